What follows belongs to an exercise in optimizing a design on an open flow for small area, a short achievable clock period and few clock cycles; a production flow would make more cautious choices. Function was checked by simulation only, so behaviour that the tests miss may differ from the original. The runs stand in the order in which they began. Some may have run side by side, so a run need not build on the results above it, and the first need not be the original design. Some runs may be left out. An edit can pass the tests and still lose a function that they never use. No activity file was given, so power comes from the tool's default toggle rates.

### flow/run.sh
#!/bin/bash
# synth_recipe.tcl (not shown) runs the flow's synth.tcl, then flattens the netlist and writes it again
# the make line also repeats each setting of config.mk as NAME=value (left out here)
make -C /OpenROAD-flow-scripts/flow DESIGN_CONFIG=/design/flow/config.mk WORK_HOME=/design/flow/orfs CLKGATE_MAP_FILE= SYNTH_SCRIPT=/design/flow/synth_recipe.tcl finish
### flow/config.mk
export PLATFORM = sky130hd
export DESIGN_NAME = box_smoothing_3x3_edge_mean
export DESIGN_NICKNAME = box_smoothing_3x3_edge_mean
export VERILOG_FILES = /design/flow/design.v
export SDC_FILE = /design/flow/constraint.sdc
export NUM_CORES = 4
export LEC_CHECK = 0
export ABC_AREA = 1
export CAP_MARGIN = 0
export CORE_MARGIN = 2
export CORE_UTILIZATION = 65
export CTS_CLUSTER_DIAMETER = 100
export CTS_CLUSTER_SIZE = 24
export PLACE_DENSITY = 0.75
export SETUP_SLACK_MARGIN = 4.0
export SLEW_MARGIN = 0
### flow/constraint.sdc
create_clock -name core_clock -period 6.5 [get_ports {clk}]
set_input_delay 1.3000 -clock core_clock [delete_from_list [all_inputs] [get_ports {clk}]]
set_output_delay 1.3000 -clock core_clock [all_outputs]
set_load 0.01 [all_outputs]
### flow/design.v
package bsm_pkg;
  localparam int PIX_W  = 8;    
  localparam int POS_W  = 4;    
  localparam int SIZE_W = 5;    
  localparam int CS_W   = 10;   
  localparam int SUM_W  = 12;   
endpackage
module bsm_ram #(
  parameter int WIDTH = 8
) (
  input  logic             clk,
  input  logic             wr,
  input  logic [WIDTH-1:0] wdata,
  input  logic [3:0]       seg,
  output logic [WIDTH-1:0] tail,
  output logic [WIDTH-1:0] tail_next
);
  logic [WIDTH-1:0] head;
  logic [WIDTH-1:0] s1;
  logic [WIDTH-1:0] sg2 [2];
  logic [WIDTH-1:0] sg4 [4];
  logic [WIDTH-1:0] sg6 [6];
  logic [WIDTH-1:0] t0;
  logic [WIDTH-1:0] m1, m2, m3, m4;
  assign m1 = seg[0] ? s1     : head;
  assign m2 = seg[1] ? sg2[1] : m1;
  assign m3 = seg[2] ? sg4[3] : m2;
  assign m4 = seg[3] ? sg6[5] : m3;
  assign tail_next = t0;
  always_ff @(posedge clk) begin
    head   <= wr ? wdata : tail;
    s1     <= head;
    sg2[0] <= m1;
    sg2[1] <= sg2[0];
    sg4[0] <= m2;
    for (int i = 1; i < 4; i++) sg4[i] <= sg4[i-1];
    sg6[0] <= m3;
    for (int i = 1; i < 6; i++) sg6[i] <= sg6[i-1];
    t0     <= m4;
    tail   <= tail_next;
  end
endmodule
import bsm_pkg::*;
module bsm_div
(
  input  logic              clk,
  input  logic              rst,
  input  logic              adv,
  input  logic              sv,
  input  logic [SUM_W-1:0]  s,
  input  logic              n9,       
  input  logic              n6,
  input  logic              n4,
  output logic              dv,
  output logic [PIX_W-1:0]  q
);
  logic        xv, x9, y9;
  logic [13:0] xa, xb, xs;
  logic [11:0] x;
  logic [14:0] x7;
  logic [11:0] y;
  logic [17:0] m;
  assign xa = n4 ? {s[10:0], 3'd0} : {s, 2'd0};
  assign xb = (n6 ? 14'({s, 1'b0}) : 14'd0) | (n4 ? 14'(s) : 14'd0);
  assign xs = xa + xb;
  assign x7 = {x, 3'd0} - 15'(x);
  assign m  = {y, 6'd0} + 18'(y) + (y9 ? 18'd568 : 18'd682);
  assign q  = m[17:10];
  always_ff @(posedge clk) begin
    if (adv) begin
      x  <= xs[13:2];
      x9 <= n9;
      y  <= x7[13:2];
      y9 <= x9;
    end
    if (rst) begin
      xv <= 1'b0;
      dv <= 1'b0;
    end else if (adv) begin
      xv <= sv;
      dv <= xv;
    end
  end
endmodule
import bsm_pkg::*;
module bsm_dp
(
  input  logic              clk,
  input  logic              rst,
  input  logic              adv,
  input  logic              ev,
  input  logic              flush,
  input  logic              mask_b,
  input  logic              rows3,
  input  logic              c0,
  input  logic              c1,
  input  logic              cl,
  input  logic [PIX_W-1:0]  pix,
  input  logic [PIX_W-1:0]  up1,
  input  logic [PIX_W-1:0]  up1_next,
  input  logic [PIX_W-1:0]  up2_next,
  output logic              sv,       
  output logic [SUM_W-1:0]  s,
  output logic              s_n9,     
  output logic              s_n6,
  output logic              s_n4
);
  logic [PIX_W:0]    ab;
  logic [CS_W-1:0]   cs, w0, w1;
  logic [CS_W:0]     pair;
  logic              jv, jc1, jcl, jrows3, ep, hr3, r3, c3;
  assign r3 = jv ? jrows3 : hr3;
  assign c3 = jv && !jc1;
  assign cs = CS_W'(flush ? '0 : pix) + (mask_b ? CS_W'(up1) : CS_W'(ab));
  always_ff @(posedge clk) begin
    ab <= (PIX_W+1)'(up1_next) + (PIX_W+1)'(up2_next);
    if (adv) begin
      if (ev) begin
        w0 <= cs;
        w1 <= w0;
      end
      pair   <= (ev && c1) ? (CS_W+1)'(w0) : (CS_W+1)'(w0) + (CS_W+1)'(w1);
      jc1    <= c1;
      jcl    <= cl;
      jrows3 <= rows3;
      s       <= SUM_W'(ep ? '0 : w0) + SUM_W'(pair);
      if (jv) begin
        hr3 <= jrows3;
      end
      s_n9 <= r3 && c3;
      s_n6 <= r3 != c3;
      s_n4 <= !r3 && !c3;
    end
    if (rst) begin
      jv <= 1'b0;
      ep <= 1'b0;
      sv <= 1'b0;
    end else if (adv) begin
      jv <= ev && !c0;
      ep <= jv && jcl;
      sv <= jv || ep;
    end
  end
endmodule
import bsm_pkg::*;
module bsm_ctrl
(
  input  logic              clk,
  input  logic              rst,
  input  logic              cfg_write,
  input  logic [SIZE_W-1:0] image_size,
  input  logic              in_valid,
  output logic              in_stall,
  input  logic [PIX_W-1:0]  pixel,
  input  logic              adv,        
  input  logic              adv_next,   
  output logic [3:0]        side_m1,
  output logic [3:0]        seg,
  output logic [PIX_W-1:0]  pix_q,
  output logic              wr,         
  output logic              ev,         
  output logic              ev_fl,      
  output logic              flushing,   
  output logic              mask_b,     
  output logic              rows3,      
  output logic              c0,         
  output logic              c1,         
  output logic              cl          
);
  logic              pv;
  logic [3:0]        row, col, hd, fcol;
  logic              r1, rg1;    
  logic              s2;         
  logic              acc, pv_n, aligned, flush_ok, last_w, fl_done;
  logic [3:0]        row_n, col_n, hd_n, fcol_n;
  logic              flushing_n, ok_next;
  logic              row0, col0, col_last, row_last, hd_last, hd_wrap, rephase;
  assign row0     = (row == 4'd0);
  assign col0     = (col == 4'd0);
  assign col_last = (col == side_m1);
  assign row_last = (row == side_m1);
  assign hd_last  = (hd == side_m1);
  assign hd_wrap  = s2 ? (hd == 4'd2) : hd_last;
  assign rephase  = row0 && col0 && !flushing;
  assign aligned  = (hd == col) || rephase;
  assign flush_ok = !flushing || row0;
  assign wr       = pv && adv && aligned && flush_ok;
  assign ev_fl    = flushing && adv && (hd == fcol);
  assign ev       = (wr && !row0) || ev_fl;
  assign mask_b   = !flushing && r1;
  assign rows3    = !flushing && rg1;
  assign c0       = (hd == 4'd0);
  assign c1       = (hd == 4'd1);
  assign cl       = hd_last;
  assign last_w   = wr && row_last && col_last;
  assign fl_done  = ev_fl && hd_last;
  assign acc  = in_valid && !in_stall;
  assign pv_n = acc || (pv && !wr);
  always_comb begin
    row_n = row;
    col_n = col;
    if (wr) begin
      if (col_last) begin
        col_n = 4'd0;
        row_n = row_last ? 4'd0 : row + 4'd1;
      end else begin
        col_n = col + 4'd1;
      end
    end
    if (cfg_write) begin
      row_n = 4'd0;
      col_n = 4'd0;
    end
    if (wr && rephase) begin
      hd_n = 4'd1;
    end else begin
      hd_n = hd_wrap ? 4'd0 : hd + 4'd1;
    end
    flushing_n = flushing;
    fcol_n     = fcol;
    if (ev_fl) begin
      fcol_n = fcol + 4'd1;
    end
    if (fl_done) begin
      flushing_n = 1'b0;
    end
    if (last_w) begin
      flushing_n = 1'b1;
      fcol_n     = 4'd0;
    end
  end
  assign ok_next = acc && ((wr && !(s2 && col_last)) || (!pv && rephase));
  always_ff @(posedge clk) begin
    if (acc) begin
      pix_q <= pixel;
    end
    s2     <= (side_m1 == 4'd1);
    seg[3] <= (side_m1 >= 4'd8);
    seg[2:0] <= (side_m1 >= 4'd8) ? 3'(side_m1 - 4'd8) :
                (side_m1 == 4'd1) ? 3'd0 : 3'(side_m1 - 4'd2);
    if (rst) begin
      side_m1  <= 4'd15;
      pv       <= 1'b0;
      row      <= 4'd0;
      r1       <= 1'b0;
      rg1      <= 1'b0;
      col      <= 4'd0;
      hd       <= 4'd0;
      fcol     <= 4'd0;
      flushing <= 1'b0;
      in_stall <= 1'b0;
    end else begin
      if (cfg_write) begin
        if (image_size[4]) begin
          side_m1 <= 4'd15;
        end else if (image_size[3:1] == 3'd0) begin
          side_m1 <= 4'd1;
        end else begin
          side_m1 <= image_size[3:0] - 4'd1;
        end
      end
      pv       <= pv_n;
      row      <= row_n;
      r1       <= (row_n == 4'd1);
      rg1      <= (row_n > 4'd1);
      col      <= col_n;
      hd       <= hd_n;
      fcol     <= fcol_n;
      flushing <= flushing_n;
      in_stall <= pv_n && !(adv_next && ok_next);
    end
  end
endmodule
import bsm_pkg::*;
module box_smoothing_3x3_edge_mean
#(
  parameter int MAX_SIDE = 16
) (
  input  logic              clk,
  input  logic              rst,
  input  logic              cfg_write,
  input  logic [SIZE_W-1:0] image_size,
  input  logic              in_valid,
  output logic              in_stall,
  input  logic [PIX_W-1:0]  pixel,
  output logic              out_valid,
  input  logic              out_stall,
  output logic [PIX_W-1:0]  smoothed,
  output logic [POS_W-1:0]  out_row,
  output logic [POS_W-1:0]  out_col,
  output logic              last_of_run,
  output logic              frame_done
);
  logic             adv, adv_next, skid_v, skid_v_n;
  logic [PIX_W-1:0] skid_q;
  logic [3:0]       side_m1, seg;
  logic [PIX_W-1:0] pix_q, up1, up2, up1_next, up2_next;
  logic             wr, ev, ev_fl, flush, mask_b, rows3, c0, c1, cl;
  logic             sv, s_n9, s_n6, s_n4, dv;
  logic [SUM_W-1:0] s;
  logic [PIX_W-1:0] q;
  logic             out_free, inc, xfer;
  logic [3:0]       nrow, ncol;
  assign adv      = !skid_v;
  assign inc      = dv && adv;
  assign out_free = !out_valid || !out_stall;
  assign xfer     = out_valid && !out_stall;
  assign skid_v_n = skid_v ? !out_free : (inc && !out_free);
  assign adv_next = !skid_v_n;
  bsm_ctrl u_ctrl (
    .clk       (clk),
    .rst       (rst),
    .cfg_write (cfg_write),
    .image_size(image_size),
    .in_valid  (in_valid),
    .in_stall  (in_stall),
    .pixel     (pixel),
    .adv       (adv),
    .adv_next  (adv_next),
    .side_m1   (side_m1),
    .seg       (seg),
    .pix_q     (pix_q),
    .wr        (wr),
    .ev        (ev),
    .ev_fl     (ev_fl),
    .flushing  (flush),
    .mask_b    (mask_b),
    .rows3     (rows3),
    .c0        (c0),
    .c1        (c1),
    .cl        (cl)
  );
  bsm_ram #(.WIDTH(PIX_W)) u_up1 (
    .clk  (clk),
    .wr   (wr),
    .wdata(pix_q),
    .seg  (seg),
    .tail (up1),
    .tail_next(up1_next)
  );
  bsm_ram #(.WIDTH(PIX_W)) u_up2 (
    .clk  (clk),
    .wr   (wr),
    .wdata(up1),
    .seg  (seg),
    .tail (up2),
    .tail_next(up2_next)
  );
  bsm_dp u_dp (
    .clk    (clk),
    .rst    (rst),
    .adv    (adv),
    .ev     (ev),
    .flush  (flush),
    .mask_b (mask_b),
    .rows3  (rows3),
    .c0     (c0),
    .c1     (c1),
    .cl     (cl),
    .pix    (pix_q),
    .up1    (up1),
    .up1_next(up1_next),
    .up2_next(up2_next),
    .sv     (sv),
    .s      (s),
    .s_n9   (s_n9),
    .s_n6   (s_n6),
    .s_n4   (s_n4)
  );
  bsm_div u_div (
    .clk  (clk),
    .rst  (rst),
    .adv  (adv),
    .sv   (sv),
    .s    (s),
    .n9   (s_n9),
    .n6   (s_n6),
    .n4   (s_n4),
    .dv   (dv),
    .q    (q)
  );
  always_comb begin
    if (out_col == side_m1) begin
      ncol = 4'd0;
      nrow = (out_row == side_m1) ? 4'd0 : out_row + 4'd1;
    end else begin
      ncol = out_col + 4'd1;
      nrow = out_row;
    end
  end
  always_ff @(posedge clk) begin
    if (adv) begin
      skid_q <= q;
    end
    if (out_free) begin
      smoothed <= skid_v ? skid_q : q;
    end
    if (rst) begin
      skid_v      <= 1'b0;
      out_valid   <= 1'b0;
      out_row     <= 4'd0;
      out_col     <= 4'd0;
      last_of_run <= 1'b1;
      frame_done  <= 1'b0;
    end else begin
      skid_v <= skid_v_n;
      if (out_free) begin
        out_valid <= skid_v || inc;
      end
      if (cfg_write) begin
        out_row     <= 4'd0;
        out_col     <= 4'd0;
        last_of_run <= !(image_size <= SIZE_W'(2));
        frame_done  <= 1'b0;
      end else if (xfer) begin
        out_row     <= nrow;
        out_col     <= ncol;
        frame_done  <= (nrow == side_m1) && (ncol == side_m1);
        if (ncol == side_m1) begin
          last_of_run <= (nrow != side_m1 - 4'd1);
        end else if (ncol == side_m1 - 4'd1) begin
          last_of_run <= 1'b0;
        end else begin
          last_of_run <= (nrow != side_m1);
        end
      end
    end
  end
endmodule
==> flow_metrics.py, run 1 <==
metrics = {
    "timing": {
        "holdWs_ns": 0.320,
        "worstMarginPinSlew_ns": 1.05,
        "clock_skew_ns": 0.0246,
        "clock.fmax_ghz": 0.406,
        "finalCriticalPeriod_ns": 2.46,
        "slew_headroom_pct": 29.9,
        "fin_ws_ns": 4.04,
        "final_hold_viol_count": 0,
        "fin_tns_setup_ns": 0,
        "maxSlewViolCount": 0,
        "setup_violations": 0,
        "finalCritPeriodShare_pct": 37.9,
        "rsz0062_at_grt": "true",
    },
    "die": {
        "start_util_pct": 66.4,
        "die_y_um": 159,
        "die_x_um": 159,
        "fp.dieArea_mm2": 0.0253,
        "row_count": 56,
        "core_mm2": 0.0235,
        "io_pins": 38,
    },
    "logic_synthesis": {
        "netlist_instances": 1593,
        "synth_top_area_share_pct": 41.0,
        "synth_edf_count": 92,
        "synth-async-reset-ratio_pct": 0,
        "ys_ff_latch": 412,
        "ys_warn_count": 8,
        "seq_area_frac_synth_pct": 58.6,
        "yosysUniqueCellTypes": 51,
        "netlist_area_mm2": 0.0156,
        "ys_top_cells_by_area": "dfxtp_1, edfxtp_1, nand2_1, ha_1, inv_1",
        "avgSynthCellArea_um2": 9.81,
        "syn_nets": 1709,
        "synth_area_leader_cell": "dfxtp_1",
        "yosys_most_used_dff": "dfxtp_1",
    },
    "finish": {
        "final_common_cell": "nand2_1",
        "instances_no_fill": 1967,
        "fin_area_mm2": 0.0172,
        "final_nets": 1756,
        "final_core_util_pct": 72.9,
        "drive_gt1_share_pct": 9.04,
        "antenna_cells": 0,
        "layout_common_cells": "nand2_1, dfxtp_1, inv_1",
        "fillers": 1723,
        "area_delta_synth_final_pct": 9.79,
    },
    "setup_path": {
        "crit_fanout": 5,
        "cp.required_ns": 6.78,
        "end_kind": "flip-flop",
        "arrival_ns": 2.74,
        "criticalPathCategory": "reg -> reg",
        "start_kind": "flip-flop",
    },
    "global_routing": {
        "grt_pass1_vias": 9872,
        "grt_pass1_wl_um": 46700,
        "gr-total-overflow": 0,
        "antenna_found_initial": 0,
        "grt_max_degree": 71,
        "grt_usage_pct": 22.2,
    },
    "routing": {
        "detail-route-antenna-nets": 0,
        "wl_um": 28900,
        "drt_pre_antenna_iters": 5,
        "wire_per_inst_um": 14.7,
        "route.detailed.drc": 0,
        "drtIter0Drc": 615,
        "viasPerCell": 5.22,
        "vias": 10300,
    },
    "clocking": {
        "cts_num_sinks": 412,
        "clkTransAtPathRegs_ns": 0.10,
        "htree_levels": 1,
        "clockBufferDepth": 3,
        "clock_latency_ns": 0.53,
        "tritoncts": "done",
        "root_buffer": "clkbuf_16",
        "ctsHoldBuffers": 0,
        "tritoncts.num_buffers": 21,
    },
    "placed_design": {
        "placed_area_mm2": 0.0162,
        "place_hpwl_um": 19700,
        "place_ws_ns": 3.03,
        "place.gp.congestion": 0.866,
        "port_buffers": 37,
        "numPlacedInstances": 1914,
    },
    "power": {
        "power_leakage_nw": 7.81,
        "report.power.total_mw": 7.15,
        "p_per_area_mw_per_mm2": 416,
        "max-vdd-ir-drop_mv": 0.366,
    },
    "worst_hold_path": {
        "hold_path_class": "reg -> reg",
    },
    "outcome": {
        "status": "complete, no violations",
    },
    "flow_run": {
        "drv_cap": 0,
    },
}
kinds of logic after synthesis:
| group | after synthesis | share of synthesized area, % |
|---|---|---|
| simple gates | 562 | 14.7 |
| flops | 412 | 58.6 |
| compound gates | 225 | 7.93 |
| buf+inv | 204 | 5.19 |
| fa+ha+maj | 98 | 8.13 |
| xor+xnor | 76 | 4.26 |
| mux | 16 | 1.15 |
path summary, 6_finish.rpt:
kind | from | to | slack [ns] | cells past startpoint
worst max-delay path | u_dp.s_n6 | u_div.x[11] | 4.04 | 13
worst min-delay path | u_up2.sg4[2][4] | u_up2.sg4[3][4] | 0.32 | 0
worst max register to register | u_dp.s_n6 | u_div.x[11] | 4.04 | 13
worst min register to register | u_up2.sg4[2][4] | u_up2.sg4[3][4] | 0.32 | 0
registers in the layout (all words and copies together) (netlist names), 9 cells and up:
signal / count
u_div.x: 12
u_dp.w0: 10
u_dp.ab: 9
u_up1.sg6: 48
u_dp.pair: 11
u_up2.sg4: 32
u_up1.sg2: 16
u_dp.s: 12
u_up2.sg6: 48
u_div.y: 12
u_up1.sg4: 32
u_dp.w1: 10
u_up2.sg2: 16
cell usage after synthesis, drive strengths merged, types with 3 or more instances:
cell type  count
nor3          10
or2            6
a31oi         21
nand3         53
nor2         112
edfxtp        92
a21o           8
mux2          16
a211oi         3
xor2          57
dfxtp        320
nand2        364
clkbuf        22
nand4          9
fa             6
nor3b          3
buf           14
xnor2         19
inv          167
o21a           5
a21oi         80
o21ai         97
ha            92
final cells by class:
type / count / area [um^2] / area share [%]
multi-input combinational: 978 / 5830 / 34.0
timing repair inverter: 1 / 7.51 / 0.0437
inverter: 168 / 636 / 3.70
sequential: 412 / 9210 / 53.6
tap: 319 / 399 / 2.33
clock inverter: 1 / 20.0 / 0.117
timing repair buffer: 58 / 504 / 2.94
clock buffer: 30 / 559 / 3.26
metal layers:
metal / wire [um] / share of wire, % / track usage (%) / vias up
li1: - / - / - / 5272
met1: 13000 / 45 / 28.4 / 4789
met2: 14400 / 50 / 40.1 / 159
met3: 957 / 3.3 / 2.71 / 50
met4: 582 / 2.0 / 5.33 / 0
met5: 0 / 0 / 0 / -
worst max-delay path, cell delays in order (launching register included):
cell and delay (ns):
edfxtp_1 0.47, inv_2 0.08, buf_4 0.14, o21ai_0 0.23, ha_1 0.33, a21oi_1 0.15
o21ai_0 0.12, a21oi_2 0.19, o21ai_2 0.10, nand2_1 0.08, nand2_1 0.05, nand2_1 0.05
nand2_1 0.05, xor2_1 0.16
power breakdown:
part | internal [mW] | switching [mW] | total (mW)
logic | 0.788 | 1.09 | 1.88
registers | 3.58 | 0.313 | 3.90
clock network | 0.609 | 0.763 | 1.37
total | 4.98 | 2.17 | 7.15
repair_timing:
action,CTS,global route
hold endpoints to repair,0,0
cloned,2,0
setup buffers,7,13
resized for setup,69,56
pin swaps,1,14
endpoints found under the setup margin,70,42
Testbench counts, summed over its fixed seeds: cycles 10,935.
==> run 2: changes to the inputs <==
--- a/flow/config.mk
+++ b/flow/config.mk
@@ -8,9 +8,9 @@
 export ABC_AREA = 1
 export CAP_MARGIN = 0
 export CORE_MARGIN = 2
-export CORE_UTILIZATION = 65
+export CORE_UTILIZATION = 55
 export CTS_CLUSTER_DIAMETER = 100
-export CTS_CLUSTER_SIZE = 24
-export PLACE_DENSITY = 0.75
+export CTS_CLUSTER_SIZE = 30
+export PLACE_DENSITY = 0.7
 export SETUP_SLACK_MARGIN = 4.0
 export SLEW_MARGIN = 0
==> flow_metrics.py, run 2 <==
metrics = {
    "global_routing": {
        "grt_max_degree": 71,
        "grt_usage_pct": 18.5,
        "antenna_found_initial": 0,
        "gr-total-overflow": 0,
        "grt_pass1_wl_um": 46100,
        "grt_pass1_vias": 9815,
    },
    "clocking": {
        "clock_latency_ns": 0.52,
        "tritoncts": "done",
        "clkTransAtPathRegs_ns": 0.11,
        "htree_levels": 1,
        "cts_num_sinks": 412,
        "tritoncts.num_buffers": 17,
        "clockBufferDepth": 3,
        "root_buffer": "clkbuf_16",
    },
    "setup_path": {
        "path_cells": "dlygate4sd2_1",
        "cp.buffers_inverters": 1,
        "arrival_ns": 1.17,
        "end_kind": "primary output",
        "crit_family": "flip-flops",
        "start_kind": "flip-flop",
        "cp_slowest_cell": "edfxtp_1",
        "critPathMaxStageDelay_ns": 0.37,
        "cp.required_ns": 5.20,
        "reg2reg_depth": 12,
        "crit_cells": 1,
        "criticalPathCategory": "reg -> out",
        "crit_fanout": 1,
    },
    "die": {
        "fp.dieArea_mm2": 0.0298,
        "start_util_pct": 56.1,
        "die_x_um": 173,
        "row_count": 61,
        "die_y_um": 173,
        "io_pins": 38,
        "core_mm2": 0.0279,
    },
    "timing": {
        "final_hold_viol_count": 0,
        "holdWs_ns": 0.331,
        "maxSlewViolCount": 0,
        "slew_headroom_pct": 28.9,
        "finalCritPeriodShare_pct": 38.0,
        "clock_skew_ns": 0.0249,
        "fin_ws_ns": 4.03,
        "setup_violations": 0,
        "clock.fmax_ghz": 0.405,
        "worstMarginPinSlew_ns": 1.07,
        "finalCriticalPeriod_ns": 2.47,
        "rsz0062_at_grt": "true",
        "fin_tns_setup_ns": 0,
    },
    "logic_synthesis": {
        "yosys_most_used_dff": "dfxtp_1",
        "yosysUniqueCellTypes": 51,
        "ys_ff_latch": 412,
        "netlist_top_cells_count": "nand2_1, dfxtp_1, inv_1",
        "yosysMostFrequentCell": "nand2_1",
        "synth_edf_count": 92,
        "syn_nets": 1709,
        "ys_top_cells_by_area": "dfxtp_1, edfxtp_1, nand2_1, ha_1, inv_1",
        "netlist_area_mm2": 0.0156,
        "synth_area_leader_cell": "dfxtp_1",
        "synth_top_area_share_pct": 41.0,
        "synth-async-reset-ratio_pct": 0,
        "ys_warn_count": 8,
        "avgSynthCellArea_um2": 9.81,
        "netlist_instances": 1593,
        "seq_area_frac_synth_pct": 58.6,
    },
    "power": {
        "power_leakage_nw": 7.78,
        "max-vdd-ir-drop_mv": 0.303,
        "seq_power_share_pct": 56.0,
        "p_sw_share_pct": 29.9,
        "power_switching_mw": 2.07,
        "internal_power_mw": 4.85,
        "p_clk_share_pct": 17.6,
        "report.power.total_mw": 6.92,
        "p_comb_share_pct": 26.5,
        "p_per_area_mw_per_mm2": 404,
    },
    "routing": {
        "drt_pre_antenna_iters": 6,
        "met2_length_um": 13500,
        "wl_um": 27900,
        "wire_per_inst_um": 13.8,
        "route.detailed.drc": 0,
        "vias": 10200,
        "top_layer": "met4",
        "detail-route-antenna-nets": 0,
        "met1_length_um": 13100,
        "dr_wl_met3_um": 792,
        "viasPerCell": 5.05,
        "drtIter0Drc": 546,
    },
    "finish": {
        "instances_no_fill": 2019,
        "antenna_cells": 0,
        "layout_common_cells": "nand2_1, dfxtp_1, inv_1",
        "area_delta_synth_final_pct": 9.50,
        "fin_area_mm2": 0.0171,
        "drive_gt1_share_pct": 8.29,
        "fillers": 2345,
        "final_core_util_pct": 61.5,
        "final_common_cell": "nand2_1",
        "final_nets": 1751,
        "top_regs": "u_up1.sg6 x48, u_up2.sg6 x48",
    },
    "placed_design": {
        "numPlacedInstances": 1973,
        "place.gp.congestion": 0.861,
        "port_buffers": 37,
        "placed_area_mm2": 0.0163,
        "place_ws_ns": 3.02,
        "place_hpwl_um": 19100,
    },
    "outcome": {
        "status": "complete, no violations",
    },
    "worst_hold_path": {
        "hold_path_class": "reg -> reg",
        "whs_path_depth": 0,
    },
    "flow_run": {
        "drv_cap": 0,
    },
}
==> run 2: repair_timing <==
action | in CTS | in global routing
hold buffers | 0 | 0
pin swaps | 2 | 16
cloned | 1 | 1
hold endpoints to repair | 0 | 0
gates resized for setup | 58 | 48
setup buffers | 10 | 9
endpoints found under the setup margin | 71 | 39
==> run 2: worst paths after layout <==
path	end	slack [ns]	from
worst min register to register	u_up2.sg6[5][4]	0.33	u_up2.sg6[4][4]
worst max-delay path	smoothed[4]	4.03	smoothed[4]
worst min-delay path	u_up2.sg6[5][4]	0.33	u_up2.sg6[4][4]
worst max register to register	smoothed[6]	4.09	u_div.y9
==> run 2: kinds of logic after synthesis <==
group                    synth area share (%)
AND/OR/NAND/NOR                          14.7
XOR/XNOR                                 4.26
buffers and inverters                    5.19
flip-flops                               58.6
multiplexers                             1.15
adder cells (fa/ha/maj)                  8.13
AO/OA/AOI/OAI                            7.93
==> run 2: layer usage <==
layer  global-route usage (%)  vias to the layer above
met5                        0                        -
met4                     3.99                        0
met3                     1.89                       47
met2                     32.8                      138
met1                     24.5                     4760
li1                         -                     5245
==> run 2: final cells by class <==
cell class / count / area [um^2] / area share, %
Multi-Input combinational cell: 979 / 5840 / 34.1
Tap cell: 378 / 473 / 2.76
Timing Repair Buffer: 57 / 500 / 2.92
Sequential cell: 412 / 9210 / 53.8
Clock inverter: 2 / 12.5 / 0.0731
Inverter: 168 / 636 / 3.71
Clock buffer: 23 / 448 / 2.62
==> run 2: power groups by stage <==
| stage | Sequential [mW] | Clock (mW) | Combinational (mW) |
|---|---|---|---|
| floorplan | 3.83 | 0 | 1.30 |
| global placement | 3.92 | 0 | 1.64 |
| detailed placement | 3.95 | 0 | 1.68 |
| CTS | 3.88 | 1.25 | 1.71 |
| global route | 3.96 | 1.33 | 2.08 |
| finish | 3.87 | 1.22 | 1.83 |
==> run 3: changes to the inputs <==
--- a/flow/config.mk
+++ b/flow/config.mk
@@ -8,9 +8,9 @@
 export ABC_AREA = 1
 export CAP_MARGIN = 0
 export CORE_MARGIN = 2
-export CORE_UTILIZATION = 55
-export CTS_CLUSTER_DIAMETER = 100
-export CTS_CLUSTER_SIZE = 30
-export PLACE_DENSITY = 0.7
+export CORE_UTILIZATION = 65
+export CTS_CLUSTER_DIAMETER = 80
+export CTS_CLUSTER_SIZE = 34
+export PLACE_DENSITY = 0.75
 export SETUP_SLACK_MARGIN = 4.0
 export SLEW_MARGIN = 0
==> flow_metrics.py, run 3 <==
metrics = {
    "logic_synthesis": {
        "netlist_top_cells_count": "nand2_1, dfxtp_1, inv_1",
        "syn_nets": 1709,
        "yosysUniqueCellTypes": 51,
        "synth-async-reset-ratio_pct": 0,
        "netlist_area_mm2": 0.0156,
        "netlist_instances": 1593,
        "synth_edf_count": 92,
        "synth_top_area_share_pct": 41.0,
        "yosysMostFrequentCell": "nand2_1",
        "avgSynthCellArea_um2": 9.81,
        "yosys_most_used_dff": "dfxtp_1",
        "ys_warn_count": 8,
        "synth_area_leader_cell": "dfxtp_1",
        "ys_top_cells_by_area": "dfxtp_1, edfxtp_1, nand2_1, ha_1, inv_1",
        "ys_ff_latch": 412,
        "seq_area_frac_synth_pct": 58.6,
    },
    "placed_design": {
        "port_buffers": 37,
        "place_hpwl_um": 19700,
        "numPlacedInstances": 1914,
        "place_ws_ns": 3.03,
        "placed_area_mm2": 0.0162,
        "place.gp.congestion": 0.866,
    },
    "global_routing": {
        "antenna_found_initial": 0,
        "grt_pass1_wl_um": 46300,
        "grt_pass1_vias": 9885,
        "gr-total-overflow": 0,
        "grt_usage_pct": 21.9,
        "grt_max_degree": 71,
    },
    "timing": {
        "rsz0062_at_grt": "true",
        "setup_violations": 0,
        "worstMarginPinSlew_ns": 1.06,
        "finalCriticalPeriod_ns": 2.49,
        "fin_tns_setup_ns": 0,
        "clock_skew_ns": 0.0317,
        "clock.fmax_ghz": 0.401,
        "final_hold_viol_count": 0,
        "slew_headroom_pct": 29.4,
        "maxSlewViolCount": 0,
        "fin_ws_ns": 4.01,
        "finalCritPeriodShare_pct": 38.4,
    },
    "setup_path": {
        "start_kind": "flip-flop",
        "end_kind": "flip-flop",
        "reg2reg_depth": 10,
        "r2r-end": "smoothed[0]",
        "crit_end": "smoothed[0]",
        "startpoint": "u_div.y[1]",
        "criticalPathCategory": "reg -> reg",
        "r2r_start": "u_div.y[1]",
        "cp.required_ns": 6.77,
        "arrival_ns": 2.77,
        "crit_fanout": 3,
        "rrSetupSlack_ns": 4.01,
    },
    "worst_hold_path": {
        "hold_path_class": "reg -> reg",
        "min_from": "u_up2.sg6[3][0]",
        "whs_path_depth": 0,
    },
    "routing": {
        "wire_per_inst_um": 14.4,
        "drtIter0Drc": 664,
        "drt_pre_antenna_iters": 7,
        "route.detailed.drc": 0,
        "vias": 10300,
        "detail-route-antenna-nets": 0,
        "viasPerCell": 5.25,
        "wl_um": 28300,
    },
    "finish": {
        "final_common_cell": "nand2_1",
        "top_regs": "u_up1.sg6 x48, u_up2.sg6 x48",
        "antenna_cells": 0,
        "instances_no_fill": 1962,
        "layout_common_cells": "nand2_1, dfxtp_1, inv_1",
        "area_delta_synth_final_pct": 9.55,
        "drive_gt1_share_pct": 9.07,
        "fin_area_mm2": 0.0171,
        "final_nets": 1753,
    },
    "die": {
        "core_mm2": 0.0235,
        "start_util_pct": 66.4,
        "die_y_um": 159,
        "io_pins": 38,
        "row_count": 56,
        "fp.dieArea_mm2": 0.0253,
        "die_x_um": 159,
    },
    "clocking": {
        "clock_latency_ns": 0.52,
        "root_buffer": "clkbuf_16",
        "htree_levels": 1,
        "ctsHoldBuffers": 0,
        "clkTransAtPathRegs_ns": 0.11,
        "tritoncts": "done",
        "tritoncts.num_buffers": 17,
        "clockBufferDepth": 3,
        "cts_num_sinks": 412,
    },
    "power": {
        "max-vdd-ir-drop_mv": 0.360,
        "p_per_area_mw_per_mm2": 411,
        "report.power.total_mw": 7.04,
        "power_leakage_nw": 7.79,
    },
    "flow_run": {
        "drv_cap": 0,
    },
    "outcome": {
        "status": "complete, no violations",
    },
}
==> run 3: kinds of logic (layout without fill, tap and decap cells) <==
logic type / after synthesis / count (layout) / share of synthesized area [%]
flip-flops: 412 / 412 / 58.6
adder cells (fa/ha/maj): 98 / 98 / 8.13
AND/OR/NAND/NOR: 562 / 562 / 14.7
AO/OA/AOI/OAI: 225 / 226 / 7.93
multiplexers: 16 / 16 / 1.15
buffers and inverters: 204 / 253 / 5.19
XOR/XNOR: 76 / 76 / 4.26
==> run 3: worst min-delay path by stage <==
stage / to / slack, ns
6_report: u_up2.sg6[4][0] / 0.30
2_1_floorplan: u_up1.sg2[1][0] / 0.31
4_1_cts: u_up2.sg6[4][0] / 0.30
3_5_place_dp: u_up2.sg6[2][0] / 0.31
3_3_place_gp: u_up2.sg4[3][3] / 0.31
5_1_grt: u_up1.sg6[1][0] / 0.29
==> run 3: what timing repair did <==
action                                  CTS  global route
resized for setup                        62            61
pin swaps                                 2            16
endpoints found under the setup margin   70            38
setup buffers                            11            10
gates cloned                              2             0
==> run 3: per-layer routing <==
layer	GRT usage (%)	vias to the layer above	routed length, um
met5	0	-	0
met4	5.66	0	614
met3	2.06	45	990
met2	39.6	174	14200
met1	28.2	4814	12500
li1	-	5266	-
==> run 3: final cells by class <==
type                       instances  area, um^2
multi-input combinational        978        5850
clock inverter                     5        75.1
tap                              319         399
timing repair buffer              59         510
inverter                         168         638
timing repair inverter             1        7.51
fill                            1726        6420
clock buffer                      20         437
sequential                       412        9210
==> run 3: critical path, stage by stage, from the launching register on <==
cell and delay (ns):
edfxtp_1 0.46, fa_1 0.62, ha_4 0.23, a21oi_2 0.13, o21a_1 0.16, nand2_2 0.09, nand3_2 0.07, nand2_1 0.06
or2_2 0.27, nand3_1 0.08, nand2_1 0.08
==> run 3: stage by stage <==
step / utilization, % / hold slack, ns
after floorplan: - / 0.310
after global placement: 69.0 / 0.310
after detailed placement: 69.0 / 0.312
after CTS: 71.8 / 0.303
after global routing: 72.7 / 0.294
final: 72.7 / 0.303
==> run 3: where the power goes <==
part	total, mW	leakage (nW)	internal (mW)	switching, mW
clock	1.27	0.248	0.511	0.757
sequential	3.88	3.63	3.58	0.302
combinational	1.89	3.92	0.792	1.10
total	7.04	7.79	4.88	2.16
==> run 4: changes to the inputs <==
--- a/flow/config.mk
+++ b/flow/config.mk
@@ -9,8 +9,8 @@
 export CAP_MARGIN = 0
 export CORE_MARGIN = 2
 export CORE_UTILIZATION = 65
-export CTS_CLUSTER_DIAMETER = 80
-export CTS_CLUSTER_SIZE = 34
+export CTS_CLUSTER_DIAMETER = 100
+export CTS_CLUSTER_SIZE = 30
 export PLACE_DENSITY = 0.75
 export SETUP_SLACK_MARGIN = 4.0
 export SLEW_MARGIN = 0
==> flow_metrics.py, run 4 <==
metrics = {
    "power": {
        "p_per_area_mw_per_mm2": 407,
        "internal_power_mw": 4.83,
        "power_switching_mw": 2.10,
        "report.power.total_mw": 6.93,
        "p_clk_share_pct": 17.5,
        "power_leakage_nw": 7.77,
        "p_sw_share_pct": 30.3,
        "max-vdd-ir-drop_mv": 0.308,
        "seq_power_share_pct": 56.1,
        "p_comb_share_pct": 26.5,
    },
    "setup_path": {
        "crit_family": "flip-flops",
        "critPathMaxStageDelay_ns": 0.38,
        "crit_end": "out_col[2]",
        "cp.required_ns": 5.20,
        "cp.buffers_inverters": 1,
        "startpoint": "out_col[2]",
        "r2r_start": "u_dp.s_n6",
        "rrSetupSlack_ns": 4.03,
        "crit_cells": 1,
        "end_kind": "primary output",
        "criticalPathCategory": "reg -> out",
        "r2r-end": "u_div.x[11]",
        "path_cells": "dlygate4sd2_1",
        "cp_slowest_cell": "dfxtp_4",
        "reg2reg_depth": 13,
        "arrival_ns": 1.17,
        "start_kind": "flip-flop",
        "crit_fanout": 5,
    },
    "routing": {
        "wl_um": 28400,
        "drt_pre_antenna_iters": 5,
        "vias": 10300,
        "wire_per_inst_um": 14.5,
        "drtIter0Drc": 674,
        "viasPerCell": 5.23,
        "detail-route-antenna-nets": 0,
        "route.detailed.drc": 0,
    },
    "finish": {
        "final_common_cell": "nand2_1",
        "top_regs": "u_up1.sg6 x48, u_up2.sg6 x48",
        "instances_no_fill": 1960,
        "fin_area_mm2": 0.0170,
        "area_delta_synth_final_pct": 8.92,
        "drive_gt1_share_pct": 8.53,
        "layout_common_cells": "nand2_1, dfxtp_1, inv_1",
        "final_nets": 1753,
        "antenna_cells": 0,
    },
    "placed_design": {
        "numPlacedInstances": 1914,
        "placed_area_mm2": 0.0162,
        "place_hpwl_um": 19700,
        "port_buffers": 37,
        "place.gp.congestion": 0.866,
    },
    "logic_synthesis": {
        "netlist_area_mm2": 0.0156,
        "synth_top_area_share_pct": 41.0,
        "yosysMostFrequentCell": "nand2_1",
        "ys_top_cells_by_area": "dfxtp_1, edfxtp_1, nand2_1, ha_1, inv_1",
        "netlist_top_cells_count": "nand2_1, dfxtp_1, inv_1",
        "syn_nets": 1709,
        "synth-async-reset-ratio_pct": 0,
        "seq_area_frac_synth_pct": 58.6,
        "ys_ff_latch": 412,
        "synth_edf_count": 92,
        "avgSynthCellArea_um2": 9.81,
        "yosysUniqueCellTypes": 51,
        "synth_area_leader_cell": "dfxtp_1",
        "yosys_most_used_dff": "dfxtp_1",
        "ys_warn_count": 8,
        "netlist_instances": 1593,
    },
    "global_routing": {
        "antenna_found_initial": 0,
        "grt_pass1_wl_um": 46000,
        "gr-total-overflow": 0,
        "grt_max_degree": 71,
        "grt_usage_pct": 21.8,
        "grt_pass1_vias": 9818,
    },
    "timing": {
        "fin_tns_setup_ns": 0,
        "clock.fmax_ghz": 0.405,
        "worstMarginPinSlew_ns": 1.07,
        "finalCriticalPeriod_ns": 2.47,
        "holdWs_ns": 0.326,
        "final_hold_viol_count": 0,
        "rsz0062_at_grt": "true",
        "slew_headroom_pct": 28.4,
        "finalCritPeriodShare_pct": 38.0,
        "clock_skew_ns": 0.0148,
        "maxSlewViolCount": 0,
        "setup_violations": 0,
    },
    "clocking": {
        "cts_num_sinks": 412,
        "tritoncts": "done",
        "root_buffer": "clkbuf_16",
        "htree_levels": 1,
        "clkTransAtPathRegs_ns": 0.11,
        "clockBufferDepth": 3,
        "ctsHoldBuffers": 0,
        "clock_latency_ns": 0.51,
        "tritoncts.num_buffers": 17,
    },
    "worst_hold_path": {
        "whs_path_depth": 0,
        "hold_path_class": "reg -> reg",
    },
    "die": {
        "fp.dieArea_mm2": 0.0253,
        "core_mm2": 0.0235,
        "die_y_um": 159,
        "row_count": 56,
        "start_util_pct": 66.4,
        "io_pins": 38,
        "die_x_um": 159,
    },
    "outcome": {
        "status": "complete, no violations",
    },
    "flow_run": {
        "drv_cap": 0,
    },
}
[run 4: cell type report]
| type | instances | area (um^2) |
|---|---|---|
| Inverter | 168 | 636 |
| Clock buffer | 22 | 444 |
| Clock inverter | 1 | 8.76 |
| Timing Repair Buffer | 59 | 509 |
| Fill cell | 1750 | 6510 |
| Multi-Input combinational cell | 978 | 5820 |
| Timing Repair inverter | 1 | 7.51 |
| Tap cell | 319 | 399 |
| Sequential cell | 412 | 9210 |
[run 4: how the worst min path moves through the flow]
stage,start,to,slack (ns)
global route,u_up2.sg4[0][1],u_up2.sg4[1][1],0.33
floorplan,u_up1.sg2[0][0],u_up1.sg2[1][0],0.31
global placement,u_up2.sg4[2][3],u_up2.sg4[3][3],0.31
finish,u_up1.sg6[4][1],u_up1.sg6[5][1],0.33
CTS,u_up2.sg6[2][1],u_up2.sg6[3][1],0.33
detailed placement,u_up2.sg6[1][0],u_up2.sg6[2][0],0.31
[run 4: timing repair]
| action | CTS | global route |
|---|---|---|
| resized for setup | 60 | 53 |
| setup buffers | 9 | 12 |
| pin swaps | 1 | 10 |
| cloned | 2 | 0 |
| endpoints found under the setup margin | 70 | 45 |
[run 4: power by group through the flow]
stage	clock, mW	combinational (mW)	sequential, mW
2_1_floorplan	0	1.30	3.83
3_3_place_gp	0	1.66	3.91
3_5_place_dp	0	1.71	3.95
4_1_cts	1.23	1.75	3.90
5_1_grt	1.33	2.07	3.98
6_report	1.21	1.84	3.89
[run 4: routing by layer]
| layer | vias up | global-route usage (%) | share of wire [%] |
|---|---|---|---|
| met4 | 0 | 5.62 | 2.2 |
| met3 | 50 | 2.16 | 3.1 |
| met5 | - | 0 | 0 |
| li1 | 5265 | - | - |
| met2 | 165 | 39.2 | 49 |
| met1 | 4780 | 28.2 | 46 |
[run 4: metrics by stage]
step | utilization [%] | setup WS [ns]
5_1_grt | 72.3 | 3.89
3_5_place_dp | 69.0 | 3.03
4_1_cts | 71.5 | 4.00
2_1_floorplan | - | 4.01
6_report | 72.3 | 4.03
3_3_place_gp | 69.0 | 3.13
[run 4: cells by family after synthesis]
group | share of synthesized area, %
muxes | 1.15
adders and majority gates | 8.13
xor gates and xnor gates | 4.26
DFF | 58.6
buffers and inverters | 5.19
and+or+nand+nor | 14.7
AOI/OAI and AO/OA | 7.93
==> run 5: changes to the inputs <==
--- a/flow/config.mk
+++ b/flow/config.mk
@@ -8,9 +8,9 @@
 export ABC_AREA = 1
 export CAP_MARGIN = 0
 export CORE_MARGIN = 2
-export CORE_UTILIZATION = 65
+export CORE_UTILIZATION = 48
 export CTS_CLUSTER_DIAMETER = 100
-export CTS_CLUSTER_SIZE = 30
-export PLACE_DENSITY = 0.75
+export CTS_CLUSTER_SIZE = 24
+export PLACE_DENSITY = 0.65
 export SETUP_SLACK_MARGIN = 4.0
 export SLEW_MARGIN = 0
==> flow_metrics.py, run 5 <==
metrics = {
    "outcome": {
        "status": "complete, no violations",
    },
    "setup_path": {
        "arrival_ns": 2.82,
        "path_cells": "nand2_1 > o21ai_0 > ha_2 > fa_2 > nand3_1 > nand2_1 > a21oi_2 > o21ai_2 > a21oi_1 > o21ai_1 > xor2_1",
        "end_kind": "flip-flop",
        "critPathMostFrequentCell": "nand2_1",
        "criticalPathCategory": "reg -> reg",
        "critPathMaxStageDelay_ns": 0.49,
        "startpoint": "u_dp.s_n4",
        "cp_slowest_cell": "edfxtp_1",
        "r2r_start": "u_dp.s_n4",
        "cp.required_ns": 6.84,
        "crit_fanout": 6,
        "start_kind": "flip-flop",
    },
    "power": {
        "max-vdd-ir-drop_mv": 0.280,
        "power_switching_mw": 2.12,
        "p_clk_share_pct": 19.7,
        "power_leakage_nw": 7.85,
        "p_per_area_mw_per_mm2": 408,
        "report.power.total_mw": 7.10,
        "internal_power_mw": 4.97,
        "seq_power_share_pct": 54.5,
        "p_comb_share_pct": 25.8,
        "p_sw_share_pct": 29.9,
    },
    "finish": {
        "drive_gt1_share_pct": 10.0,
        "area_delta_synth_final_pct": 11.4,
        "fillers": 2893,
        "layout_common_cells": "nand2_1, dfxtp_1, inv_1",
        "final_nets": 1767,
        "top_regs": "u_up1.sg6 x48, u_up2.sg6 x48",
        "antenna_cells": 0,
        "final_common_cell": "nand2_1",
        "fin_area_mm2": 0.0174,
    },
    "logic_synthesis": {
        "ys_ff_latch": 412,
        "yosysMostFrequentCell": "nand2_1",
        "seq_area_frac_synth_pct": 58.6,
        "synth-async-reset-ratio_pct": 0,
        "ys_top_cells_by_area": "dfxtp_1, edfxtp_1, nand2_1, ha_1, inv_1",
        "avgSynthCellArea_um2": 9.81,
        "ys_warn_count": 8,
        "syn_nets": 1709,
        "netlist_instances": 1593,
        "yosysUniqueCellTypes": 51,
        "netlist_top_cells_count": "nand2_1, dfxtp_1, inv_1",
        "synth_top_area_share_pct": 41.0,
        "netlist_area_mm2": 0.0156,
        "yosys_most_used_dff": "dfxtp_1",
        "synth_area_leader_cell": "dfxtp_1",
        "synth_edf_count": 92,
    },
    "clocking": {
        "clockBufferDepth": 3,
        "tritoncts": "done",
        "tritoncts.num_buffers": 21,
        "clock_latency_ns": 0.54,
        "htree_levels": 1,
        "cts_num_sinks": 412,
        "clkTransAtPathRegs_ns": 0.10,
        "root_buffer": "clkbuf_16",
        "ctsHoldBuffers": 0,
    },
    "routing": {
        "wire_per_inst_um": 13.3,
        "drt_pre_antenna_iters": 4,
        "wl_um": 27900,
        "detail-route-antenna-nets": 0,
        "drtIter0Drc": 546,
        "vias": 10100,
        "viasPerCell": 4.80,
        "route.detailed.drc": 0,
    },
    "worst_hold_path": {
        "hold_path_class": "reg -> reg",
        "min_from": "u_up1.sg6[4][1]",
    },
    "timing": {
        "slew_headroom_pct": 43.3,
        "clock_skew_ns": 0.0197,
        "final_hold_viol_count": 0,
        "rsz0062_at_grt": "true",
        "finalCritPeriodShare_pct": 38.1,
        "maxSlewViolCount": 0,
        "worstMarginPinSlew_ns": 0.849,
        "finalCriticalPeriod_ns": 2.48,
        "clock.fmax_ghz": 0.404,
        "setup_violations": 0,
        "fin_tns_setup_ns": 0,
        "holdWs_ns": 0.318,
    },
    "global_routing": {
        "met1_usage_pct": 22.0,
        "use_met3_pct": 2.33,
        "grt_pass1_vias": 9552,
        "grt_pass1_wl_um": 46300,
        "grt_usage_pct": 16.7,
        "gr-total-overflow": 0,
        "grt.busiest_layer": "met2",
        "use_met2_pct": 29.0,
        "antenna_found_initial": 0,
        "grt_max_degree": 71,
    },
    "placed_design": {
        "place_hpwl_um": 18900,
        "placed_area_mm2": 0.0164,
        "place.gp.congestion": 0.838,
        "port_buffers": 37,
    },
    "die": {
        "core_mm2": 0.0323,
        "start_util_pct": 48.4,
        "io_pins": 38,
        "die_y_um": 184,
        "die_x_um": 184,
        "row_count": 66,
        "fp.dieArea_mm2": 0.0340,
    },
    "flow_run": {
        "drv_cap": 0,
    },
}
==> run 5: cell counts after synthesis <==
Identical to the previous run, type by type.
==> run 5: path summary, 6_finish.rpt <==
| check | endpoint | slack [ns] | depth (start not counted) |
|---|---|---|---|
| max | u_div.x[10] | 4.02 | 11 |
| max reg2reg | u_div.x[10] | 4.02 | 11 |
| min reg2reg | u_up1.sg6[5][1] | 0.32 | 0 |
| min | u_up1.sg6[5][1] | 0.32 | 0 |
==> run 5: worst max-delay path, delay by kind of cell (launching register included) <==
family / cells / cell delay (ns)
and+or+nand+nor: 3 / 0.33
adders and majority gates: 2 / 0.57
DFF: 1 / 0.49
AOI/OAI and AO/OA: 5 / 0.65
xor gates and xnor gates: 1 / 0.26
==> run 5: per-layer routing <==
| metal | share of wire [%] | vias up | wire length, um |
|---|---|---|---|
| li1 | - | 5297 | - |
| met1 | 47 | 4649 | 13100 |
| met2 | 48 | 114 | 13400 |
| met3 | 3.0 | 41 | 838 |
| met4 | 2.1 | 0 | 572 |
| met5 | 0 | - | 0 |
==> run 5: repair_timing <==
action                                  CTS  global route
resized for setup                        74            60
endpoints found under the setup margin   70            63
pin swaps                                 2            22
cloned                                    1             0
setup buffers                            11            20
==> run 5: area by class of cell <==
class	count	area, um^2	share of cell area [%]
timing repair buffer	70	594	3.41
multi-input combinational	978	5830	33.5
clock inverter	3	32.5	0.187
inverter	168	636	3.65
tap	442	553	3.18
clock buffer	31	563	3.23
sequential	412	9210	52.9
==> run 5: through the flow <==
step / cells / worst slack (ns) / util [%]
global route: 2104 / 3.90 / 53.9
floorplan: 1593 / 4.01 / -
detailed placement: 2038 / 3.16 / 50.8
global placement: 2038 / 3.21 / 50.8
finish: 2104 / 4.02 / 53.9
CTS: 2084 / 4.00 / 53.2
==> run 5: cell families after synthesis <==
| group | Yosys count | share of synthesized area (%) |
|---|---|---|
| adder cells (fa/ha/maj) | 98 | 8.13 |
| AND/OR/NAND/NOR | 562 | 14.7 |
| multiplexers | 16 | 1.15 |
| buffers and inverters | 204 | 5.19 |
| AO/OA/AOI/OAI | 225 | 7.93 |
| XOR/XNOR | 76 | 4.26 |
| flip-flops | 412 | 58.6 |
==> run 5: power groups by stage <==
stage	clock network [mW]	registers (mW)	logic, mW
floorplan	0	3.83	1.30
global placement	0	3.92	1.67
detailed placement	0	3.94	1.69
CTS	1.45	3.89	1.73
global route	1.54	3.96	2.11
finish	1.40	3.87	1.83
==> run 6: changes to the inputs <==
--- a/flow/config.mk
+++ b/flow/config.mk
@@ -8,9 +8,9 @@
 export ABC_AREA = 1
 export CAP_MARGIN = 0
 export CORE_MARGIN = 2
-export CORE_UTILIZATION = 48
+export CORE_UTILIZATION = 55
 export CTS_CLUSTER_DIAMETER = 100
-export CTS_CLUSTER_SIZE = 24
-export PLACE_DENSITY = 0.65
+export CTS_CLUSTER_SIZE = 27
+export PLACE_DENSITY = 0.7
 export SETUP_SLACK_MARGIN = 4.0
 export SLEW_MARGIN = 0
==> flow_metrics.py, run 6 <==
metrics = {
    "outcome": {
        "status": "complete, no violations",
    },
    "timing": {
        "worstMarginPinSlew_ns": 1.06,
        "maxSlewViolCount": 0,
        "fin_tns_setup_ns": 0,
        "final_hold_viol_count": 0,
        "slew_headroom_pct": 29.1,
        "finalCriticalPeriod_ns": 2.45,
        "clock_skew_ns": 0.0332,
        "finalCritPeriodShare_pct": 37.8,
        "setup_violations": 0,
        "clock.fmax_ghz": 0.407,
        "rsz0062_at_grt": "true",
    },
    "setup_path": {
        "r2r_start": "u_div.y9",
        "path_cells": "clkdlybuf4s15_1",
        "end_kind": "primary output",
        "crit_fanout": 1,
        "cp.required_ns": 5.20,
        "critPathMaxStageDelay_ns": 0.38,
        "start_kind": "flip-flop",
        "criticalPathCategory": "reg -> out",
        "rrSetupSlack_ns": 4.10,
        "arrival_ns": 1.15,
        "crit_cells": 1,
        "crit_family": "flip-flops",
        "cp_slowest_cell": "edfxtp_1",
        "r2r-end": "smoothed[6]",
        "cp.buffers_inverters": 1,
        "reg2reg_depth": 12,
    },
    "clocking": {
        "clock_latency_ns": 0.54,
        "cts_num_sinks": 412,
        "clockBufferDepth": 3,
        "root_buffer": "clkbuf_16",
        "tritoncts.num_buffers": 19,
        "ctsHoldBuffers": 0,
        "tritoncts": "done",
        "htree_levels": 1,
        "clkTransAtPathRegs_ns": 0.10,
    },
    "logic_synthesis": {
        "synth_area_leader_cell": "dfxtp_1",
        "netlist_top_cells_count": "nand2_1, dfxtp_1, inv_1",
        "netlist_area_mm2": 0.0156,
        "ys_ff_latch": 412,
        "seq_area_frac_synth_pct": 58.6,
        "ys_top_cells_by_area": "dfxtp_1, edfxtp_1, nand2_1, ha_1, inv_1",
        "avgSynthCellArea_um2": 9.81,
        "synth_top_area_share_pct": 41.0,
        "ys_warn_count": 8,
        "yosysMostFrequentCell": "nand2_1",
        "synth_edf_count": 92,
        "yosys_most_used_dff": "dfxtp_1",
        "syn_nets": 1709,
        "synth-async-reset-ratio_pct": 0,
        "netlist_instances": 1593,
        "yosysUniqueCellTypes": 51,
    },
    "die": {
        "row_count": 61,
        "die_y_um": 173,
        "fp.dieArea_mm2": 0.0298,
        "die_x_um": 173,
        "core_mm2": 0.0279,
        "io_pins": 38,
        "start_util_pct": 56.1,
    },
    "placed_design": {
        "place.gp.congestion": 0.861,
        "numPlacedInstances": 1973,
        "place_hpwl_um": 19100,
        "port_buffers": 37,
    },
    "power": {
        "power_leakage_nw": 7.80,
        "max-vdd-ir-drop_mv": 0.316,
        "seq_power_share_pct": 55.5,
        "p_sw_share_pct": 29.7,
        "p_per_area_mw_per_mm2": 406,
        "power_switching_mw": 2.07,
        "p_clk_share_pct": 18.9,
        "internal_power_mw": 4.91,
        "report.power.total_mw": 6.98,
        "p_comb_share_pct": 25.6,
    },
    "routing": {
        "wire_per_inst_um": 13.8,
        "drt_pre_antenna_iters": 4,
        "drtIter0Drc": 506,
        "detail-route-antenna-nets": 0,
        "route.detailed.drc": 0,
        "vias": 10200,
        "viasPerCell": 5.03,
        "wl_um": 27800,
    },
    "worst_hold_path": {
        "whs_path_depth": 0,
        "hold_path_class": "reg -> reg",
        "hold_path_end": "u_up2.sg6[3][6]",
        "min_from": "u_up2.sg6[2][6]",
    },
    "global_routing": {
        "gr-total-overflow": 0,
        "grt_max_degree": 71,
        "grt_pass1_vias": 9786,
        "antenna_found_initial": 0,
        "grt_usage_pct": 18.6,
        "grt_pass1_wl_um": 46000,
    },
    "finish": {
        "area_delta_synth_final_pct": 10.0,
        "register_area_mm2": 0.00921,
        "final_nets": 1752,
        "drive_gt1_share_pct": 8.45,
        "top_regs": "u_up1.sg6 x48, u_up2.sg6 x48",
        "multi_input_area_mm2": 0.00581,
        "layout_common_cells": "nand2_1, dfxtp_1, inv_1",
        "antenna_cells": 0,
        "fillers": 2335,
        "instances_no_fill": 2022,
        "final_common_cell": "nand2_1",
    },
    "flow_run": {
        "drv_cap": 0,
    },
}
## run 6: cell types whose count changed in the layout (fill, tap and decap cells not counted), moves of 4 or more
cell	change
o21ai_1	-6
clkbuf_2	-4
buf_4	-13
o21ai_0	+7
clkdlybuf4s15_1	+6
a21oi_2	-4
## run 6: logic make-up (layout without fill, tap and decap cells)
kind of cell | Yosys count | in the layout | synth area share [%]
AOI/OAI and AO/OA | 225 | 226 | 7.93
xor gates and xnor gates | 76 | 76 | 4.26
adders and majority gates | 98 | 98 | 8.13
buffers and inverters | 204 | 254 | 5.19
DFF | 412 | 412 | 58.6
muxes | 16 | 16 | 1.15
and+or+nand+nor | 562 | 562 | 14.7
## run 6: routing by layer
layer / vias to the layer above / share of wire (%) / GRT usage, % / wire, um
met3: 39 / 2.6 / 2.13 / 727
met1: 4758 / 47 / 24.4 / 13100
met4: 0 / 1.9 / 4.88 / 530
met5: - / 0 / 0 / 0
li1: 5251 / - / - / -
met2: 115 / 48 / 32.6 / 13400
## run 6: stage by stage
stage	setup slack [ns]	util (%)	hold WS (ns)	area, um^2
after detailed placement	3.02	58.5	0.312	16300
after CTS	3.99	61.0	0.328	17000
after global placement	3.10	58.5	0.310	16300
final	4.05	61.7	0.325	17200
after global routing	3.92	61.7	0.331	17200
after floorplan	4.01	-	0.310	15600
## run 6: repair_timing
action / 4_1_cts / 5_1_grt
setup buffers: 10 / 9
gates cloned: 1 / 0
endpoints found under the setup margin: 71 / 49
gates resized for setup: 65 / 51
pin swaps: 2 / 13
## run 6: how the worst max path moves through the flow
stage                    start            end  slack [ns]
2_1_floorplan  u_ctrl.flushing     u_dp.w0[8]        4.01
3_3_place_gp               rst  u_ctrl.col[3]        3.10
3_5_place_dp               rst  u_ctrl.col[3]        3.02
4_1_cts        u_ctrl.in_stall       in_stall        3.99
5_1_grt               u_div.y9    smoothed[4]        3.92
6_report           smoothed[6]    smoothed[6]        4.05
## run 6: power groups by stage
stage	clock, mW	sequential (mW)	combinational, mW
2_1_floorplan	0	3.83	1.30
3_3_place_gp	0	3.92	1.64
3_5_place_dp	0	3.95	1.68
4_1_cts	1.35	3.89	1.71
5_1_grt	1.44	3.96	2.03
6_report	1.32	3.87	1.79
## run 6: cell type report
cell class	count	share of cell area, %
clock buffer	26	2.92
sequential	412	53.5
tap	378	2.75
timing repair buffer	57	3.05
clock inverter	3	0.247
multi-input combinational	978	33.8
inverter	168	3.70
==> run 7: changes to the inputs <==
--- a/flow/config.mk
+++ b/flow/config.mk
@@ -10,7 +10,7 @@
 export CORE_MARGIN = 2
 export CORE_UTILIZATION = 55
 export CTS_CLUSTER_DIAMETER = 100
-export CTS_CLUSTER_SIZE = 27
+export CTS_CLUSTER_SIZE = 24
 export PLACE_DENSITY = 0.7
 export SETUP_SLACK_MARGIN = 4.0
 export SLEW_MARGIN = 0
==> flow_metrics.py, run 7 <==
metrics = {
    "setup_path": {
        "end_kind": "primary output",
        "criticalPathCategory": "reg -> out",
        "start_kind": "flip-flop",
        "cp_slowest_cell": "edfxtp_1",
        "critPathMaxStageDelay_ns": 0.36,
        "reg2reg_depth": 12,
        "crit_fanout": 1,
        "arrival_ns": 1.18,
        "crit_cells": 1,
        "crit_family": "flip-flops",
        "cp.required_ns": 5.20,
        "cp.buffers_inverters": 1,
        "path_cells": "dlygate4sd2_1",
    },
    "die": {
        "row_count": 61,
        "start_util_pct": 56.1,
        "fp.dieArea_mm2": 0.0298,
        "die_y_um": 173,
        "io_pins": 38,
        "die_x_um": 173,
        "core_mm2": 0.0279,
    },
    "timing": {
        "worstMarginPinSlew_ns": 1.07,
        "finalCritPeriodShare_pct": 38.1,
        "clock_skew_ns": 0.0205,
        "slew_headroom_pct": 28.5,
        "holdWs_ns": 0.315,
        "fin_tns_setup_ns": 0,
        "fin_ws_ns": 4.02,
        "final_hold_viol_count": 0,
        "clock.fmax_ghz": 0.403,
        "setup_violations": 0,
        "maxSlewViolCount": 0,
        "finalCriticalPeriod_ns": 2.48,
        "rsz0062_at_grt": "true",
    },
    "placed_design": {
        "port_buffers": 37,
        "place.gp.congestion": 0.861,
        "place_hpwl_um": 19100,
        "placed_area_mm2": 0.0163,
        "place_ws_ns": 3.02,
    },
    "power": {
        "power_switching_mw": 2.10,
        "max-vdd-ir-drop_mv": 0.299,
        "seq_power_share_pct": 55.0,
        "p_comb_share_pct": 25.6,
        "p_clk_share_pct": 19.4,
        "p_per_area_mw_per_mm2": 410,
        "internal_power_mw": 4.95,
        "report.power.total_mw": 7.04,
        "power_leakage_nw": 7.79,
        "p_sw_share_pct": 29.8,
    },
    "finish": {
        "drive_gt1_share_pct": 8.28,
        "final_nets": 1750,
        "top_regs": "u_up1.sg6 x48, u_up2.sg6 x48",
        "fin_area_mm2": 0.0172,
        "layout_common_cells": "nand2_1, dfxtp_1, inv_1",
        "area_delta_synth_final_pct": 10.0,
        "final_common_cell": "nand2_1",
        "antenna_cells": 0,
    },
    "clocking": {
        "clkTransAtPathRegs_ns": 0.10,
        "tritoncts": "done",
        "root_buffer": "clkbuf_16",
        "clockBufferDepth": 3,
        "clock_latency_ns": 0.53,
        "tritoncts.num_buffers": 21,
        "cts_num_sinks": 412,
        "htree_levels": 1,
    },
    "logic_synthesis": {
        "ys_ff_latch": 412,
        "synth_area_leader_cell": "dfxtp_1",
        "yosysUniqueCellTypes": 51,
        "yosys_most_used_dff": "dfxtp_1",
        "ys_top_cells_by_area": "dfxtp_1, edfxtp_1, nand2_1, ha_1, inv_1",
        "seq_area_frac_synth_pct": 58.6,
        "syn_nets": 1709,
        "ys_warn_count": 8,
        "synth_top_area_share_pct": 41.0,
        "netlist_instances": 1593,
        "synth_edf_count": 92,
        "avgSynthCellArea_um2": 9.81,
        "yosysMostFrequentCell": "nand2_1",
        "synth-async-reset-ratio_pct": 0,
        "netlist_area_mm2": 0.0156,
        "netlist_top_cells_count": "nand2_1, dfxtp_1, inv_1",
    },
    "routing": {
        "wl_um": 27900,
        "vias": 10100,
        "drt_pre_antenna_iters": 5,
        "viasPerCell": 5.01,
        "detail-route-antenna-nets": 0,
        "route.detailed.drc": 0,
        "wire_per_inst_um": 13.8,
        "drtIter0Drc": 502,
    },
    "global_routing": {
        "antenna_found_initial": 0,
        "grt_max_degree": 71,
        "gr-total-overflow": 0,
        "grt_usage_pct": 18.5,
        "grt_pass1_wl_um": 46100,
        "grt_pass1_vias": 9863,
    },
    "flow_run": {
        "drv_cap": 0,
    },
    "outcome": {
        "status": "complete, no violations",
    },
    "worst_hold_path": {
        "hold_path_class": "reg -> reg",
        "whs_path_depth": 0,
    },
}
## run 7: final timing paths
| path | from | slack, ns | endpoint |
|---|---|---|---|
| worst max register to register | u_div.y9 | 4.09 | smoothed[6] |
| worst max-delay path | smoothed[4] | 4.02 | smoothed[4] |
| worst min-delay path | u_up1.sg6[2][0] | 0.31 | u_up1.sg6[3][0] |
| worst min register to register | u_up1.sg6[2][0] | 0.31 | u_up1.sg6[3][0] |
## run 7: cell families after synthesis
kind of cell,after synthesis,synth area share [%]
AND/OR/NAND/NOR,562,14.7
multiplexers,16,1.15
buffers and inverters,204,5.19
flip-flops,412,58.6
adder cells (fa/ha/maj),98,8.13
AO/OA/AOI/OAI,225,7.93
XOR/XNOR,76,4.26
## run 7: area by class of cell
class                   instances  area [um^2]
repair buffers                 53          473
flip-flops and latches        412         9210
well taps                     378          473
inverters                     168          638
fillers                      2341        10700
multi-input cells             978         5830
clock inverters                 2         27.5
clock buffers                  29          556
## run 7: per-layer routing
layer / global-route usage, % / up-vias / wire (um)
met4: 4.59 / 0 / 506
met2: 33.1 / 116 / 13500
met5: 0 / - / 0
li1: - / 5246 / -
met1: 24.3 / 4717 / 13100
met3: 1.91 / 43 / 764
## run 7: repair_timing
action | 4_1_cts | 5_1_grt
resized for setup | 67 | 46
setup buffers | 8 | 7
setup endpoints to repair | 71 | 41
hold buffers | 0 | 0
gates cloned | 1 | 0
pin swaps | 3 | 14
## run 7: power groups by stage
stage                     clock network, mW  registers, mW  logic (mW)
after floorplan                           0           3.83        1.30
after global placement                    0           3.92        1.64
after detailed placement                  0           3.95        1.68
after CTS                              1.40           3.89        1.71
after global routing                   1.48           3.97        2.05
final                                  1.37           3.88        1.80
## run 7: per-stage QoR
step | instances | util, %
floorplan | 1593 | -
global placement | 1973 | 58.5
detailed placement | 1973 | 58.5
CTS | 2013 | 61.1
global route | 2020 | 61.7
finish | 2020 | 61.7
==> run 8: changes to the inputs <==
--- a/flow/config.mk
+++ b/flow/config.mk
@@ -10,7 +10,7 @@
 export CORE_MARGIN = 2
 export CORE_UTILIZATION = 55
 export CTS_CLUSTER_DIAMETER = 100
-export CTS_CLUSTER_SIZE = 24
+export CTS_CLUSTER_SIZE = 27
 export PLACE_DENSITY = 0.7
-export SETUP_SLACK_MARGIN = 4.0
+export SETUP_SLACK_MARGIN = 4.1
 export SLEW_MARGIN = 0
==> flow_metrics.py, run 8 <==
metrics = {
    "timing": {
        "finalCritPeriodShare_pct": 37.3,
        "final_hold_viol_count": 0,
        "slew_headroom_pct": 26.1,
        "setup_violations": 0,
        "maxSlewViolCount": 0,
        "finalCriticalPeriod_ns": 2.43,
        "fin_tns_setup_ns": 0,
        "worstMarginPinSlew_ns": 1.11,
        "clock.fmax_ghz": 0.412,
        "rsz0062_at_grt": "true",
        "clock_skew_ns": 0.0258,
    },
    "setup_path": {
        "r2r-end": "smoothed[6]",
        "criticalPathCategory": "reg -> reg",
        "end_kind": "flip-flop",
        "crit_fanout": 3,
        "start_kind": "flip-flop",
        "rrSetupSlack_ns": 4.07,
        "cp.required_ns": 6.78,
        "reg2reg_depth": 11,
        "r2r_start": "u_div.y[1]",
        "arrival_ns": 2.71,
    },
    "routing": {
        "vias": 10400,
        "route.detailed.drc": 0,
        "met1_length_um": 13400,
        "drt_pre_antenna_iters": 5,
        "wl_um": 29000,
        "detail-route-antenna-nets": 0,
        "viasPerCell": 5.04,
        "dr_wl_met3_um": 904,
        "met2_length_um": 14200,
        "top_layer": "met4",
        "wire_per_inst_um": 14.1,
        "drtIter0Drc": 570,
    },
    "clocking": {
        "cts_num_sinks": 412,
        "clock_latency_ns": 0.52,
        "clkTransAtPathRegs_ns": 0.11,
        "root_buffer": "clkbuf_16",
        "clockBufferDepth": 3,
        "tritoncts.num_buffers": 19,
        "tritoncts": "done",
        "htree_levels": 1,
    },
    "placed_design": {
        "place.gp.congestion": 0.882,
        "place_hpwl_um": 19500,
        "numPlacedInstances": 1973,
        "placed_area_mm2": 0.0163,
        "port_buffers": 37,
    },
    "finish": {
        "fillers": 2281,
        "final_common_cell": "nand2_1",
        "final_nets": 1787,
        "antenna_cells": 0,
        "layout_common_cells": "nand2_1, dfxtp_1, inv_1",
        "area_delta_synth_final_pct": 12.4,
        "instances_no_fill": 2057,
        "drive_gt1_share_pct": 13.9,
        "top_regs": "u_up1.sg6 x48, u_up2.sg6 x48",
        "fin_area_mm2": 0.0176,
    },
    "logic_synthesis": {
        "ys_top_cells_by_area": "dfxtp_1, edfxtp_1, nand2_1, ha_1, inv_1",
        "ys_ff_latch": 412,
        "avgSynthCellArea_um2": 9.81,
        "netlist_top_cells_count": "nand2_1, dfxtp_1, inv_1",
        "netlist_area_mm2": 0.0156,
        "synth_top_area_share_pct": 41.0,
        "ys_warn_count": 8,
        "synth-async-reset-ratio_pct": 0,
        "yosysUniqueCellTypes": 51,
        "netlist_instances": 1593,
        "synth_edf_count": 92,
        "seq_area_frac_synth_pct": 58.6,
        "syn_nets": 1709,
        "synth_area_leader_cell": "dfxtp_1",
        "yosys_most_used_dff": "dfxtp_1",
        "yosysMostFrequentCell": "nand2_1",
    },
    "worst_hold_path": {
        "hold_path_class": "reg -> reg",
        "whs_path_depth": 0,
        "hold_path_end": "u_up2.sg2[1][1]",
        "min_from": "u_up2.sg2[0][1]",
    },
    "power": {
        "max-vdd-ir-drop_mv": 0.322,
        "report.power.total_mw": 7.19,
        "power_leakage_nw": 7.99,
        "p_per_area_mw_per_mm2": 409,
    },
    "die": {
        "core_mm2": 0.0279,
        "start_util_pct": 56.1,
        "fp.dieArea_mm2": 0.0298,
        "io_pins": 38,
        "die_x_um": 173,
        "die_y_um": 173,
        "row_count": 61,
    },
    "global_routing": {
        "grt_pass1_wl_um": 47700,
        "grt_pass1_vias": 10000,
        "grt_usage_pct": 19.0,
        "grt_max_degree": 71,
        "antenna_found_initial": 0,
        "gr-total-overflow": 0,
    },
    "outcome": {
        "status": "complete, no violations",
    },
    "flow_run": {
        "drv_cap": 0,
    },
}
==> run 8: critical path: stages (launching register included) <==
cell	delay, ns
edfxtp_1	0.45
fa_1	0.55
ha_4	0.31
nand2_2	0.06
nor3b_2	0.16
nand2_1	0.08
nand2_2	0.10
nand3_1	0.07
o211ai_1	0.11
o21ai_1	0.09
a21oi_1	0.14
nor2_1	0.07
==> run 8: per-layer routing <==
metal	GRT usage [%]	up-vias
li1	-	5326
met1	25.3	4863
met2	33.2	140
met3	2.33	39
met4	4.45	0
met5	0	-
==> run 8: kinds of logic after synthesis <==
kind of cell,Yosys count,share of synthesized area (%)
compound gates,225,7.93
xor+xnor,76,4.26
fa+ha+maj,98,8.13
buf+inv,204,5.19
flops,412,58.6
mux,16,1.15
simple gates,562,14.7
==> run 8: worst max path at each step <==
stage	start	end	slack, ns
5_1_grt	u_div.y[1]	smoothed[6]	3.94
2_1_floorplan	u_ctrl.row[0]	u_dp.pair[5]	4.10
3_5_place_dp	rst	u_ctrl.col[3]	3.02
6_report	u_div.y[1]	smoothed[6]	4.07
4_1_cts	u_div.y[7]	smoothed[4]	4.10
3_3_place_gp	rst	u_ctrl.col[3]	3.15
==> run 8: repair_timing <==
item,in CTS,in global routing
hold buffers,0,0
hold endpoints to repair,0,0
setup buffers,26,26
pin swaps,8,32
setup endpoints to repair,109,59
cloned,2,1
gates resized for setup,132,89
==> run 8: through the flow <==
| stage | utilization, % | setup WS, ns | hold WS (ns) |
|---|---|---|---|
| floorplan | - | 4.10 | 0.310 |
| global placement | 58.6 | 3.15 | 0.310 |
| detailed placement | 58.6 | 3.02 | 0.312 |
| CTS | 61.5 | 4.10 | 0.325 |
| global route | 63.1 | 3.94 | 0.320 |
| finish | 63.1 | 4.07 | 0.321 |
==> run 8: power breakdown <==
group          switching (mW)  internal, mW  leakage (nW)
registers               0.306          3.58          3.63
clock network           0.754         0.558         0.255
logic                    1.12         0.865          4.10
==> run 8: final cells by class <==
cell class	instances	area (um^2)	share of cell area (%)
Clock buffer	28	509	2.90
Clock inverter	1	20.0	0.114
Inverter	168	644	3.67
Multi-Input combinational cell	979	6020	34.2
Sequential cell	412	9210	52.4
Tap cell	378	473	2.69
Timing Repair Buffer	91	701	3.99
==> run 9: changes to the inputs <==
--- a/flow/config.mk
+++ b/flow/config.mk
@@ -9,8 +9,8 @@
 export CAP_MARGIN = 0
 export CORE_MARGIN = 2
 export CORE_UTILIZATION = 55
-export CTS_CLUSTER_DIAMETER = 100
+export CTS_CLUSTER_DIAMETER = 150
 export CTS_CLUSTER_SIZE = 27
 export PLACE_DENSITY = 0.7
-export SETUP_SLACK_MARGIN = 4.1
+export SETUP_SLACK_MARGIN = 4.0
 export SLEW_MARGIN = 0
==> flow_metrics.py, run 9 <==
metrics = {
    "global_routing": {
        "grt_pass1_vias": 9847,
        "grt_max_degree": 71,
        "grt_usage_pct": 18.6,
        "gr-total-overflow": 0,
        "antenna_found_initial": 0,
        "grt_pass1_wl_um": 46200,
    },
    "die": {
        "row_count": 61,
        "io_pins": 38,
        "fp.dieArea_mm2": 0.0298,
        "die_y_um": 173,
        "die_x_um": 173,
        "start_util_pct": 56.1,
        "core_mm2": 0.0279,
    },
    "finish": {
        "fillers": 2348,
        "register_area_mm2": 0.00921,
        "drive_gt1_share_pct": 8.35,
        "multi_input_area_mm2": 0.00583,
        "final_core_util_pct": 61.6,
        "antenna_cells": 0,
        "layout_common_cells": "nand2_1, dfxtp_1, inv_1",
        "final_common_cell": "nand2_1",
        "area_delta_synth_final_pct": 9.76,
        "instances_no_fill": 2019,
        "final_nets": 1749,
        "top_regs": "u_up1.sg6 x48, u_up2.sg6 x48",
        "fin_area_mm2": 0.0172,
    },
    "logic_synthesis": {
        "yosys_most_used_dff": "dfxtp_1",
        "ys_top_cells_by_area": "dfxtp_1, edfxtp_1, nand2_1, ha_1, inv_1",
        "yosysMostFrequentCell": "nand2_1",
        "synth_area_leader_cell": "dfxtp_1",
        "synth_compound_area_share_pct": 7.93,
        "synthSimpleGateAreaFrac_pct": 14.7,
        "seq_area_frac_synth_pct": 58.6,
        "syn_nets": 1709,
        "synth-async-reset-ratio_pct": 0,
        "synth_xor_area_share_pct": 4.26,
        "netlist_area_mm2": 0.0156,
        "yosys.area_share.adder_pct": 8.13,
        "synth_top_area_share_pct": 41.0,
        "yosysUniqueCellTypes": 51,
        "synth_comb_area_leader": "simple AND/OR/NAND/NOR gates",
        "ys_ff_latch": 412,
        "avgSynthCellArea_um2": 9.81,
        "ys_warn_count": 8,
        "synth_edf_count": 92,
        "netlist_top_cells_count": "nand2_1, dfxtp_1, inv_1",
        "synthMuxAreaShare_pct": 1.15,
        "netlist_instances": 1593,
    },
    "clocking": {
        "root_buffer": "clkbuf_16",
        "tritoncts.num_buffers": 19,
        "htree_levels": 1,
        "clockBufferDepth": 3,
        "clock_latency_ns": 0.53,
        "clkTransAtPathRegs_ns": 0.10,
        "cts_num_sinks": 412,
        "tritoncts": "done",
    },
    "outcome": {
        "status": "complete, no violations",
    },
    "timing": {
        "clock.fmax_ghz": 0.408,
        "fin_tns_setup_ns": 0,
        "finalCriticalPeriod_ns": 2.45,
        "clock_skew_ns": 0.0326,
        "worstMarginPinSlew_ns": 1.08,
        "rsz0062_at_grt": "true",
        "holdWs_ns": 0.309,
        "fin_ws_ns": 4.05,
        "setup_violations": 0,
        "final_hold_viol_count": 0,
        "maxSlewViolCount": 0,
        "finalCritPeriodShare_pct": 37.7,
        "slew_headroom_pct": 27.7,
    },
    "power": {
        "max-vdd-ir-drop_mv": 0.312,
        "report.power.total_mw": 7.01,
        "p_per_area_mw_per_mm2": 408,
        "power_leakage_nw": 7.78,
    },
    "routing": {
        "drtIter0Drc": 533,
        "wl_um": 28000,
        "viasPerCell": 5.02,
        "vias": 10100,
        "route.detailed.drc": 0,
        "wire_per_inst_um": 13.9,
        "drt_pre_antenna_iters": 5,
        "detail-route-antenna-nets": 0,
    },
    "setup_path": {
        "crit_fanout": 7,
        "startpoint": "out_row[0]",
        "critPathMaxStageDelay_ns": 0.40,
        "arrival_ns": 1.15,
        "cp.required_ns": 5.20,
        "criticalPathCategory": "reg -> out",
        "end_kind": "primary output",
        "path_cells": "clkdlybuf4s15_1",
        "start_kind": "flip-flop",
        "crit_family": "flip-flops",
        "rrSetupSlack_ns": 4.10,
        "r2r_start": "u_div.y9",
        "cp.buffers_inverters": 1,
        "cp_slowest_cell": "dfxtp_4",
    },
    "worst_hold_path": {
        "min_from": "u_up1.sg4[2][0]",
        "hold_path_class": "reg -> reg",
    },
    "placed_design": {
        "placed_area_mm2": 0.0163,
        "place_hpwl_um": 19100,
        "port_buffers": 37,
        "place_ws_ns": 3.02,
        "numPlacedInstances": 1973,
        "place.gp.congestion": 0.861,
    },
    "flow_run": {
        "drv_cap": 0,
    },
}
## run 9: worst paths after layout
kind,endpoint,cells after the start
worst max-delay path,out_row[0],1
worst min register to register,u_up1.sg4[3][0],0
worst max register to register,smoothed[6],12
worst min-delay path,u_up1.sg4[3][0],0
## run 9: kinds of logic after synthesis
kind of cell	Yosys count
AND/OR/NAND/NOR	562
adder cells (fa/ha/maj)	98
multiplexers	16
AO/OA/AOI/OAI	225
buffers and inverters	204
XOR/XNOR	76
flip-flops	412
## run 9: routing by layer
metal	wire length (um)	track usage (%)	part of all wire, %
met1	13300	24.5	47
met2	13700	33.2	49
met3	615	1.93	2.2
met4	422	3.95	1.5
met5	0	0	0
## run 9: repair_timing
item / CTS / global route
gates resized for setup: 64 / 53
gates cloned: 1 / 0
hold buffers: 0 / 0
pin swaps: 2 / 15
endpoints found under the setup margin: 71 / 57
setup buffers: 10 / 6
## run 9: area by class of cell
type                    count  area share [%]
repair buffers             54            2.79
clock inverters             2           0.168
multi-input cells         978            34.0
flip-flops and latches    412            53.7
well taps                 378            2.76
inverters                 168            3.72
clock buffers              27            2.95
## run 9: report_power, final
part | total [mW] | switching [mW] | internal (mW)
combinational | 1.82 | 1.06 | 0.765
sequential | 3.87 | 0.294 | 3.58
clock | 1.31 | 0.755 | 0.558
total | 7.01 | 2.11 | 4.90

==> static timing again, ports no longer ideal <==
The flow's constraints put no driver on any port. The routed layouts listed below were extracted and timed again, unchanged, in two steps. Step 1, drivers: a clkbuf_16 drives clk and a buf_2 each remaining input, both assumed. Step 2 times the ports against the registers' clock, not the clock port: input delays grow and output delays shrink by t, the midpoint of the rising clock arrivals with the driver on. Slacks: ideal / step 1 / step 2; pairs: ideal / step 1.
| run | t, ns | setup slack, ns | worst data-port slew with drivers (ns) |
|---|---|---|---|
| run 1 | 0.564 | 4.035 / 3.998 / 3.643 | 0.04 |
| run 2 | 0.560 | 4.032 / 3.982 / 3.651 | 0.03 |
| run 3 | 0.552 | 4.006 / 3.988 / 3.587 | 0.04 |
| run 4 | 0.552 | 4.031 / 3.985 / 3.645 | 0.04 |
| run 5 | 0.577 | 4.024 / 3.995 / 3.564 | 0.05 |
| run 6 | 0.565 | 4.046 / 3.997 / 3.656 | 0.03 |
| run 7 | 0.571 | 4.021 / 3.971 / 3.624 | 0.03 |
| run 8 | 0.559 | 4.073 / 4.073 / 3.823 | 0.04 |
| run 9 | 0.565 | 4.048 / 4.000 / 3.668 | 0.03 |
After both steps setup and hold are still met in every run listed. The setup slack of run 5, which loses most, moves by -0.029 ns with the drivers and by -0.460 ns with both steps.
